Context: an optimization exercise on an open-source flow, tuned for small area, a short achievable clock period and few clock cycles per item. The choices shown serve that exercise and are no tape-out recipe. In this exercise RTL edits were held to simulation tests only and were not proved equivalent to the original. Order is by start time. A run may have started before the one above it ended, and the first run may already hold edits. Not every run is shown, and edits may drop behaviour that the tests do not exercise.

===== flow/config.mk =====
export PLATFORM = sky130hd
export DESIGN_NAME = sha256_round_core
export DESIGN_NICKNAME = sha256_round_core
export VERILOG_FILES = /design/flow/design.v
export SDC_FILE = /design/flow/constraint.sdc
export NUM_CORES = 4
export LEC_CHECK = 0
export CAP_MARGIN = 20
export CORE_MARGIN = 2
export CORE_UTILIZATION = 40
export PLACE_DENSITY = 0.6
export SLEW_MARGIN = 20

===== flow/design.v =====
`default_nettype none
package sha256_pkg;
  localparam logic [255:0] c_iv = {
    32'h6a09e667, 32'hbb67ae85, 32'h3c6ef372, 32'ha54ff53a,
    32'h510e527f, 32'h9b05688c, 32'h1f83d9ab, 32'h5be0cd19
  };
  typedef enum logic [2:0] {
    ST_IDLE  = 3'd0,
    ST_LOAD  = 3'd1,
    ST_REQ   = 3'd2,
    ST_WAIT  = 3'd3,
    ST_ROUND = 3'd4,
    ST_FINAL = 3'd5,
    ST_DONE  = 3'd6
  } state_t;
  function automatic logic [31:0] rotr(input logic [31:0] x, input integer n);
    rotr = (x >> n) | (x << (32 - n));
  endfunction
endpackage
`default_nettype wire
`default_nettype none
module sha256_k_rom (
  input  logic [5:0]  i_addr,
  output logic [31:0] o_k
);
  always_comb begin
    o_k = 32'h0;
    unique case (i_addr)
      6'd0:  o_k = 32'h428a2f98;  6'd1:  o_k = 32'h71374491;
      6'd2:  o_k = 32'hb5c0fbcf;  6'd3:  o_k = 32'he9b5dba5;
      6'd4:  o_k = 32'h3956c25b;  6'd5:  o_k = 32'h59f111f1;
      6'd6:  o_k = 32'h923f82a4;  6'd7:  o_k = 32'hab1c5ed5;
      6'd8:  o_k = 32'hd807aa98;  6'd9:  o_k = 32'h12835b01;
      6'd10: o_k = 32'h243185be;  6'd11: o_k = 32'h550c7dc3;
      6'd12: o_k = 32'h72be5d74;  6'd13: o_k = 32'h80deb1fe;
      6'd14: o_k = 32'h9bdc06a7;  6'd15: o_k = 32'hc19bf174;
      6'd16: o_k = 32'he49b69c1;  6'd17: o_k = 32'hefbe4786;
      6'd18: o_k = 32'h0fc19dc6;  6'd19: o_k = 32'h240ca1cc;
      6'd20: o_k = 32'h2de92c6f;  6'd21: o_k = 32'h4a7484aa;
      6'd22: o_k = 32'h5cb0a9dc;  6'd23: o_k = 32'h76f988da;
      6'd24: o_k = 32'h983e5152;  6'd25: o_k = 32'ha831c66d;
      6'd26: o_k = 32'hb00327c8;  6'd27: o_k = 32'hbf597fc7;
      6'd28: o_k = 32'hc6e00bf3;  6'd29: o_k = 32'hd5a79147;
      6'd30: o_k = 32'h06ca6351;  6'd31: o_k = 32'h14292967;
      6'd32: o_k = 32'h27b70a85;  6'd33: o_k = 32'h2e1b2138;
      6'd34: o_k = 32'h4d2c6dfc;  6'd35: o_k = 32'h53380d13;
      6'd36: o_k = 32'h650a7354;  6'd37: o_k = 32'h766a0abb;
      6'd38: o_k = 32'h81c2c92e;  6'd39: o_k = 32'h92722c85;
      6'd40: o_k = 32'ha2bfe8a1;  6'd41: o_k = 32'ha81a664b;
      6'd42: o_k = 32'hc24b8b70;  6'd43: o_k = 32'hc76c51a3;
      6'd44: o_k = 32'hd192e819;  6'd45: o_k = 32'hd6990624;
      6'd46: o_k = 32'hf40e3585;  6'd47: o_k = 32'h106aa070;
      6'd48: o_k = 32'h19a4c116;  6'd49: o_k = 32'h1e376c08;
      6'd50: o_k = 32'h2748774c;  6'd51: o_k = 32'h34b0bcb5;
      6'd52: o_k = 32'h391c0cb3;  6'd53: o_k = 32'h4ed8aa4a;
      6'd54: o_k = 32'h5b9cca4f;  6'd55: o_k = 32'h682e6ff3;
      6'd56: o_k = 32'h748f82ee;  6'd57: o_k = 32'h78a5636f;
      6'd58: o_k = 32'h84c87814;  6'd59: o_k = 32'h8cc70208;
      6'd60: o_k = 32'h90befffa;  6'd61: o_k = 32'ha4506ceb;
      6'd62: o_k = 32'hbef9a3f7;  6'd63: o_k = 32'hc67178f2;
      default: o_k = 32'h0;
    endcase
  end
endmodule
`default_nettype wire
`default_nettype none
module sha256_round_core
#(
  parameter int W_LAT = 2    
) (
  input  logic         clock,
  input  logic         reset,
  input  logic         start,
  input  logic         first_block,
  input  logic         w_reg_rdy,
  input  logic [31:0]  w_reg_data,
  output logic         w_reg_read,
  output logic [5:0]   w_reg_addr,
  output logic         busy,
  output logic         done,
  output logic [255:0] digest
);
  localparam logic [2:0] c_wait_last = 3'(W_LAT - 1);
  sha256_pkg::state_t      r_state;
  sha256_pkg::state_t      w_next;
  logic [5:0]  r_round;
  logic [2:0]  r_wait;
  logic        r_first;
  logic [31:0] r_a, r_b, r_c, r_d, r_e, r_f, r_g, r_h;
  logic [31:0] r_hv [8];
  logic [31:0] w_k;
  logic [31:0] w_sig0, w_sig1, w_ch, w_maj, w_t1, w_t2;
  sha256_k_rom u_k_rom (
    .i_addr (r_round),
    .o_k    (w_k)
  );
  assign w_sig0 = sha256_pkg::rotr(r_a, 2) ^ sha256_pkg::rotr(r_a, 13) ^ sha256_pkg::rotr(r_a, 22);
  assign w_sig1 = sha256_pkg::rotr(r_e, 6) ^ sha256_pkg::rotr(r_e, 11) ^ sha256_pkg::rotr(r_e, 25);
  assign w_ch   = (r_e & r_f) ^ (~r_e & r_g);
  assign w_maj  = (r_a & r_b) ^ (r_a & r_c) ^ (r_b & r_c);
  assign w_t1   = r_h + w_sig1 + w_ch + w_k + w_reg_data;
  assign w_t2   = w_sig0 + w_maj;
  assign w_reg_addr = r_round;
  assign digest     = {r_hv[0], r_hv[1], r_hv[2], r_hv[3],
                       r_hv[4], r_hv[5], r_hv[6], r_hv[7]};
  always_ff @(posedge clock or posedge reset) begin
    if (reset) r_state <= sha256_pkg::ST_IDLE;
    else       r_state <= w_next;
  end
  always_comb begin
    w_next     = r_state;
    w_reg_read = 1'b0;
    busy       = 1'b0;
    done       = 1'b0;
    unique case (r_state)
      sha256_pkg::ST_IDLE:  if (start) w_next = sha256_pkg::ST_LOAD;
      sha256_pkg::ST_LOAD: begin
        busy   = 1'b1;
        w_next = sha256_pkg::ST_REQ;
      end
      sha256_pkg::ST_REQ: begin
        busy = 1'b1;
        if (w_reg_rdy) begin
          w_reg_read = 1'b1;
          w_next     = sha256_pkg::ST_WAIT;
        end
      end
      sha256_pkg::ST_WAIT: begin
        busy = 1'b1;
        if (r_wait == c_wait_last) w_next = sha256_pkg::ST_ROUND;
      end
      sha256_pkg::ST_ROUND: begin
        busy   = 1'b1;
        w_next = (r_round == 6'd63) ? sha256_pkg::ST_FINAL : sha256_pkg::ST_REQ;
      end
      sha256_pkg::ST_FINAL: begin
        busy   = 1'b1;
        w_next = sha256_pkg::ST_DONE;
      end
      sha256_pkg::ST_DONE: begin
        done = 1'b1;
        if (!start) w_next = sha256_pkg::ST_IDLE;
      end
      default: w_next = sha256_pkg::ST_IDLE;
    endcase
  end
  always_ff @(posedge clock or posedge reset) begin
    if (reset) begin
      r_round <= 6'd0;
      r_wait  <= 3'd0;
      r_first <= 1'b0;
      r_a <= 32'h0; r_b <= 32'h0; r_c <= 32'h0; r_d <= 32'h0;
      r_e <= 32'h0; r_f <= 32'h0; r_g <= 32'h0; r_h <= 32'h0;
      for (int i = 0; i < 8; i++) r_hv[i] <= 32'h0;
    end else begin
      unique case (r_state)
        sha256_pkg::ST_IDLE: if (start) r_first <= first_block;
        sha256_pkg::ST_LOAD: begin
          r_round <= 6'd0;
          r_wait  <= 3'd0;
          if (r_first) begin
            for (int i = 0; i < 8; i++) r_hv[i] <= sha256_pkg::c_iv[255-32*i -: 32];
            {r_a, r_b, r_c, r_d, r_e, r_f, r_g, r_h} <= sha256_pkg::c_iv;
          end else begin
            {r_a, r_b, r_c, r_d, r_e, r_f, r_g, r_h} <= digest;
          end
        end
        sha256_pkg::ST_WAIT: begin
          if (r_wait == c_wait_last) r_wait <= 3'd0;
          else                       r_wait <= r_wait + 3'd1;
        end
        sha256_pkg::ST_ROUND: begin
          r_h <= r_g;
          r_g <= r_f;
          r_f <= r_e;
          r_e <= r_d + w_t1;
          r_d <= r_c;
          r_c <= r_b;
          r_b <= r_a;
          r_a <= w_t1 + w_t2;
          if (r_round != 6'd63) r_round <= r_round + 6'd1;
        end
        sha256_pkg::ST_FINAL: begin
          r_hv[0] <= r_hv[0] + r_a;
          r_hv[1] <= r_hv[1] + r_b;
          r_hv[2] <= r_hv[2] + r_c;
          r_hv[3] <= r_hv[3] + r_d;
          r_hv[4] <= r_hv[4] + r_e;
          r_hv[5] <= r_hv[5] + r_f;
          r_hv[6] <= r_hv[6] + r_g;
          r_hv[7] <= r_hv[7] + r_h;
        end
        sha256_pkg::ST_DONE: if (!start) r_first <= 1'b0;
        default: ;
      endcase
    end
  end
endmodule
`default_nettype wire

===== flow/run.sh =====
#!/bin/bash
# synth_recipe.tcl (not shown) runs the flow's synth.tcl, then flattens the netlist and writes it again
# the make line also repeats each setting of config.mk as NAME=value (left out here)
make -C /OpenROAD-flow-scripts/flow DESIGN_CONFIG=/design/flow/config.mk WORK_HOME=/design/flow/orfs CLKGATE_MAP_FILE= SYNTH_SCRIPT=/design/flow/synth_recipe.tcl finish

===== flow/constraint.sdc =====
create_clock -name core_clock -period 10.0 [get_ports {clock}]
set_input_delay 2.0000 -clock core_clock [delete_from_list [all_inputs] [get_ports {clock}]]
set_output_delay 2.0000 -clock core_clock [all_outputs]
set_load 0.01 [all_outputs]

==> impl_metrics.yaml, run 1 <==
status:
  outcome: "complete, no violations"
logic_synthesis:
  ys_ff_latch: 525
  synth_ff_type: "dfrtp_1"
  synth_warnings: 3
  synth_fp_nets: 5792
  synth.avg_cell_area_um2: 8.424
  synth_edf_count: 0
  synth_area_mm2: 0.04433
  synth_cell_type_count: 88
  synthArstFlopShare_pct: 100.0
  synth-seq-area-share_pct: 29.63
  netlist_instances: 5263
finish:
  fillers: 10890
  area.growth.synth_to_final_pct: 15.77
  nNetsFinal: 5968
  layout_common_cells: "654 x nand2_1, 520 x dfrtp_1, 478 x a21oi_1"
  antenna_cells: 0
  drive_gt1_share_pct: 5.067
  final_common_cell: "nand2_1"
cts:
  cts_setup_buffers: 0
  cts_max_path_buffers: 3
  insertion_delay_ns: 0.65
  cts_num_sinks: 525
  cts_root_buf: "clkbuf_16"
  cts_resized: 0
  h-tree-depth: 3
  cts_buffers: 67
  clk_pin_slew_ns: 0.06
  cts_tree: "done"
  cts_hold_buf: 0
die:
  core_mm2: 0.1104
  io_pins: 302
  die_x_um: 336.9
  die_y_um: 336.9
  dieArea_mm2: 0.1135
  start_util_pct: 40.17
  rows: 122
flow_run:
  drv_cap: 0
sta:
  period_share_pct: 92.17
  timing.slew.headroom_pct: 26.90
  hold_violations: 0
  setup_tns_ns: 0
  final-max-slew-violation-count: 0
  rsz0062_at_grt: "no"
  finClkSkew_ns: 0.03268
  period_needed_ns: 9.217
  worst_pin_slew_ns: 1.096
  fmax_mhz: 108.5
  setup_viol: 0
critical_path:
  cp.arrival_ns: 9.74
  crit_slowest_cell: "fa_1"
  rrSetupSlack_ns: 0.78
  critical_path_buf_inv_count: 5
  cp.required_ns: 10.52
  path_class: "reg -> reg"
  start_kind: "flop"
  cpPeakStageDelay_ns: 0.51
  crit_path_end_kind: "flop"
  cp_top_family: "adder cells"
  crit_fanout: 19
  cpMostUsedCell: "fa_1"
routing:
  wire_per_inst_um: 26.50
  detail-route-antenna-nets: 0
  first_iter_violations: 4052
  route.met2.wl_um: 82080
  drcViolationCount: 0
  vias: 41800
  routed_wl_um: 184800
  met1_length_um: 79900
  highest_layer: "met5"
  vias_per_cell: 5.994
  dr.pass1.iters: 5
  wl_met3_um: 13930
hold_path:
  hp-class: "reg -> reg"
grt:
  global_route.overflow_total: 0
  grt_max_degree: 153
  grt_pass1_wl_um: 271600
  grt_util_all_layers_pct: 32.16
  grt_pass1_vias: 40360
  antenna_found_initial: 2
placed_design:
  place_congestion: 1.027
  dpl.hpwl_um: 140200
  port_buffers: 301
==> registers in the layout (all words and copies together), names as in the netlist <==
register and flops:
r_wait 3, r_f 32, r_state 3, r_h 32, r_hv 256, r_first 1
r_a 32, r_c 32, r_round 6, r_g 32, r_d 32, r_b 32
r_e 32
==> through the flow <==
stage          hold WS (ns)  std cells  utilization (%)  area [um2]  worst slack, ns
4_1_cts              0.5459       6974            46.51       51330           0.8160
5_1_grt              0.5621       6974            46.51       51330           0.1394
3_3_place_gp         0.5132       6858            44.43       49040           0.4699
6_report             0.5504       6974            46.51       51330           0.7826
2_1_floorplan        0.4817       5263                -       44340           0.8658
3_5_place_dp         0.5238       6858            44.43       49040           0.4632
==> synth_stat cells (35+ instances only) <==
library cell / number / area [um2]
a211oi_1: 54 / 405.4
a21o_1: 142 / 1066
a21oi_1: 478 / 2392
a22oi_1: 98 / 735.7
a31oi_1: 51 / 319.1
clkbuf_1: 269 / 1010
dfrtp_1: 525 / 13140
fa_1: 133 / 2663
ha_1: 359 / 4492
inv_1: 271 / 1017
nand2_1: 655 / 2459
nand2b_1: 47 / 294.0
nand3_1: 161 / 805.8
nor2_1: 319 / 1197
nor2b_1: 43 / 269.0
nor3_1: 68 / 340.3
nor3b_1: 35 / 262.8
o211ai_1: 58 / 435.4
o21a_1: 39 / 292.8
o21ai_0: 438 / 2192
o21bai_1: 56 / 420.4
or3_1: 43 / 269.0
xnor2_1: 258 / 2260
xor2_1: 182 / 1594
==> area by class of cell <==
type	instances	area [um2]	share of cell area (%)
multi-input combinational	4165	29100	56.69
clock inverter	18	312.8	0.6094
clock buffer	98	1974	3.847
tap	1488	1862	3.627
sequential	525	13150	25.62
inverter	274	1032	2.011
timing repair buffer	406	3901	7.601
==> cells by family after synthesis <==
group	share of synthesized area [%]
AND/OR/NAND/NOR	15.19
adder cells (fa/ha/maj)	16.66
XOR/XNOR	8.692
flip-flops	29.63
AO/OA/AOI/OAI	23.63
multiplexers	1.335
buffers and inverters	4.863
==> routing by layer <==
metal	GRT usage [%]	vias up
met2	49.92	1696
li1	-	19000
met5	0	-
met1	44.03	20750
met4	13.92	4
met3	5.516	354
==> worst paths after layout <==
path / to / from / depth (start not counted)
max reg2reg: r_a[28] / r_round[1] / 37
max in group asynchronous: r_c[13] / reset / 4
min reg2reg: r_hv[6][20] / r_hv[6][20] / 2
min in group asynchronous: r_hv[7][18] / reset / 2
min: r_hv[6][20] / r_hv[6][20] / 2
max: r_a[28] / r_round[1] / 37
==> worst reg2reg max path, delay by kind of cell (launching register included) <==
family                   cells  cell delay, ns
adder cells (fa/ha/maj)      9            3.71
AO/OA/AOI/OAI               17            3.09
AND/OR/NAND/NOR              5            0.80
buffers and inverters        5            0.75
XOR/XNOR                     1            0.41
flip-flops                   1            0.34
Testbench counts, summed over its fixed seeds: cycles 69,141, blocks 256.
Power of run 1 is left out: the tool's default activity adds up to more than one toggle a clock period on the data nets, which glitch-free logic cannot reach.
==> run 2, diff against run 1 <==
==> flow/design.v (replaced) <==
`default_nettype none
package sha256_pkg;
  localparam logic [255:0] c_iv = {
    32'h6a09e667, 32'hbb67ae85, 32'h3c6ef372, 32'ha54ff53a,
    32'h510e527f, 32'h9b05688c, 32'h1f83d9ab, 32'h5be0cd19
  };
  function automatic logic [31:0] rotr(input logic [31:0] x, input integer n);
    rotr = (x >> n) | (x << (32 - n));
  endfunction
endpackage
`default_nettype wire
`default_nettype none
module sha256_k_rom (
  input  logic [5:0]  i_addr,
  output logic [31:0] o_k
);
  always_comb begin
    o_k = 32'h0;
    unique case (i_addr)
      6'd0:  o_k = 32'h428a2f98;  6'd1:  o_k = 32'h71374491;
      6'd2:  o_k = 32'hb5c0fbcf;  6'd3:  o_k = 32'he9b5dba5;
      6'd4:  o_k = 32'h3956c25b;  6'd5:  o_k = 32'h59f111f1;
      6'd6:  o_k = 32'h923f82a4;  6'd7:  o_k = 32'hab1c5ed5;
      6'd8:  o_k = 32'hd807aa98;  6'd9:  o_k = 32'h12835b01;
      6'd10: o_k = 32'h243185be;  6'd11: o_k = 32'h550c7dc3;
      6'd12: o_k = 32'h72be5d74;  6'd13: o_k = 32'h80deb1fe;
      6'd14: o_k = 32'h9bdc06a7;  6'd15: o_k = 32'hc19bf174;
      6'd16: o_k = 32'he49b69c1;  6'd17: o_k = 32'hefbe4786;
      6'd18: o_k = 32'h0fc19dc6;  6'd19: o_k = 32'h240ca1cc;
      6'd20: o_k = 32'h2de92c6f;  6'd21: o_k = 32'h4a7484aa;
      6'd22: o_k = 32'h5cb0a9dc;  6'd23: o_k = 32'h76f988da;
      6'd24: o_k = 32'h983e5152;  6'd25: o_k = 32'ha831c66d;
      6'd26: o_k = 32'hb00327c8;  6'd27: o_k = 32'hbf597fc7;
      6'd28: o_k = 32'hc6e00bf3;  6'd29: o_k = 32'hd5a79147;
      6'd30: o_k = 32'h06ca6351;  6'd31: o_k = 32'h14292967;
      6'd32: o_k = 32'h27b70a85;  6'd33: o_k = 32'h2e1b2138;
      6'd34: o_k = 32'h4d2c6dfc;  6'd35: o_k = 32'h53380d13;
      6'd36: o_k = 32'h650a7354;  6'd37: o_k = 32'h766a0abb;
      6'd38: o_k = 32'h81c2c92e;  6'd39: o_k = 32'h92722c85;
      6'd40: o_k = 32'ha2bfe8a1;  6'd41: o_k = 32'ha81a664b;
      6'd42: o_k = 32'hc24b8b70;  6'd43: o_k = 32'hc76c51a3;
      6'd44: o_k = 32'hd192e819;  6'd45: o_k = 32'hd6990624;
      6'd46: o_k = 32'hf40e3585;  6'd47: o_k = 32'h106aa070;
      6'd48: o_k = 32'h19a4c116;  6'd49: o_k = 32'h1e376c08;
      6'd50: o_k = 32'h2748774c;  6'd51: o_k = 32'h34b0bcb5;
      6'd52: o_k = 32'h391c0cb3;  6'd53: o_k = 32'h4ed8aa4a;
      6'd54: o_k = 32'h5b9cca4f;  6'd55: o_k = 32'h682e6ff3;
      6'd56: o_k = 32'h748f82ee;  6'd57: o_k = 32'h78a5636f;
      6'd58: o_k = 32'h84c87814;  6'd59: o_k = 32'h8cc70208;
      6'd60: o_k = 32'h90befffa;  6'd61: o_k = 32'ha4506ceb;
      6'd62: o_k = 32'hbef9a3f7;  6'd63: o_k = 32'hc67178f2;
      default: o_k = 32'h0;
    endcase
  end
endmodule
`default_nettype wire
`default_nettype none
module sha256_round_core (
  input  logic         clock,
  input  logic         reset,
  input  logic         start,
  input  logic         first_block,
  input  logic         w_reg_rdy,
  input  logic [31:0]  w_reg_data,
  output logic         w_reg_read,
  output logic [5:0]   w_reg_addr,
  output logic         busy,
  output logic         done,
  output logic [255:0] digest
);
  logic        r_busy, r_done, r_read;
  logic [5:0]  r_addr;       
  logic        r_acc1, r_acc2;  
  logic [5:0]  r_kc;         
  logic        r_pv;         
  logic        r_fin;        
  logic        r_ld;         
  logic [1:0]  r_lcnt;
  logic        r_first;
  logic [31:0] r_a, r_b, r_c, r_d, r_e, r_f, r_g, r_h;
  logic [31:0] r_hkw;
  logic [31:0] r_p [4];      
  logic [31:0] r_q [4];      
  logic        w_go, w_ld, w_first, w_exec, w_add, w_acc;
  logic [31:0] w_k, w_x, w_ya, w_ye, w_iva, w_ive;
  logic [31:0] w_sig0, w_sig1, w_ch, w_maj, w_t1, w_na, w_ne;
  logic [31:0] w_suma, w_sume;
  assign w_go    = start & ~r_busy & ~r_done;
  assign w_ld    = w_go | r_ld;
  assign w_first = r_ld ? r_first : first_block;
  assign w_exec  = r_pv;
  assign w_add   = (w_exec & (r_kc == 6'd62 || r_kc == 6'd63 || r_kc == 6'd0)) | r_fin;
  assign w_acc   = r_read & w_reg_rdy;
  assign w_reg_read = r_read;
  assign w_reg_addr = r_addr;
  assign busy       = r_busy;
  assign done       = r_done;
  assign digest     = {r_p[0], r_p[1], r_p[2], r_p[3], r_q[0], r_q[1], r_q[2], r_q[3]};
  sha256_k_rom u_k_rom (
    .i_addr (r_kc),
    .o_k    (w_k)
  );
  always_comb begin
    unique case (r_lcnt)
      2'd0: begin w_iva = sha256_pkg::c_iv[159:128]; w_ive = sha256_pkg::c_iv[31:0];  end
      2'd1: begin w_iva = sha256_pkg::c_iv[191:160]; w_ive = sha256_pkg::c_iv[63:32]; end
      2'd2: begin w_iva = sha256_pkg::c_iv[223:192]; w_ive = sha256_pkg::c_iv[95:64]; end
      default: begin w_iva = sha256_pkg::c_iv[255:224]; w_ive = sha256_pkg::c_iv[127:96]; end
    endcase
  end
  assign w_ya = w_first ? w_iva : r_p[3];
  assign w_ye = w_first ? w_ive : r_q[3];
  assign w_sig0 = sha256_pkg::rotr(r_a, 2) ^ sha256_pkg::rotr(r_a, 13) ^ sha256_pkg::rotr(r_a, 22);
  assign w_sig1 = sha256_pkg::rotr(r_e, 6) ^ sha256_pkg::rotr(r_e, 11) ^ sha256_pkg::rotr(r_e, 25);
  assign w_ch   = (r_e & r_f) ^ (~r_e & r_g);
  assign w_maj  = (r_a & r_b) ^ (r_a & r_c) ^ (r_b & r_c);
  assign w_t1   = r_hkw + w_sig1 + w_ch;
  assign w_ne   = r_d + w_t1;
  assign w_na   = w_t1 + w_sig0 + w_maj;
  assign w_x    = (w_exec | w_ld) ? r_g : r_h;
  assign w_suma = r_p[3] + r_a;
  assign w_sume = r_q[3] + r_e;
  always_ff @(posedge clock or posedge reset) begin
    if (reset) begin
      r_busy  <= 1'b0;
      r_done  <= 1'b0;
      r_read  <= 1'b0;
      r_addr  <= 6'd0;
      r_acc1  <= 1'b0;
      r_acc2  <= 1'b0;
      r_kc    <= 6'd0;
      r_pv    <= 1'b0;
      r_fin   <= 1'b0;
      r_ld    <= 1'b0;
      r_lcnt  <= 2'd0;
      r_first <= 1'b0;
    end else begin
      r_done <= r_fin;
      r_fin  <= w_exec & (r_kc == 6'd0);
      if (w_go) begin
        r_busy  <= 1'b1;
        r_read  <= 1'b1;
        r_first <= first_block;
      end else if (r_fin) begin
        r_busy <= 1'b0;
      end
      if (w_acc) begin
        r_addr <= r_addr + 6'd1;
        if (r_addr == 6'd63) r_read <= 1'b0;
      end
      r_acc1 <= w_acc;
      r_acc2 <= r_acc1;
      r_pv   <= r_acc2;
      if (r_acc2) r_kc <= r_kc + 6'd1;
      if (w_ld) begin
        r_lcnt <= r_lcnt + 2'd1;
        r_ld   <= (r_lcnt != 2'd3);
      end
    end
  end
  always_ff @(posedge clock or posedge reset) begin
    if (reset) begin
      for (int i = 0; i < 4; i++) begin
        r_p[i] <= 32'h0;
        r_q[i] <= 32'h0;
      end
    end else if (w_ld | w_add) begin
      r_p[0] <= w_ld ? w_ya : w_suma;
      r_q[0] <= w_ld ? w_ye : w_sume;
      for (int i = 1; i < 4; i++) begin
        r_p[i] <= r_p[i-1];
        r_q[i] <= r_q[i-1];
      end
    end
  end
  always_ff @(posedge clock) begin
    if (w_ld | w_exec) begin
      r_a <= w_ld ? w_ya : w_na;
      r_e <= w_ld ? w_ye : w_ne;
      r_b <= r_a;
      r_c <= r_b;
      r_d <= r_c;
      r_f <= r_e;
      r_g <= r_f;
      r_h <= r_g;
    end
    if (r_acc2) r_hkw <= w_x + w_k + w_reg_data;
  end
endmodule
`default_nettype wire
==> run 2 against run 1 <==
First-iteration DRC count shrank 34%. Count of clock-buffer cells in the layout grew 2. Fmax grew 33%. Critical path type unchanged.
==> impl_metrics.yaml, run 2 <==
die:
  start_util_pct: 40.41
  core_mm2: 0.09001
  die_x_um: 305.6
  die_y_um: 305.6
  rows: 110
  dieArea_mm2: 0.09337
  io_pins: 302
logic_synthesis:
  netlist_instances: 3884
  synthTopCellsByCount: "761 x nand2_1, 298 x a21oi_1, 295 x inv_1, 279 x dfrtp_1, 256 x edfxtp_1"
  yosysMostFrequentCell: "nand2_1"
  synthArstFlopShare_pct: 49.21
  yosys-top-cells-area: "edfxtp_1 21%, dfrtp_1 19%, nand2_1 7.9%"
  synth-seq-area-share_pct: 42.09
  synth_edf_count: 256
  synth_ff_type: "dfrtp_1"
  synth_fp_nets: 4233
  synth-compound-area-share_pct: 15.45
  yosys-mux-area-fraction_pct: 2.470
  synth_fa_ha_area_share_pct: 13.41
  synth_comb_area_leader: "compound AO/OA/AOI/OAI gates"
  synth.avg_cell_area_um2: 9.366
  ys_ff_latch: 567
  synth_area_mm2: 0.03638
  synth_warnings: 4
  synth.largest_area_cell: "edfxtp_1"
  synthXorXnorAreaFrac_pct: 7.292
  synth_cell_type_count: 92
  yosys.area_share.simple_pct: 14.47
  yosysTopAreaCellShare_pct: 21.13
finish:
  reg.largest.list: "r_p (128), r_q (128)"
  antenna_cells: 0
  layout_common_cells: "760 x nand2_1, 301 x clkdlybuf4s50_1, 298 x a21oi_1"
  final_common_cell: "nand2_1"
  nNetsFinal: 4483
  drive_gt1_share_pct: 5.370
  area.growth.synth_to_final_pct: 18.01
critical_path:
  cp.arrival_ns: 7.29
  start_kind: "flop"
  cpMostUsedCell: "nor2_1"
  cp.required_ns: 10.36
  cpPeakStageDelay_ns: 0.59
  crit_slowest_cell: "edfxtp_1"
  reg2reg_depth: 28
  timing.rr.end: "r_a[23]"
  crit_fanout: 8
  path_class: "reg -> reg"
  r2r_start: "r_e[27]"
  rrSetupSlack_ns: 3.06
  crit_path_end_kind: "flop"
grt:
  antenna_found_initial: 3
  grt_util_all_layers_pct: 26.32
  global_route.overflow_total: 0
  grt_max_degree: 201
  grt_pass1_wl_um: 186600
  grt_pass1_vias: 28380
hold_path:
  holdPathStages: 0
  hold_start: "r_acc1"
  hp-class: "reg -> reg"
  hold_end: "r_acc2"
routing:
  wire_per_inst_um: 23.14
  vias: 29440
  routed_wl_um: 124200
  first_iter_violations: 2682
  dr.pass1.iters: 5
  detail-route-antenna-nets: 0
  drcViolationCount: 0
  vias_per_cell: 5.486
placed_design:
  port_buffers: 301
  dpl.hpwl_um: 92130
  place_congestion: 0.9454
sta:
  worst_pin_slew_ns: 1.241
  period_needed_ns: 6.937
  setup_viol: 0
  rsz0062_at_grt: "no"
  setup_tns_ns: 0
  hold_violations: 0
  finClkSkew_ns: 0.02535
  fmax_mhz: 144.2
  timing.slew.headroom_pct: 16.97
  final-max-slew-violation-count: 0
  whs_ns: 0.3474
  period_share_pct: 69.37
cts:
  cts_setup_buffers: 0
  h-tree-depth: 3
  insertion_delay_ns: 0.63
  clk_pin_slew_ns: 0.06
  cts_num_sinks: 567
  cts_hold_buf: 0
  cts_buffers: 70
  cts_max_path_buffers: 3
  cts_tree: "done"
  cts_resized: 0
  cts_root_buf: "clkbuf_16"
flow_run:
  drv_cap: 0
status:
  outcome: "complete, no violations"
[run 2: cell type report]
cell class | instances | area, um2
tap | 1176 | 1471
sequential | 567 | 15320
inverter | 296 | 1126
timing repair buffer | 344 | 3373
clock inverter | 28 | 276.5
clock buffer | 100 | 1987
multi-input combinational | 2855 | 19380
fill | 8524 | 47080
[run 2: cell families (layout without fill, tap and decap cells)]
logic type               Yosys count  after routing
multiplexers                      80             80
AND/OR/NAND/NOR                 1243           1243
flip-flops                       567            567
AO/OA/AOI/OAI                    895            895
adder cells (fa/ha/maj)          335            335
buffers and inverters            462            768
XOR/XNOR                         302            302
[run 2: how the worst max path moves through the flow]
stage                     startpoint        end
after floorplan                reset     r_acc1
after global placement         start  r_hkw[29]
after detailed placement       start  r_hkw[29]
after CTS                      start  r_hkw[29]
after global routing         r_e[27]    r_a[28]
final                        r_e[27]    r_a[23]
[run 2: through the flow]
stage	worst slack, ns	utilization [%]	instance area (um2)	instances
2_1_floorplan	0.3062	-	36380	3884
3_3_place_gp	2.587	45.17	40660	5238
3_5_place_dp	2.463	45.17	40660	5238
4_1_cts	3.126	47.68	42920	5366
5_1_grt	2.449	47.69	42930	5366
6_report	3.063	47.69	42930	5366
[run 2: layer usage]
metal  wire length [um]  up-vias  GRT usage (%)
met4               4374        0          9.188
met5                  0        -              0
met1              55410    14350          36.91
met2              56720     1004          41.43
met3               7675      207          4.021
li1                   -    13880              -
[run 2: critical path: cells and delay by family, from the launching register on]
| family | cells | cell delay [ns] |
|---|---|---|
| AO/OA/AOI/OAI | 12 | 2.39 |
| XOR/XNOR | 4 | 1.01 |
| adder cells (fa/ha/maj) | 4 | 1.71 |
| buffers and inverters | 1 | 0.06 |
| flip-flops | 1 | 0.59 |
| AND/OR/NAND/NOR | 7 | 0.88 |
Testbench counts for the RTL of run 2, summed over its fixed seeds: cycles 20,453, blocks 256.
Power of run 2 is left out for the same reason.
==> run 3, diff against run 2 <==
--- a/flow/design.v
+++ b/flow/design.v
@@ -85,3 +85,3 @@
   logic [31:0] w_k, w_x, w_ya, w_ye, w_iva, w_ive;
-  logic [31:0] w_sig0, w_sig1, w_ch, w_maj, w_t1, w_na, w_ne;
+  logic [31:0] w_sig0, w_sig1, w_ch, w_maj, w_na, w_ne;
   logic [31:0] w_suma, w_sume;
@@ -98,6 +98,10 @@
   assign digest     = {r_p[0], r_p[1], r_p[2], r_p[3], r_q[0], r_q[1], r_q[2], r_q[3]};
+  logic [5:0]  w_kc1;
+  logic [31:0] w_knext, r_k;
+  assign w_kc1 = r_kc + 6'd1;
   sha256_k_rom u_k_rom (
-    .i_addr (r_kc),
-    .o_k    (w_k)
+    .i_addr (w_kc1),
+    .o_k    (w_knext)
   );
+  assign w_k = r_k;
   always_comb begin
@@ -116,6 +120,5 @@
   assign w_maj  = (r_a & r_b) ^ (r_a & r_c) ^ (r_b & r_c);
-  assign w_t1   = r_hkw + w_sig1 + w_ch;
-  assign w_ne   = r_d + w_t1;
-  assign w_na   = w_t1 + w_sig0 + w_maj;
-  assign w_x    = (w_exec | w_ld) ? r_g : r_h;
+  assign w_ne   = r_d + r_hkw + w_sig1 + w_ch;
+  assign w_na   = r_hkw + w_sig1 + w_ch + w_sig0 + w_maj;
+  assign w_x    = (w_exec | r_ld) ? r_g : r_h;
   assign w_suma = r_p[3] + r_a;
@@ -136,4 +139,6 @@
       r_first <= 1'b0;
+      r_k     <= 32'h428a2f98;
     end else begin
       r_done <= r_fin;
+      if (r_acc2) r_k <= w_knext;
       r_fin  <= w_exec & (r_kc == 6'd0);
@@ -175,6 +180,10 @@
   end
+  logic        w_hold;
+  assign w_hold = ~(w_ld | w_exec);
   always_ff @(posedge clock) begin
-    if (w_ld | w_exec) begin
-      r_a <= w_ld ? w_ya : w_na;
-      r_e <= w_ld ? w_ye : w_ne;
+    r_a <= ({32{w_exec}} & w_na) | ({32{w_ld}} & w_ya) | ({32{w_hold}} & r_a);
+    r_e <= ({32{w_exec}} & w_ne) | ({32{w_ld}} & w_ye) | ({32{w_hold}} & r_e);
+  end
+  always_ff @(posedge clock) begin
+    if (r_ld | w_exec) begin
       r_b <= r_a;
--- a/flow/config.mk
+++ b/flow/config.mk
@@ -11,2 +11,3 @@
 export PLACE_DENSITY = 0.6
+export SETUP_SLACK_MARGIN = 5
 export SLEW_MARGIN = 20
==> run 3 against run 2 <==
Critical path depth is 13 lower. Global-route usage is 0.19 points higher. Largest cell class unchanged. Critical path type unchanged. Sequential cell count is 32 higher. Die area is 4.1% higher. Wire length is 5.8% higher. Cell count is 1.4% higher. Synthesized cell count is 1.2% higher. First-iteration DRC count is 13% higher. Via count is 3.9% higher. Worst setup slack better by 2.1 ns.
==> impl_metrics.yaml, run 3 <==
status:
  outcome: "complete, no violations"
critical_path:
  critical_path_buf_inv_count: 0
  crit_slowest_cell: "fa_1"
  cp.required_ns: 10.48
  cp_top_family: "adder cells"
  start_kind: "flop"
  path_class: "reg -> reg"
  crit_path_cell_trace: "xnor2_2 -> xnor2_1 -> fa_1 -> fa_1 -> fa_1 -> ha_1 -> and4_1 -> and3_1 -> o2bb2ai_1 -> a31oi_4 -> a31oi_4 -> and4_1 -> o31ai_1 -> xnor2_1 -> o21ai_1"
  cp.arrival_ns: 5.35
  cpMostUsedCell: "fa_1"
  cpPeakStageDelay_ns: 0.54
  crit_fanout: 7
  crit_path_end_kind: "flop"
finish:
  final_util_pct: 48.18
  reg.largest.list: "r_p (128), r_q (128)"
  nNetsFinal: 4532
  multi_input_area_mm2: 0.02159
  seqCellArea_mm2: 0.01558
  area.growth.synth_to_final_pct: 19.05
  fillers: 8774
  antenna_cells: 0
  final_common_cell: "nand2_1"
  drive_gt1_share_pct: 10.03
  layout_common_cells: "804 x nand2_1, 317 x a21oi_1, 299 x clkdlybuf4s50_1"
sta:
  setup_viol: 0
  rsz0062_at_grt: "yes"
  worst_pin_slew_ns: 1.050
  finClkSkew_ns: 0.04530
  fmax_mhz: 204.9
  period_needed_ns: 4.880
  timing.slew.headroom_pct: 29.99
  period_share_pct: 48.80
  hold_violations: 0
  setup_tns_ns: 0
  final-max-slew-violation-count: 0
cts:
  insertion_delay_ns: 0.66
  clk_pin_slew_ns: 0.06
  cts_buffers: 72
  cts_max_path_buffers: 3
  cts_root_buf: "clkbuf_16"
  cts_num_sinks: 599
  cts_hold_buf: 0
  cts_tree: "done"
  h-tree-depth: 3
grt:
  grt_pass1_vias: 29890
  grt_pass1_wl_um: 195100
  global_route.overflow_total: 0
  antenna_found_initial: 1
  grt_util_all_layers_pct: 26.52
  grt_max_degree: 193
die:
  start_util_pct: 40.47
  die_y_um: 311.8
  rows: 112
  io_pins: 302
  core_mm2: 0.09361
  dieArea_mm2: 0.09719
  die_x_um: 311.8
logic_synthesis:
  synth_warnings: 4
  synth_ff_type: "dfrtp_1"
  synthArstFlopShare_pct: 51.92
  synth.avg_cell_area_um2: 9.638
  yosysMostFrequentCell: "nand2_1"
  yosys-top-cells-area: "dfrtp_1 20%, edfxtp_1 15%, fa_1 9.9%"
  synth-seq-area-share_pct: 40.88
  ys_ff_latch: 599
  synthTopCellsByCount: "804 x nand2_1, 320 x a21oi_1, 298 x dfrtp_1, 254 x nor2_1, 229 x o21ai_0"
  synth_fp_nets: 4335
  netlist_instances: 3931
  synth.largest_area_cell: "dfrtp_1"
  synth_edf_count: 192
  yosysTopAreaCellShare_pct: 19.68
  synth_cell_type_count: 97
  synth_area_mm2: 0.03789
placed_design:
  dpl.hpwl_um: 97900
  port_buffers: 301
  place_congestion: 0.9234
routing:
  drcViolationCount: 0
  vias: 30590
  first_iter_violations: 3019
  wire_per_inst_um: 24.14
  vias_per_cell: 5.621
  routed_wl_um: 131400
  detail-route-antenna-nets: 0
  dr.pass1.iters: 6
hold_path:
  hp-class: "reg -> reg"
flow_run:
  drv_cap: 0
run 3: changes by cell type in the layout (fill, tap and decap cells not counted), sizes merged, moves of 53 or more:
cell	change
fa	+89
dfxtp	+64
mux2	+58
mux2i	-53
inv	-194
edfxtp	-64
run 3: kinds of logic after synthesis:
logic type,share of synthesized area [%]
XOR/XNOR,6.281
adder cells (fa/ha/maj),16.66
AO/OA/AOI/OAI,15.94
multiplexers,2.457
flip-flops,40.88
buffers and inverters,3.643
AND/OR/NAND/NOR,14.14
run 3: cell type report:
cell class,count,share of cell area (%)
timing repair buffer,365,7.848
clock buffer,98,4.505
inverter,104,0.8850
clock inverter,35,0.8766
tap,1254,3.479
multi-input combinational,2986,47.87
sequential,599,34.54
run 3: worst reg2reg max path, stage by stage, from the launching register on:
cell and delay (ns):
dfxtp_2 0.50, xnor2_2 0.15, xnor2_1 0.30, fa_1 0.50, fa_1 0.54, fa_1 0.48
ha_1 0.40, and4_1 0.29, and3_1 0.24, o2bb2ai_1 0.18, a31oi_4 0.24, a31oi_4 0.13
and4_1 0.25, o31ai_1 0.30, xnor2_1 0.16, o21ai_1 0.07
run 3: path summary, 6_finish.rpt:
kind	startpoint	to	slack, ns	cells past startpoint
setup reg to reg	r_e[12]	r_a[31]	5.12	15
min in group asynchronous	reset	r_p[1][31]	1.95	3
setup / recovery	r_e[12]	r_a[31]	5.12	15
max in group asynchronous	reset	r_q[2][14]	6.51	4
hold / removal	r_acc1	r_acc2	0.35	0
hold reg to reg	r_acc1	r_acc2	0.35	0
run 3: per-stage QoR:
| stage | hold slack (ns) | std cells | cell area (um2) | worst slack [ns] |
|---|---|---|---|---|
| 2_1_floorplan | 0.3312 | 3931 | 37910 | 3.870 |
| 3_3_place_gp | 0.3367 | 5293 | 42020 | 3.957 |
| 3_5_place_dp | 0.3396 | 5294 | 42030 | 3.940 |
| 4_1_cts | 0.3519 | 5435 | 44680 | 4.944 |
| 5_1_grt | 0.3669 | 5441 | 45100 | 4.966 |
| 6_report | 0.3507 | 5441 | 45100 | 5.120 |
run 3: timing repair:
item / 4_1_cts / 5_1_grt
pin swaps: 10 / 16
hold endpoints to repair: 0 / 0
setup buffers: 8 / 6
cloned: 0 / 0
gates resized for setup: 60 / 73
endpoints found under the setup margin: 30 / 84
run 3: per-layer routing:
layer / track usage [%] / part of all wire (%) / up-vias
li1: - / - / 14090
met1: 34.87 / 42 / 15160
met2: 44.04 / 48 / 1090
met3: 3.940 / 5.9 / 251
met4: 10.34 / 4.1 / 0
met5: 0 / 0 / -
Testbench counts for the RTL of run 3, summed over its fixed seeds: cycles 20,453, blocks 256.
Power of run 3 is left out for the same reason.
==> run 4, diff against run 3 <==
==> flow/flow/run.sh (new file) <==
#!/bin/bash
# Layout flow: the standard ORFS flow (standard synthesis unchanged), with
# the port buffers made of sky130_fd_sc_hd__buf_1 instead of the cell
# buffer_ports picks by default. Every ORFS step keeps its own log under
# orfs/logs; the make output goes to flow_make.log here.
set -euo pipefail
bash standard.sh "BUFFER_PORTS_ARGS=-buffer_cell sky130_fd_sc_hd__buf_1" finish > flow_make.log 2>&1
==> flow/standard.sh (new file) <==
#!/bin/bash
# synth_recipe.tcl (not shown) runs the flow's synth.tcl, then flattens the netlist and writes it again
# the make line also repeats each setting of config.mk as NAME=value (left out here)
make -C /OpenROAD-flow-scripts/flow DESIGN_CONFIG=/design/flow/config.mk WORK_HOME=/design/flow/orfs CLKGATE_MAP_FILE= SYNTH_SCRIPT=/design/flow/synth_recipe.tcl "${@:-finish}"
--- a/flow/config.mk
+++ b/flow/config.mk
@@ -10,2 +10,4 @@
 export CORE_UTILIZATION = 40
+export CTS_CLUSTER_DIAMETER = 80
+export CTS_CLUSTER_SIZE = 25
 export PLACE_DENSITY = 0.6
removed: flow/run.sh
==> run 4 against run 3 <==
Sequential share of layout area up 2.7 points. Count of clock-buffer cells in the layout shrank 51. Critical path depth increased by 2. Critical path type unchanged. Non-clock buffer count shrank 15. Wire length fell by 3.4%. Sequential cell count is the same. Register-to-register slack lost 0.03 ns.
==> impl_metrics.yaml, run 4 <==
cts:
  cts_root_buf: "clkbuf_16"
  h-tree-depth: 2
  clk_pin_slew_ns: 0.10
  cts_max_path_buffers: 3
  cts_num_sinks: 599
  insertion_delay_ns: 0.62
  cts_buffers: 40
  cts_tree: "done"
critical_path:
  critical_path_buf_inv_count: 3
  rrSetupSlack_ns: 5.09
  crit_slowest_cell: "fa_1"
  r2r_start: "r_e[28]"
  cpPeakStageDelay_ns: 0.51
  crit_fanout: 6
  cp.required_ns: 10.50
  crit_path_cell_trace: "buf_4 -> xnor2_1 -> xnor2_1 -> buf_4 -> fa_1 -> fa_1 -> ha_2 -> nand4_2 -> nor3_2 -> a41oi_2 -> a31oi_4 -> a211oi_2 -> buf_4 -> or4_1 -> o311ai_1 -> nor4_1 -> nand3b_1"
  crit_path_end_kind: "flop"
  path_class: "reg -> reg"
  cp_top_family: "adder cells"
  startpoint: "r_e[28]"
  cp.arrival_ns: 5.41
  cpMostUsedCell: "buf_4"
  start_kind: "flop"
grt:
  grt_max_degree: 197
  global_route.overflow_total: 0
  grt_pass1_vias: 28640
  antenna_found_initial: 1
  grt_util_all_layers_pct: 25.50
  grt_pass1_wl_um: 188400
logic_synthesis:
  yosys-top-cells-area: "dfrtp_1 20%, edfxtp_1 15%, fa_1 9.9%"
  synth_edf_count: 192
  synthArstFlopShare_pct: 51.92
  synth.avg_cell_area_um2: 9.638
  synthTopCellsByCount: "804 x nand2_1, 320 x a21oi_1, 298 x dfrtp_1, 254 x nor2_1, 229 x o21ai_0"
  synth_cell_type_count: 97
  synth_warnings: 4
  synth_ff_type: "dfrtp_1"
  synth_area_mm2: 0.03789
  synth_fp_nets: 4335
  netlist_instances: 3931
  synth.largest_area_cell: "dfrtp_1"
  ys_ff_latch: 599
  yosysMostFrequentCell: "nand2_1"
  synth-seq-area-share_pct: 40.88
  yosysTopAreaCellShare_pct: 19.68
sta:
  finClkSkew_ns: 0.03422
  period_needed_ns: 4.913
  hold_violations: 0
  final-max-slew-violation-count: 0
  timing.slew.headroom_pct: 22.12
  period_share_pct: 49.13
  rsz0062_at_grt: "no"
  setup_viol: 0
  fmax_mhz: 203.5
  whs_ns: 0.3784
  worst_pin_slew_ns: 1.164
  setup_tns_ns: 0
die:
  core_mm2: 0.09361
  die_x_um: 311.8
  start_util_pct: 40.47
  rows: 112
  io_pins: 302
  die_y_um: 311.8
  dieArea_mm2: 0.09719
routing:
  dr.pass1.iters: 5
  detail-route-antenna-nets: 0
  drcViolationCount: 0
  first_iter_violations: 3207
  vias: 30170
  vias_per_cell: 5.625
  routed_wl_um: 126900
  wire_per_inst_um: 23.67
finish:
  reg.largest.list: "r_p (128), r_q (128)"
  layout_common_cells: "804 x nand2_1, 318 x a21oi_1, 301 x buf_1"
  nNetsFinal: 4485
  antenna_cells: 0
  final_common_cell: "nand2_1"
  area.growth.synth_to_final_pct: 10.50
  drive_gt1_share_pct: 8.005
hold_path:
  hp-class: "reg -> reg"
  hold_start: "r_acc1"
placed_design:
  port_buffers: 301
  place_congestion: 0.9635
  dpl.hpwl_um: 95190
status:
  outcome: "complete, no violations"
flow_run:
  drv_cap: 0
==> run 4: metal layers <==
metal | track usage (%) | up-vias | wire length (um)
li1 | - | 13980 | -
met1 | 34.50 | 14970 | 53630
met2 | 43.06 | 1021 | 62330
met3 | 3.075 | 195 | 7152
met4 | 7.135 | 0 | 3834
met5 | 0 | - | 0
==> run 4: metrics by stage <==
step                      area (um2)  setup WS, ns  util, %  std cells
after floorplan                37910         3.870        -       3931
after global placement         40080         4.430    42.82       5286
after detailed placement       40080         4.402    42.82       5286
after CTS                      41570         4.946    44.40       5359
after global routing           41860         4.973    44.72       5364
final                          41860         5.087    44.72       5364
==> run 4: layout make-up <==
type / count / area [um2]
clock buffer: 47 / 1070
timing repair buffer: 350 / 1568
inverter: 104 / 399.1
clock inverter: 24 / 327.8
fill: 9136 / 51750
tap: 1254 / 1569
multi-input combinational: 2986 / 21320
sequential: 599 / 15610
==> run 4: worst reg2reg max path, cell delays in order, from the launching register on <==
cell and delay [ns]:
dfxtp_2 0.41, buf_4 0.24, xnor2_1 0.12, xnor2_1 0.25, buf_4 0.16, fa_1 0.41, fa_1 0.51, ha_2 0.44
nand4_2 0.18, nor3_2 0.33, a41oi_2 0.21, a31oi_4 0.37, a211oi_2 0.16, buf_4 0.15, or4_1 0.46, o311ai_1 0.18
nor4_1 0.08, nand3b_1 0.18
==> run 4: what timing repair did <==
action                                 4_1_cts  5_1_grt
gates resized for setup                     42       65
setup buffers                                2        4
endpoints found under the hold margin        0        0
pin swaps                                    2        5
hold buffers                                 0        0
setup endpoints to repair                   21       20
==> run 4: path summary, 6_finish.rpt <==
check | end | cells past startpoint
worst max register to register | r_e[31] | 17
worst max-delay path | r_e[31] | 17
max in group asynchronous | r_q[0][14] | 5
min in group asynchronous | r_p[1][31] | 2
worst min-delay path | r_acc2 | 0
worst min register to register | r_acc2 | 0
==> run 4: logic make-up (layout without fill, tap and decap cells) <==
kind of cell    Yosys count  in the layout  synth area share [%]
compound gates          950            950                 15.94
xor+xnor                270            270                 6.281
fa+ha+maj               398            398                 16.66
buf+inv                 346            525                 3.643
flops                   599            599                 40.88
mux                      81             81                 2.457
simple gates           1287           1287                 14.14
Power of run 4 is left out for the same reason.
==> run 5, diff against run 4 <==
--- a/flow/design.v
+++ b/flow/design.v
@@ -8,2 +8,28 @@
     rotr = (x >> n) | (x << (32 - n));
+  endfunction
+  function automatic logic [31:0] csa_c(input logic [31:0] x, input logic [31:0] y,
+                                        input logic [31:0] z);
+    logic [31:0] m;
+    m = (x & y) | (x & z) | (y & z);
+    csa_c = {m[30:0], 1'b0};
+  endfunction
+  function automatic logic [31:0] add32(input logic [31:0] x, input logic [31:0] y);
+    logic [31:0] g, p, gg, pp, gn, pn;
+    g  = x & y;
+    p  = x ^ y;
+    gg = g;
+    pp = p;
+    for (int l = 0; l < 5; l++) begin
+      gn = gg;
+      pn = pp;
+      for (int i = 0; i < 32; i++) begin
+        if (((i >> l) & 1) == 1) begin
+          gn[i] = gg[i] | (pp[i] & gg[((i >> l) << l) - 1]);
+          pn[i] = pp[i] & pp[((i >> l) << l) - 1];
+        end
+      end
+      gg = gn;
+      pp = pn;
+    end
+    add32 = p ^ {gg[30:0], 1'b0};
   endfunction
@@ -85,3 +111,3 @@
   logic [31:0] w_k, w_x, w_ya, w_ye, w_iva, w_ive;
-  logic [31:0] w_sig0, w_sig1, w_ch, w_maj, w_na, w_ne;
+  logic [31:0] w_sig0, w_sig1, w_maj, w_na, w_ne, w_t1s, w_t1c;
   logic [31:0] w_suma, w_sume;
@@ -118,9 +144,25 @@
   assign w_sig1 = sha256_pkg::rotr(r_e, 6) ^ sha256_pkg::rotr(r_e, 11) ^ sha256_pkg::rotr(r_e, 25);
-  assign w_ch   = (r_e & r_f) ^ (~r_e & r_g);
   assign w_maj  = (r_a & r_b) ^ (r_a & r_c) ^ (r_b & r_c);
-  assign w_ne   = r_d + r_hkw + w_sig1 + w_ch;
-  assign w_na   = r_hkw + w_sig1 + w_ch + w_sig0 + w_maj;
+  logic [31:0] w_us, w_uc, w_vs, w_vc, w_es, w_ec;
+  logic [31:0] w_t1x, w_t1m;
+  always_comb begin
+    for (int i = 0; i < 32; i++) begin
+      w_t1x[i] = r_e[i] ? (r_hkw[i] ^ r_f[i]) : (r_hkw[i] ^ r_g[i]);
+      w_t1m[i] = r_e[i] ? (w_sig1[i] ? (r_hkw[i] | r_f[i]) : (r_hkw[i] & r_f[i]))
+                        : (w_sig1[i] ? (r_hkw[i] | r_g[i]) : (r_hkw[i] & r_g[i]));
+    end
+  end
+  assign w_t1s  = w_sig1 ^ w_t1x;
+  assign w_t1c  = {w_t1m[30:0], 1'b0};
+  assign w_es   = r_d ^ w_t1s ^ w_t1c;
+  assign w_ec   = sha256_pkg::csa_c(r_d, w_t1s, w_t1c);
+  assign w_ne   = sha256_pkg::add32(w_es, w_ec);
+  assign w_us   = w_t1s ^ w_t1c ^ w_sig0;
+  assign w_uc   = sha256_pkg::csa_c(w_t1s, w_t1c, w_sig0);
+  assign w_vs   = w_us ^ w_uc ^ w_maj;
+  assign w_vc   = sha256_pkg::csa_c(w_us, w_uc, w_maj);
+  assign w_na   = sha256_pkg::add32(w_vs, w_vc);
   assign w_x    = (w_exec | r_ld) ? r_g : r_h;
-  assign w_suma = r_p[3] + r_a;
-  assign w_sume = r_q[3] + r_e;
+  assign w_suma = sha256_pkg::add32(r_p[3], r_a);
+  assign w_sume = sha256_pkg::add32(r_q[3], r_e);
   always_ff @(posedge clock or posedge reset) begin
@@ -195,3 +237,4 @@
     end
-    if (r_acc2) r_hkw <= w_x + w_k + w_reg_data;
+    if (r_acc2) r_hkw <= sha256_pkg::add32(w_x ^ w_k ^ w_reg_data,
+                                           sha256_pkg::csa_c(w_x, w_k, w_reg_data));
   end
==> flow/flow/run.sh (replaced) <==
#!/bin/bash
# Layout flow: the standard ORFS flow (standard synthesis unchanged), with
# the port buffers made of sky130_fd_sc_hd__buf_1 instead of the cell
# buffer_ports picks by default, and timing repair aiming at 5.5 ns of setup
# slack instead of config.mk's 5 (the clock and constraints are unchanged).
# Every ORFS step keeps its own log under orfs/logs; the make output goes to
# flow_make.log here.
set -euo pipefail
bash standard.sh "BUFFER_PORTS_ARGS=-buffer_cell sky130_fd_sc_hd__buf_1" \
  SETUP_SLACK_MARGIN=5.5 finish > flow_make.log 2>&1
==> run 5 against run 4 <==
First-iteration DRC count is 0.37% lower. Still clean on timing, DRC and antenna. Sequential share of layout area fell by 0.50 points. Worst setup slack improved by 0.27 ns. Wire length shrank 0.96%. Worst hold slack got worse by 0.027 ns. Fmax is 5.9% higher.
==> impl_metrics.yaml, run 5 <==
grt:
  antenna_found_initial: 2
  grt_max_degree: 181
  grt_pass1_wl_um: 184200
  top_usage_layer: "met2"
  global_route.overflow_total: 0
  grt_use_met2_pct: 42.09
  grt_pass1_vias: 28130
  use_met1_pct: 34.63
  grt_util_met3_pct: 4.184
  grt_util_all_layers_pct: 25.89
critical_path:
  crit_path_end_kind: "flop"
  cpMostUsedCell: "inv_1"
  reg2reg_depth: 20
  cpPeakStageDelay_ns: 0.50
  path_class: "reg -> reg"
  cp.required_ns: 10.47
  crit_slowest_cell: "fa_1"
  timing.rr.end: "r_a[29]"
  critical_path_buf_inv_count: 5
  cp.arrival_ns: 5.11
  cp_top_family: "adder cells"
  crit_path_cell_trace: "mux2i_4 -> xnor2_1 -> xnor2_1 -> inv_1 -> fa_1 -> inv_1 -> fa_1 -> inv_1 -> ha_4 -> nand4_1 -> nor3_2 -> buf_4 -> a32oi_4 -> a211o_1 -> a21oi_4 -> buf_6 -> o31a_1 -> nor2_1 -> xor2_1 -> o21ai_1"
  r2r_start: "r_e[18]"
  start_kind: "flop"
  rrSetupSlack_ns: 5.36
  crit_fanout: 5
placed_design:
  dpl.hpwl_um: 92230
  dp.cells: 5256
  dpl_worst_slack_ns: 4.653
  place_congestion: 0.9695
  port_buffers: 301
finish:
  final_util_pct: 46.33
  area.growth.synth_to_final_pct: 15.01
  finalNonFillerCells: 5413
  layout_common_cells: "767 x nand2_1, 344 x inv_1, 301 x buf_1"
  reg.largest.list: "r_p (128), r_q (128)"
  nNetsFinal: 4555
  final_common_cell: "nand2_1"
  drive_gt1_share_pct: 11.48
logic_synthesis:
  synth_edf_count: 192
  yosysTopAreaCellShare_pct: 20.23
  synth_area_mm2: 0.03687
  yosys-mux-area-fraction_pct: 2.308
  synth_warnings: 4
  synthXorXnorAreaFrac_pct: 7.979
  synth_fa_ha_area_share_pct: 13.94
  synth_cell_type_count: 87
  synth-compound-area-share_pct: 14.95
  netlist_instances: 3962
  synth_ff_type: "dfrtp_1"
  ys_ff_latch: 599
  synth_fp_nets: 4319
  yosys-top-cells-area: "dfrtp_1 20%, edfxtp_1 16%, nand2_1 7.8%"
  synth_comb_area_leader: "compound AO/OA/AOI/OAI gates"
  synthArstFlopShare_pct: 51.92
  synth.avg_cell_area_um2: 9.305
  yosys.area_share.simple_pct: 12.71
  synth.largest_area_cell: "dfrtp_1"
  synthTopCellsByCount: "770 x nand2_1, 357 x inv_1, 299 x a21oi_1, 298 x dfrtp_1, 248 x xnor2_1"
  yosysMostFrequentCell: "nand2_1"
  synth-seq-area-share_pct: 42.01
routing:
  wire_per_inst_um: 23.23
  first_iter_violations: 3195
  drcViolationCount: 0
  vias: 30050
  dr.pass1.iters: 6
  vias_per_cell: 5.551
  routed_wl_um: 125700
  detail-route-antenna-nets: 0
flow_run:
  drv_cap: 0
sta:
  finClkSkew_ns: 0.03050
  period_share_pct: 46.40
  setup_ws_ns: 5.360
  setup_tns_ns: 0
  setup_viol: 0
  timing.slew.headroom_pct: 22.57
  worst_pin_slew_ns: 1.132
  final-max-slew-violation-count: 0
  fmax_mhz: 215.5
  hold_violations: 0
  rsz0062_at_grt: "yes"
  period_needed_ns: 4.640
cts:
  cts_max_path_buffers: 3
  cts_root_buf: "clkbuf_16"
  clk_pin_slew_ns: 0.10
  h-tree-depth: 2
  cts_hold_buf: 0
  cts_num_sinks: 599
  cts_buffers: 39
  insertion_delay_ns: 0.60
  cts_tree: "done"
die:
  io_pins: 302
  rows: 111
  dieArea_mm2: 0.09461
  die_y_um: 307.6
  die_x_um: 307.6
  core_mm2: 0.09152
  start_util_pct: 40.28
hold_path:
  hp-class: "reg -> reg"
  hold_end: "r_acc2"
  hold_start: "r_acc1"
  holdPathStages: 0
status:
  outcome: "complete, no violations"
[run 5: area by class of cell]
cell class,instances,area (um2)
inverters,358,1351
clock inverters,23,309.0
repair buffers,434,2220
fillers,8629,49120
diodes,3,7.507
well taps,1186,1484
flip-flops and latches,599,15600
clock buffers,44,1005
multi-input cells,2766,20430
[run 5: worst reg2reg max path: cells and delay by family, from the launching register on]
kind / cells / cell delay, ns
adders and majority gates: 3 / 1.28
xor gates and xnor gates: 3 / 0.51
buffers and inverters: 5 / 0.51
muxes: 1 / 0.34
AOI/OAI and AO/OA: 5 / 0.89
and+or+nand+nor: 3 / 0.52
DFF: 1 / 0.46
[run 5: timing repair]
action / in CTS / in global routing
hold endpoints to repair: 0 / 0
gates cloned: 0 / 0
setup endpoints to repair: 41 / 86
pin swaps: 72 / 87
resized for setup: 158 / 95
setup buffers: 51 / 36
[run 5: how the worst max path moves through the flow]
stage	cells past startpoint	from	slack, ns	end
after floorplan	1	reset	3.87	r_acc1
after global placement	20	r_e[20]	4.74	r_a[27]
after detailed placement	20	r_e[20]	4.65	r_a[27]
after CTS	20	r_e[25]	5.40	r_a[29]
after global routing	20	r_e[25]	5.17	r_a[17]
final	20	r_e[18]	5.36	r_a[29]
[run 5: routing by layer]
| layer | part of all wire [%] | wire, um |
|---|---|---|
| met1 | 41 | 51410 |
| met2 | 47 | 59270 |
| met3 | 7.5 | 9413 |
| met4 | 4.5 | 5624 |
| met5 | 0.010 | 13 |
[run 5: kinds of logic after synthesis]
| family | Yosys count |
|---|---|
| buffers and inverters | 597 |
| adders and majority gates | 326 |
| DFF | 599 |
| AOI/OAI and AO/OA | 875 |
| and+or+nand+nor | 1152 |
| xor gates and xnor gates | 335 |
| muxes | 78 |
[run 5: metrics by stage]
stage | hold WS (ns) | instance area [um2]
after global placement | 0.3338 | 39170
after floorplan | 0.3312 | 37010
final | 0.3518 | 42400
after CTS | 0.3542 | 41570
after global routing | 0.3719 | 42390
after detailed placement | 0.3362 | 39170
Testbench counts for the RTL of run 5, summed over its fixed seeds: cycles 20,453, blocks 256.
Power of run 5 is left out for the same reason.
==> run 6, diff against run 5 <==
--- a/flow/design.v
+++ b/flow/design.v
@@ -124,7 +124,7 @@
   assign digest     = {r_p[0], r_p[1], r_p[2], r_p[3], r_q[0], r_q[1], r_q[2], r_q[3]};
-  logic [5:0]  w_kc1;
+  logic [5:0]  w_kc_next;
   logic [31:0] w_knext, r_k;
-  assign w_kc1 = r_kc + 6'd1;
+  assign w_kc_next = r_kc + {5'd0, r_acc2};
   sha256_k_rom u_k_rom (
-    .i_addr (w_kc1),
+    .i_addr (w_kc_next),
     .o_k    (w_knext)
@@ -181,6 +181,4 @@
       r_first <= 1'b0;
-      r_k     <= 32'h428a2f98;
     end else begin
       r_done <= r_fin;
-      if (r_acc2) r_k <= w_knext;
       r_fin  <= w_exec & (r_kc == 6'd0);
@@ -200,3 +198,3 @@
       r_pv   <= r_acc2;
-      if (r_acc2) r_kc <= r_kc + 6'd1;
+      r_kc   <= w_kc_next;
       if (w_ld) begin
@@ -237,4 +235,5 @@
     end
-    if (r_acc2) r_hkw <= sha256_pkg::add32(w_x ^ w_k ^ w_reg_data,
-                                           sha256_pkg::csa_c(w_x, w_k, w_reg_data));
+    r_k   <= w_knext;
+    r_hkw <= sha256_pkg::add32(w_x ^ w_k ^ w_reg_data,
+                              sha256_pkg::csa_c(w_x, w_k, w_reg_data));
   end
==> run 6 against run 5 <==
Still clean on timing, DRC and antenna. First-iteration DRC count up 1.1%. Final area decreased by 2.9%. Register-to-register slack lost 0.17 ns. Count of clock-buffer cells in the layout increased by 6. Clock skew increased by 0.026 ns. Synthesized cell count fell by 2.8%. Die area decreased by 2.6%. Non-clock buffer count down 15. Cell count fell by 2.4%. Synthesized area fell by 2.7%. Critical path depth fell by 2. Wire length decreased by 2.7%.
==> impl_metrics.yaml, run 6 <==
cts:
  cts_hold_buf: 0
  cts_max_path_buffers: 3
  cts_tree: "done"
  cts_buffers: 38
  clk_pin_slew_ns: 0.10
  cts_num_sinks: 599
  h-tree-depth: 2
  cts_root_buf: "clkbuf_16"
  insertion_delay_ns: 0.62
die:
  core_mm2: 0.08865
  die_y_um: 303.5
  die_x_um: 303.5
  start_util_pct: 40.48
  io_pins: 302
  rows: 109
  dieArea_mm2: 0.09213
critical_path:
  crit_path_cell_trace: "mux2i_1 -> xnor2_1 -> xnor2_2 -> fa_1 -> inv_1 -> fa_1 -> ha_1 -> a21oi_4 -> nor2b_4 -> a311o_2 -> a221oi_4 -> buf_6 -> o2bb2ai_4 -> nand4_1 -> nand2_2 -> o41ai_4 -> xor2_1 -> o221ai_1"
  start_kind: "flop"
  path_class: "reg -> reg"
  critical_path_buf_inv_count: 2
  crit_path_end_kind: "flop"
  crit_fanout: 5
  cp_top_family: "compound AO/OA/AOI/OAI gates"
  crit_slowest_cell: "fa_1"
  cp.arrival_ns: 5.28
  cp.required_ns: 10.47
  cpMostUsedCell: "fa_1"
  rrSetupSlack_ns: 5.19
  cpPeakStageDelay_ns: 0.49
logic_synthesis:
  yosys-top-cells-area: "dfrtp_1 19%, edfxtp_1 13%, dfxtp_1 8.9%"
  synth_edf_count: 160
  synth_ff_type: "dfrtp_1"
  synth.avg_cell_area_um2: 9.319
  synth_area_mm2: 0.03589
  synth_warnings: 4
  synthTopCellsByCount: "774 x nand2_1, 335 x inv_1, 279 x dfrtp_1, 261 x a21oi_1, 224 x xnor2_1"
  synth.largest_area_cell: "dfrtp_1"
  synthArstFlopShare_pct: 46.58
  synth-seq-area-share_pct: 41.77
  ys_ff_latch: 599
  synth_cell_type_count: 82
  yosysTopAreaCellShare_pct: 19.45
  yosysMostFrequentCell: "nand2_1"
  netlist_instances: 3851
  synth_fp_nets: 4208
sta:
  finClkSkew_ns: 0.05687
  period_share_pct: 48.13
  worst_pin_slew_ns: 1.011
  setup_viol: 0
  rsz0062_at_grt: "yes"
  setup_tns_ns: 0
  period_needed_ns: 4.813
  fmax_mhz: 207.8
  timing.slew.headroom_pct: 32.63
  hold_violations: 0
  final-max-slew-violation-count: 0
finish:
  reg.largest.list: "r_p (128), r_q (128)"
  final_area_mm2: 0.04117
  fillers: 8412
  drive_gt1_share_pct: 10.43
  multi_input_area_mm2: 0.01990
  finalNonFillerCells: 5281
  seqCellArea_mm2: 0.01509
  area.growth.synth_to_final_pct: 14.73
  nNetsFinal: 4444
  final_common_cell: "nand2_1"
  layout_common_cells: "772 x nand2_1, 328 x inv_1, 301 x buf_1"
grt:
  grt_pass1_wl_um: 180100
  global_route.overflow_total: 0
  grt_util_all_layers_pct: 25.96
  antenna_found_initial: 5
  grt_pass1_vias: 27570
  grt_max_degree: 167
status:
  outcome: "complete, no violations"
routing:
  drcViolationCount: 0
  wire_per_inst_um: 23.17
  vias_per_cell: 5.539
  dr.pass1.iters: 9
  vias: 29250
  detail-route-antenna-nets: 0
  routed_wl_um: 122400
  first_iter_violations: 3230
placed_design:
  dpl.hpwl_um: 89960
  dp.cells: 5136
  place_congestion: 0.9504
  port_buffers: 301
  placed_cell_area_mm2: 0.03813
flow_run:
  drv_cap: 0
hold_path:
  hp-class: "reg -> reg"
run 6: changes by cell type after synthesis, sizes merged, moves of 13 or more:
cell and change:
inv -21, dfxtp +64, o22a +13, a21oi -35, nor2 -36, o21ai -25
a21o +16, edfxtp -32, dfrtp -19, xnor2 -24, dfstp -13
run 6: routing by layer:
metal	track usage (%)	routed length [um]
met5	0	58
met4	8.438	4476
met3	3.441	9138
met2	40.88	56750
met1	36.99	51960
run 6: final cells by class:
class                   instances  area share, %
clock buffers                  50          2.677
inverters                     339          3.109
flip-flops and latches        599          36.66
multi-input cells            2690          48.32
clock inverters                18         0.6716
diodes                          1       0.006078
repair buffers                419          5.011
well taps                    1165          3.540
run 6: path summary, 6_finish.rpt:
check | cells past startpoint | to | start
worst max register to register | 18 | r_a[30] | r_e[1]
worst min register to register | 0 | r_acc2 | r_acc1
worst min-delay path | 0 | r_acc2 | r_acc1
max in group asynchronous | 4 | r_ld | reset
worst max-delay path | 18 | r_a[30] | r_e[1]
min in group asynchronous | 3 | r_p[1][25] | reset
run 6: logic make-up after synthesis:
logic type      after synthesis  synth area share [%]
compound gates              847                 15.29
flops                       599                 41.77
mux                          75                 2.228
fa+ha+maj                   326                 14.32
buf+inv                     562                 5.924
simple gates               1134                 12.96
xor+xnor                    308                 7.517
run 6: repair_timing:
item                                    CTS  global route
pin swaps                                34            50
resized for setup                       121           101
setup buffers                            35            41
endpoints found under the setup margin   52            45
run 6: stage by stage:
| stage | worst slack [ns] | utilization [%] | hold WS, ns |
|---|---|---|---|
| floorplan | 4.307 | - | 0.3312 |
| global placement | 4.711 | 43.02 | 0.3476 |
| detailed placement | 4.655 | 43.02 | 0.3557 |
| CTS | 5.210 | 45.46 | 0.3935 |
| global route | 5.063 | 46.44 | 0.4030 |
| finish | 5.187 | 46.45 | 0.3893 |
Testbench counts for the RTL of run 6, summed over its fixed seeds: cycles 20,453, blocks 256.
Power of run 6 is left out for the same reason.
==> run 7, diff against run 6 <==
==> flow/flow/run.sh (replaced) <==
#!/bin/bash
# Layout flow: the standard ORFS flow (standard synthesis unchanged), with
# - the port buffers made of sky130_fd_sc_hd__buf_1 instead of the cell
#   buffer_ports picks by default,
# - timing repair aiming at 6 ns of setup slack instead of config.mk's 5 (the
#   clock and constraints are unchanged), and
# - resizing not held to the original cell footprint.
# Every ORFS step keeps its own log under orfs/logs; the make output goes to
# flow_make.log here.
set -euo pipefail
bash standard.sh "BUFFER_PORTS_ARGS=-buffer_cell sky130_fd_sc_hd__buf_1" \
  SETUP_SLACK_MARGIN=6 MATCH_CELL_FOOTPRINT=0 finish > flow_make.log 2>&1
==> run 7 against run 6 <==
Synthesized area unchanged. Critical path type unchanged. Synthesized cell count unchanged. Worst hold slack lost 0.034 ns. Cell count is 0.93% higher. Critical path depth up 4. Highest routed layer unchanged. Final area up 2.6%. Still clean on timing, DRC and antenna. Via count up 0.70%. Count of clock-buffer cells in the layout fell by 3. Die area did not move. Register-to-register slack better by 0.13 ns.
==> impl_metrics.yaml, run 7 <==
critical_path:
  cp.arrival_ns: 5.16
  cpMostUsedCell: "xnor2_2"
  path_class: "reg -> reg"
  critical_path_buf_inv_count: 5
  crit_slowest_cell: "fa_1"
  crit_path_end_kind: "flop"
  cp_top_family: "compound AO/OA/AOI/OAI gates"
  crit_fanout: 4
  cpPeakStageDelay_ns: 0.49
  crit_path_cell_trace: "xor2_2 -> xnor2_2 -> xnor2_2 -> xnor2_2 -> inv_1 -> fa_1 -> inv_1 -> fa_1 -> inv_2 -> ha_4 -> a21oi_4 -> nor2b_4 -> a311o_2 -> a221oi_4 -> buf_6 -> o21bai_4 -> buf_6 -> a21o_1 -> a21o_1 -> a21oi_2 -> xor2_1 -> o21ai_1"
  cp.required_ns: 10.47
  start_kind: "flop"
grt:
  grt_pass1_wl_um: 177900
  grt_pass1_vias: 27670
  grt_util_all_layers_pct: 25.66
  antenna_found_initial: 3
  grt_max_degree: 157
  global_route.overflow_total: 0
cts:
  cts_tree: "done"
  h-tree-depth: 2
  insertion_delay_ns: 0.61
  cts_root_buf: "clkbuf_16"
  cts_num_sinks: 599
  cts_max_path_buffers: 3
  cts_buffers: 39
  cts_hold_buf: 0
  clk_pin_slew_ns: 0.09
finish:
  reg.largest.list: "r_p (128), r_q (128)"
  area.growth.synth_to_final_pct: 17.67
  final_common_cell: "nand2_1"
  layout_common_cells: "769 x nand2_1, 322 x inv_1, 301 x buf_1"
  fillers: 8316
  finalNonFillerCells: 5330
  drive_gt1_share_pct: 13.19
  nNetsFinal: 4490
sta:
  setup_tns_ns: 0
  setup_viol: 0
  fmax_mhz: 213.5
  hold_violations: 0
  worst_pin_slew_ns: 1.074
  period_needed_ns: 4.683
  timing.slew.headroom_pct: 27.51
  finClkSkew_ns: 0.03917
  final-max-slew-violation-count: 0
  rsz0062_at_grt: "yes"
  period_share_pct: 46.83
die:
  rows: 109
  core_mm2: 0.08865
  dieArea_mm2: 0.09213
  start_util_pct: 40.48
  die_x_um: 303.5
  die_y_um: 303.5
  io_pins: 302
placed_design:
  dpl.hpwl_um: 87740
  dp.cells: 5135
  place_congestion: 0.9847
  port_buffers: 301
logic_synthesis:
  synth-seq-area-share_pct: 41.77
  synth_fp_nets: 4208
  synth_warnings: 4
  synthTopCellsByCount: "774 x nand2_1, 335 x inv_1, 279 x dfrtp_1, 261 x a21oi_1, 224 x xnor2_1"
  synth_ff_type: "dfrtp_1"
  ys_ff_latch: 599
  synth.avg_cell_area_um2: 9.319
  synth_area_mm2: 0.03589
  synthArstFlopShare_pct: 46.58
  synth_cell_type_count: 82
  yosysMostFrequentCell: "nand2_1"
  yosys-top-cells-area: "dfrtp_1 19%, edfxtp_1 13%, dfxtp_1 8.9%"
  synth.largest_area_cell: "dfrtp_1"
  yosysTopAreaCellShare_pct: 19.45
  netlist_instances: 3851
  synth_edf_count: 160
routing:
  dr.pass1.iters: 7
  wire_per_inst_um: 22.81
  routed_wl_um: 121600
  first_iter_violations: 2975
  detail-route-antenna-nets: 0
  vias_per_cell: 5.527
  drcViolationCount: 0
  vias: 29460
hold_path:
  hp-class: "reg -> reg"
status:
  outcome: "complete, no violations"
flow_run:
  drv_cap: 0
==> run 7: changes by cell type in the layout (fill, tap and decap cells not counted), moves of 6 or more <==
cell,before,now
buf_4,111,126
inv_1,328,322
xnor2_1,183,166
xnor2_2,37,51
a21oi_1,232,225
nor2_1,176,168
xor2_2,13,19
a21oi_4,9,16
ha_1,167,161
xor2_1,68,57
buf_6,4,29
==> run 7: cells by family (layout without fill, tap and decap cells) <==
| family | after synthesis | count (layout) | share of synthesized area, % |
|---|---|---|---|
| flip-flops | 599 | 599 | 41.77 |
| AND/OR/NAND/NOR | 1134 | 1134 | 12.96 |
| other | 0 | 3 | 0 |
| multiplexers | 75 | 75 | 2.228 |
| XOR/XNOR | 308 | 308 | 7.517 |
| AO/OA/AOI/OAI | 847 | 847 | 15.29 |
| adder cells (fa/ha/maj) | 326 | 326 | 14.32 |
| buffers and inverters | 562 | 873 | 5.924 |
==> run 7: path summary, 6_finish.rpt <==
kind / end / from / slack [ns] / cells past startpoint
worst max-delay path: r_a[19] / r_e[13] / 5.32 / 22
worst max register to register: r_a[19] / r_e[13] / 5.32 / 22
worst min-delay path: r_acc2 / r_acc1 / 0.36 / 0
worst min register to register: r_acc2 / r_acc1 / 0.36 / 0
max in group asynchronous: r_q[1][24] / reset / 6.89 / 4
min in group asynchronous: r_p[1][30] / reset / 1.65 / 3
==> run 7: through the flow <==
stage / util [%] / setup slack, ns / hold slack [ns] / area [um2]
after global placement: 43.14 / 4.726 / 0.3349 / 38240
final: 47.64 / 5.317 / 0.3558 / 42230
after global routing: 47.63 / 5.165 / 0.3760 / 42230
after floorplan: - / 4.307 / 0.3312 / 36140
after CTS: 46.41 / 5.368 / 0.3574 / 41140
after detailed placement: 43.14 / 4.645 / 0.3347 / 38240
==> run 7: routing by layer <==
metal  wire, um  track usage [%]
met5         13                0
met3       9941            4.119
met2      55850            40.59
met1      51770            36.12
met4       3996            7.960
==> run 7: worst register-to-register path: cells and delay by family, from the launching register on <==
kind	cells	cell delay, ns
AND/OR/NAND/NOR	1	0.05
flip-flops	1	0.39
adder cells (fa/ha/maj)	3	1.21
buffers and inverters	5	0.49
XOR/XNOR	5	0.92
AO/OA/AOI/OAI	8	1.49
==> run 7: layout make-up <==
class                      instances  area [um2]  share of cell area [%]
antenna                            3       7.507                 0.01778
clock buffer                      47        1069                   2.530
clock inverter                    23       267.8                  0.6341
inverter                         339        1285                   3.043
multi-input combinational       2690       20480                   48.50
sequential                       599       15100                   35.76
tap                             1165        1458                   3.452
timing repair buffer             463        2555                   6.050
timing repair inverter             1       5.005                 0.01185
==> run 7: repair_timing <==
action / CTS / global route
gates resized for setup: 205 / 135
endpoints found under the setup margin: 302 / 302
setup buffers: 68 / 51
pin swaps: 65 / 79
gates cloned: 2 / 1
Power of run 7 is left out for the same reason.
==> run 8, diff against run 7 <==
--- a/flow/design.v
+++ b/flow/design.v
@@ -42,39 +42,73 @@
 );
+  localparam logic [2047:0] c_k = {
+    32'hc67178f2,   
+    32'hbef9a3f7,   
+    32'ha4506ceb,   
+    32'h90befffa,   
+    32'h8cc70208,   
+    32'h84c87814,   
+    32'h78a5636f,   
+    32'h748f82ee,   
+    32'h682e6ff3,   
+    32'h5b9cca4f,   
+    32'h4ed8aa4a,   
+    32'h391c0cb3,   
+    32'h34b0bcb5,   
+    32'h2748774c,   
+    32'h1e376c08,   
+    32'h19a4c116,   
+    32'h106aa070,   
+    32'hf40e3585,   
+    32'hd6990624,   
+    32'hd192e819,   
+    32'hc76c51a3,   
+    32'hc24b8b70,   
+    32'ha81a664b,   
+    32'ha2bfe8a1,   
+    32'h92722c85,   
+    32'h81c2c92e,   
+    32'h766a0abb,   
+    32'h650a7354,   
+    32'h53380d13,   
+    32'h4d2c6dfc,   
+    32'h2e1b2138,   
+    32'h27b70a85,   
+    32'h14292967,   
+    32'h06ca6351,   
+    32'hd5a79147,   
+    32'hc6e00bf3,   
+    32'hbf597fc7,   
+    32'hb00327c8,   
+    32'ha831c66d,   
+    32'h983e5152,   
+    32'h76f988da,   
+    32'h5cb0a9dc,   
+    32'h4a7484aa,   
+    32'h2de92c6f,   
+    32'h240ca1cc,   
+    32'h0fc19dc6,   
+    32'hefbe4786,   
+    32'he49b69c1,   
+    32'hc19bf174,   
+    32'h9bdc06a7,   
+    32'h80deb1fe,   
+    32'h72be5d74,   
+    32'h550c7dc3,   
+    32'h243185be,   
+    32'h12835b01,   
+    32'hd807aa98,   
+    32'hab1c5ed5,   
+    32'h923f82a4,   
+    32'h59f111f1,   
+    32'h3956c25b,   
+    32'he9b5dba5,   
+    32'hb5c0fbcf,   
+    32'h71374491,   
+    32'h428a2f98   
+  };
+  logic [63:0] w_sel;
+  assign w_sel = 64'd1 << i_addr;
   always_comb begin
     o_k = 32'h0;
-    unique case (i_addr)
-      6'd0:  o_k = 32'h428a2f98;  6'd1:  o_k = 32'h71374491;
-      6'd2:  o_k = 32'hb5c0fbcf;  6'd3:  o_k = 32'he9b5dba5;
-      6'd4:  o_k = 32'h3956c25b;  6'd5:  o_k = 32'h59f111f1;
-      6'd6:  o_k = 32'h923f82a4;  6'd7:  o_k = 32'hab1c5ed5;
-      6'd8:  o_k = 32'hd807aa98;  6'd9:  o_k = 32'h12835b01;
-      6'd10: o_k = 32'h243185be;  6'd11: o_k = 32'h550c7dc3;
-      6'd12: o_k = 32'h72be5d74;  6'd13: o_k = 32'h80deb1fe;
-      6'd14: o_k = 32'h9bdc06a7;  6'd15: o_k = 32'hc19bf174;
-      6'd16: o_k = 32'he49b69c1;  6'd17: o_k = 32'hefbe4786;
-      6'd18: o_k = 32'h0fc19dc6;  6'd19: o_k = 32'h240ca1cc;
-      6'd20: o_k = 32'h2de92c6f;  6'd21: o_k = 32'h4a7484aa;
-      6'd22: o_k = 32'h5cb0a9dc;  6'd23: o_k = 32'h76f988da;
-      6'd24: o_k = 32'h983e5152;  6'd25: o_k = 32'ha831c66d;
-      6'd26: o_k = 32'hb00327c8;  6'd27: o_k = 32'hbf597fc7;
-      6'd28: o_k = 32'hc6e00bf3;  6'd29: o_k = 32'hd5a79147;
-      6'd30: o_k = 32'h06ca6351;  6'd31: o_k = 32'h14292967;
-      6'd32: o_k = 32'h27b70a85;  6'd33: o_k = 32'h2e1b2138;
-      6'd34: o_k = 32'h4d2c6dfc;  6'd35: o_k = 32'h53380d13;
-      6'd36: o_k = 32'h650a7354;  6'd37: o_k = 32'h766a0abb;
-      6'd38: o_k = 32'h81c2c92e;  6'd39: o_k = 32'h92722c85;
-      6'd40: o_k = 32'ha2bfe8a1;  6'd41: o_k = 32'ha81a664b;
-      6'd42: o_k = 32'hc24b8b70;  6'd43: o_k = 32'hc76c51a3;
-      6'd44: o_k = 32'hd192e819;  6'd45: o_k = 32'hd6990624;
-      6'd46: o_k = 32'hf40e3585;  6'd47: o_k = 32'h106aa070;
-      6'd48: o_k = 32'h19a4c116;  6'd49: o_k = 32'h1e376c08;
-      6'd50: o_k = 32'h2748774c;  6'd51: o_k = 32'h34b0bcb5;
-      6'd52: o_k = 32'h391c0cb3;  6'd53: o_k = 32'h4ed8aa4a;
-      6'd54: o_k = 32'h5b9cca4f;  6'd55: o_k = 32'h682e6ff3;
-      6'd56: o_k = 32'h748f82ee;  6'd57: o_k = 32'h78a5636f;
-      6'd58: o_k = 32'h84c87814;  6'd59: o_k = 32'h8cc70208;
-      6'd60: o_k = 32'h90befffa;  6'd61: o_k = 32'ha4506ceb;
-      6'd62: o_k = 32'hbef9a3f7;  6'd63: o_k = 32'hc67178f2;
-      default: o_k = 32'h0;
-    endcase
+    for (int i = 0; i < 64; i++) o_k = o_k | ({32{w_sel[i]}} & c_k[32*i +: 32]);
   end
==> run 8 against run 7 <==
Largest cell class unchanged. Synthesized area down 1.1%. Wire length up 9.5%. Critical path depth down 6. Via count up 1.3%. Still clean on timing, DRC and antenna. First-iteration DRC count up 0.34%.
==> impl_metrics.yaml, run 8 <==
placed_design:
  place_congestion: 1.000
  dpl.hpwl_um: 97430
  port_buffers: 301
finish:
  final_common_cell: "nand2_1"
  nNetsFinal: 4356
  layout_common_cells: "741 x nand2_1, 291 x buf_1, 277 x dfrtp_1"
  reg.largest.list: "r_p (128), r_q (128)"
  multi_input_area_mm2: 0.02088
  drive_gt1_share_pct: 15.95
  seqCellArea_mm2: 0.01511
  area.growth.synth_to_final_pct: 18.69
  fillers: 8314
sta:
  period_share_pct: 44.00
  fmax_mhz: 227.3
  period_needed_ns: 4.400
  finClkSkew_ns: 0.07588
  rsz0062_at_grt: "yes"
  timing.slew.headroom_pct: 33.40
  hold_violations: 0
  setup_tns_ns: 0
  setup_viol: 0
  whs_ns: 0.3565
  final-max-slew-violation-count: 0
  worst_pin_slew_ns: 0.9990
logic_synthesis:
  synth_warnings: 4
  yosysTopAreaCellShare_pct: 19.67
  synth-seq-area-share_pct: 42.23
  netlist_instances: 3714
  synth_edf_count: 160
  synth_cell_type_count: 97
  synth.largest_area_cell: "dfrtp_1"
  synth_ff_type: "dfrtp_1"
  yosys-top-cells-area: "dfrtp_1 20%, edfxtp_1 14%, dfxtp_1 9.0%"
  synth_area_mm2: 0.03550
  synth_fp_nets: 4055
  ys_ff_latch: 599
  yosysMostFrequentCell: "nand2_1"
  synthTopCellsByCount: "745 x nand2_1, 279 x dfrtp_1, 252 x xnor2_1, 221 x a21oi_1, 214 x nor2_1"
  synth.avg_cell_area_um2: 9.558
  synthArstFlopShare_pct: 46.58
cts:
  cts_buffers: 38
  cts_tree: "done"
  cts_root_buf: "clkbuf_16"
  h-tree-depth: 2
  cts_hold_buf: 0
  clk_pin_slew_ns: 0.11
  cts_max_path_buffers: 3
  insertion_delay_ns: 0.65
  cts_num_sinks: 599
grt:
  grt_pass1_wl_um: 193100
  grt_util_all_layers_pct: 28.56
  antenna_found_initial: 0
  grt_max_degree: 169
  global_route.overflow_total: 0
  grt_pass1_vias: 28930
status:
  outcome: "complete, no violations"
routing:
  routed_wl_um: 133100
  first_iter_violations: 2985
  vias: 29850
  drcViolationCount: 0
  vias_per_cell: 5.728
  dr.pass1.iters: 6
  detail-route-antenna-nets: 0
  wire_per_inst_um: 25.54
die:
  io_pins: 302
  rows: 109
  die_y_um: 301.9
  core_mm2: 0.08810
  dieArea_mm2: 0.09114
  start_util_pct: 40.29
  die_x_um: 301.9
critical_path:
  path_class: "reg -> reg"
  cp.arrival_ns: 4.94
  crit_path_end_kind: "flop"
  cp.required_ns: 10.54
  start_kind: "flop"
  crit_fanout: 7
hold_path:
  hp-class: "reg -> reg"
flow_run:
  drv_cap: 0
-- run 8: cell count changes in the layout (fill, tap and decap cells not counted), moves of 28 or more --
cell / before / now
nor2_1: 168 / 206
a21oi_1: 225 / 193
nand2_1: 769 / 741
inv_1: 322 / 178
ha_1: 161 / 122
nand3_1: 27 / 65
-- run 8: worst max-delay path, stage by stage (launching register included) --
cell,delay (ns)
dfxtp_1,0.70
xnor2_1,0.15
xnor2_1,0.22
fa_1,0.59
inv_1,0.06
fa_1,0.49
inv_2,0.05
ha_4,0.23
buf_4,0.14
and4_1,0.20
a221oi_2,0.31
o21ai_4,0.14
a41oi_4,0.28
o211ai_1,0.18
a31oi_1,0.19
xnor2_1,0.08
a221o_1,0.28
-- run 8: cell families (layout without fill, tap and decap cells) --
family,after synthesis,count (layout),synth area share (%)
buf+inv,397,725,4.374
mux,78,78,2.418
compound gates,757,758,13.68
other cells,0,2,0
xor+xnor,321,321,7.941
flops,599,599,42.23
fa+ha+maj,332,332,14.53
simple gates,1230,1231,14.83
-- run 8: area by class of cell --
type                       instances  share of cell area (%)
antenna                            2                 0.01188
clock buffer                      51                   2.524
clock inverter                    18                  0.6029
inverter                         188                   1.705
multi-input combinational       2720                   49.56
sequential                       599                   35.86
tap                             1165                   3.460
timing repair buffer             468                   6.272
-- run 8: path summary, 6_finish.rpt --
kind                                   end  cells after the start   start  slack, ns
worst max register to register     r_a[31]                     16  r_a[3]       5.60
worst max-delay path               r_a[31]                     16  r_a[3]       5.60
worst min-delay path                r_acc2                      0  r_acc1       0.36
worst min register to register      r_acc2                      0  r_acc1       0.36
min in group asynchronous       r_q[2][20]                      3   reset       1.53
max in group asynchronous       r_p[1][12]                      4   reset       6.84
-- run 8: per-layer routing --
metal / track usage [%] / up-vias / part of all wire (%)
li1: - / 13300 / -
met1: 36.77 / 14760 / 40
met2: 47.73 / 1399 / 48
met3: 3.814 / 386 / 6.8
met4: 13.41 / 0 / 5.9
met5: 0 / - / 0
-- run 8: timing repair --
action / CTS / global route
gates resized for setup: 234 / 138
pin swaps: 86 / 92
endpoints found under the setup margin: 287 / 73
cloned: 5 / 1
setup buffers: 70 / 44
-- run 8: stage by stage --
stage	utilization [%]	area (um2)	setup slack, ns	std cells
detailed placement	43.22	38080	4.752	5020
CTS	46.63	41080	5.539	5164
global route	47.82	42130	5.472	5209
finish	47.82	42130	5.600	5211
global placement	43.22	38080	4.786	5020
floorplan	-	35950	4.307	3714
Testbench counts for the RTL of run 8, summed over its fixed seeds: cycles 20,453, blocks 256.
Power of run 8 is left out for the same reason.
==> run 9, diff against run 8 <==
--- a/flow/design.v
+++ b/flow/design.v
@@ -177,3 +177,3 @@
   assign w_sig0 = sha256_pkg::rotr(r_a, 2) ^ sha256_pkg::rotr(r_a, 13) ^ sha256_pkg::rotr(r_a, 22);
-  assign w_sig1 = sha256_pkg::rotr(r_e, 6) ^ sha256_pkg::rotr(r_e, 11) ^ sha256_pkg::rotr(r_e, 25);
+  assign w_sig1 = r_s1;
   assign w_maj  = (r_a & r_b) ^ (r_a & r_c) ^ (r_b & r_c);
@@ -193,6 +193,6 @@
   assign w_ne   = sha256_pkg::add32(w_es, w_ec);
-  assign w_us   = w_t1s ^ w_t1c ^ w_sig0;
-  assign w_uc   = sha256_pkg::csa_c(w_t1s, w_t1c, w_sig0);
-  assign w_vs   = w_us ^ w_uc ^ w_maj;
-  assign w_vc   = sha256_pkg::csa_c(w_us, w_uc, w_maj);
+  assign w_us   = w_t1s ^ w_t1c ^ w_maj;
+  assign w_uc   = sha256_pkg::csa_c(w_t1s, w_t1c, w_maj);
+  assign w_vs   = w_us ^ w_uc ^ w_sig0;
+  assign w_vc   = sha256_pkg::csa_c(w_us, w_uc, w_sig0);
   assign w_na   = sha256_pkg::add32(w_vs, w_vc);
@@ -255,6 +255,10 @@
   logic        w_hold;
-  assign w_hold = ~(w_ld | w_exec);
+  logic [31:0] w_e_next, r_s1;
+  assign w_hold   = ~(w_ld | w_exec);
+  assign w_e_next = ({32{w_exec}} & w_ne) | ({32{w_ld}} & w_ye) | ({32{w_hold}} & r_e);
   always_ff @(posedge clock) begin
     r_a <= ({32{w_exec}} & w_na) | ({32{w_ld}} & w_ya) | ({32{w_hold}} & r_a);
-    r_e <= ({32{w_exec}} & w_ne) | ({32{w_ld}} & w_ye) | ({32{w_hold}} & r_e);
+    r_e  <= w_e_next;
+    r_s1 <= sha256_pkg::rotr(w_e_next, 6) ^ sha256_pkg::rotr(w_e_next, 11) ^
+            sha256_pkg::rotr(w_e_next, 25);
   end
==> run 9 against run 8 <==
Still clean. Worst setup slack got worse by 0.045 ns. Final area up 1.8%. Sequential cell count rose by 32. Synthesized cell count is 0.81% lower. Cell count up 0.33%. Sequential share of layout area up 0.77 points. First-iteration DRC count increased by 2.9%. Register-to-register slack lost 0.05 ns.
==> impl_metrics.yaml, run 9 <==
status:
  outcome: "complete, no violations"
critical_path:
  start_kind: "flop"
  rrSetupSlack_ns: 5.56
  cp.required_ns: 10.49
  startpoint: "r_g[8]"
  crit_fanout: 3
  timing.rr.end: "r_a[17]"
  reg2reg_depth: 18
  crit_path_end_kind: "flop"
  path_class: "reg -> reg"
  endpoint: "r_a[17]"
  r2r_start: "r_g[8]"
  cp.arrival_ns: 4.94
finish:
  nNetsFinal: 4371
  final_common_cell: "nand2_1"
  area.growth.synth_to_final_pct: 20.92
  layout_common_cells: "767 x nand2_1, 298 x buf_1, 277 x dfrtp_1"
  drive_gt1_share_pct: 16.07
  reg.largest.list: "r_p (128), r_q (128)"
  finalNonFillerCells: 5228
sta:
  setup_tns_ns: 0
  period_share_pct: 44.45
  setup_viol: 0
  setup_ws_ns: 5.555
  worst_pin_slew_ns: 1.134
  hold_violations: 0
  final-max-slew-violation-count: 0
  rsz0062_at_grt: "yes"
  finClkSkew_ns: 0.03900
  period_needed_ns: 4.445
  fmax_mhz: 225.0
  timing.slew.headroom_pct: 24.14
die:
  start_util_pct: 40.26
  dieArea_mm2: 0.09107
  rows: 109
  die_y_um: 301.8
  die_x_um: 301.8
  io_pins: 302
  core_mm2: 0.08810
logic_synthesis:
  yosysMostFrequentCell: "nand2_1"
  yosysTopAreaCellShare_pct: 19.68
  netlist_instances: 3684
  synth_ff_type: "dfrtp_1"
  synthTopCellsByCount: "778 x nand2_1, 279 x dfrtp_1, 248 x a21oi_1, 215 x nor2_1, 197 x inv_1"
  synth_warnings: 4
  synthArstFlopShare_pct: 44.22
  synth_area_mm2: 0.03547
  synth_cell_type_count: 81
  synth-seq-area-share_pct: 44.07
  synth_edf_count: 160
  yosys-top-cells-area: "dfrtp_1 20%, edfxtp_1 14%, dfxtp_1 11%"
  ys_ff_latch: 631
  synth.largest_area_cell: "dfrtp_1"
  synth.avg_cell_area_um2: 9.628
  synth_fp_nets: 4025
flow_run:
  drv_cap: 0
grt:
  grt_pass1_wl_um: 179600
  grt_util_all_layers_pct: 26.27
  grt_max_degree: 158
  antenna_found_initial: 4
  grt_pass1_vias: 27480
  global_route.overflow_total: 0
placed_design:
  place_congestion: 0.9553
  port_buffers: 301
  dp.cells: 5010
  dpl.hpwl_um: 87880
  dpl_worst_slack_ns: 4.723
routing:
  dr.pass1.iters: 6
  routed_wl_um: 123500
  wl_met3_um: 9134
  highest_layer: "met4"
  wire_per_inst_um: 23.63
  detail-route-antenna-nets: 0
  met1_length_um: 50150
  vias: 29040
  drcViolationCount: 0
  first_iter_violations: 3073
  route.met2.wl_um: 58840
  vias_per_cell: 5.554
cts:
  h-tree-depth: 2
  cts_hold_buf: 0
  cts_max_path_buffers: 3
  insertion_delay_ns: 0.61
  cts_buffers: 40
  cts_tree: "done"
  clk_pin_slew_ns: 0.11
  cts_root_buf: "clkbuf_16"
  cts_num_sinks: 631
hold_path:
  hp-class: "reg -> reg"
  holdPathStages: 0
run 9: cell type report:
| class | count | area (um2) |
|---|---|---|
| antenna | 5 | 12.51 |
| sequential | 631 | 15710 |
| clock buffer | 47 | 1080 |
| fill | 8124 | 45210 |
| tap | 1165 | 1458 |
| timing repair buffer | 489 | 2865 |
| multi-input combinational | 2664 | 20640 |
| inverter | 204 | 783.3 |
| clock inverter | 23 | 336.6 |
run 9: per-stage QoR:
step	hold WS, ns	utilization, %	instance area, um2
floorplan	0.3312	-	35820
global placement	0.3359	43.31	38150
detailed placement	0.3362	43.31	38150
CTS	0.3573	47.16	41550
global route	0.3705	48.67	42880
finish	0.3542	48.68	42890
run 9: per-layer routing:
| layer | vias to the layer above | track usage, % |
|---|---|---|
| met5 | - | 0 |
| met4 | 0 | 10.09 |
| met3 | 236 | 3.347 |
| met2 | 1254 | 43.10 |
| met1 | 14340 | 35.49 |
| li1 | 13210 | - |
run 9: kinds of logic (layout without fill, tap and decap cells):
| kind of cell | count (synthesis) | after routing | synth area share, % |
|---|---|---|---|
| AO/OA/AOI/OAI | 822 | 822 | 14.99 |
| XOR/XNOR | 312 | 312 | 7.704 |
| adder cells (fa/ha/maj) | 307 | 307 | 13.84 |
| buffers and inverters | 390 | 763 | 4.127 |
| flip-flops | 631 | 631 | 44.07 |
| multiplexers | 71 | 71 | 2.127 |
| other | 0 | 5 | 0 |
| AND/OR/NAND/NOR | 1151 | 1152 | 13.15 |
run 9: worst max-delay path, cell delays in order, from the launching register on:
cell,delay (ns)
edfxtp_1,0.46
mux2i_4,0.25
xor2_2,0.20
inv_1,0.09
fa_2,0.59
fa_1,0.44
inv_2,0.10
ha_4,0.20
and3_4,0.18
o2111a_1,0.14
a22oi_2,0.25
buf_4,0.19
nand2_4,0.06
a41o_1,0.20
a21o_1,0.21
fa_2,0.34
xor2_1,0.17
a22oi_1,0.16
o21ai_1,0.09
run 9: how the worst min path moves through the flow:
stage                     endpoint  slack, ns   start
final                       r_acc2       0.35  r_acc1
after global routing        r_acc2       0.37  r_acc1
after CTS                   r_acc2       0.36  r_acc1
after detailed placement    r_acc2       0.34  r_acc1
after global placement      r_acc2       0.34  r_acc1
after floorplan             r_acc2       0.33  r_acc1
run 9: what timing repair did:
action                                  in CTS  in global routing
endpoints found under the setup margin     267                 88
setup buffers                               90                 47
cloned                                       3                  3
gates resized for setup                    252                162
pin swaps                                  120                 83
Testbench counts for the RTL of run 9, summed over its fixed seeds: cycles 20,453, blocks 256.
Power of run 9 is left out for the same reason.
==> run 10, diff against run 9 <==
--- a/flow/design.v
+++ b/flow/design.v
@@ -177,3 +177,3 @@
   assign w_sig0 = sha256_pkg::rotr(r_a, 2) ^ sha256_pkg::rotr(r_a, 13) ^ sha256_pkg::rotr(r_a, 22);
-  assign w_sig1 = r_s1;
+  assign w_sig1 = sha256_pkg::rotr(r_e, 6) ^ sha256_pkg::rotr(r_e, 11) ^ sha256_pkg::rotr(r_e, 25);
   assign w_maj  = (r_a & r_b) ^ (r_a & r_c) ^ (r_b & r_c);
@@ -193,6 +193,6 @@
   assign w_ne   = sha256_pkg::add32(w_es, w_ec);
-  assign w_us   = w_t1s ^ w_t1c ^ w_maj;
-  assign w_uc   = sha256_pkg::csa_c(w_t1s, w_t1c, w_maj);
-  assign w_vs   = w_us ^ w_uc ^ w_sig0;
-  assign w_vc   = sha256_pkg::csa_c(w_us, w_uc, w_sig0);
+  assign w_us   = w_t1s ^ w_t1c ^ w_sig0;
+  assign w_uc   = sha256_pkg::csa_c(w_t1s, w_t1c, w_sig0);
+  assign w_vs   = w_us ^ w_uc ^ w_maj;
+  assign w_vc   = sha256_pkg::csa_c(w_us, w_uc, w_maj);
   assign w_na   = sha256_pkg::add32(w_vs, w_vc);
@@ -255,10 +255,6 @@
   logic        w_hold;
-  logic [31:0] w_e_next, r_s1;
-  assign w_hold   = ~(w_ld | w_exec);
-  assign w_e_next = ({32{w_exec}} & w_ne) | ({32{w_ld}} & w_ye) | ({32{w_hold}} & r_e);
+  assign w_hold = ~(w_ld | w_exec);
   always_ff @(posedge clock) begin
     r_a <= ({32{w_exec}} & w_na) | ({32{w_ld}} & w_ya) | ({32{w_hold}} & r_a);
-    r_e  <= w_e_next;
-    r_s1 <= sha256_pkg::rotr(w_e_next, 6) ^ sha256_pkg::rotr(w_e_next, 11) ^
-            sha256_pkg::rotr(w_e_next, 25);
+    r_e <= ({32{w_exec}} & w_ne) | ({32{w_ld}} & w_ye) | ({32{w_hold}} & r_e);
   end
--- a/flow/flow/run.sh
+++ b/flow/flow/run.sh
@@ -4,3 +4,3 @@
 #   buffer_ports picks by default,
-# - timing repair aiming at 6 ns of setup slack instead of config.mk's 5 (the
+# - timing repair aiming at 5.75 ns of setup slack instead of config.mk's 5 (the
 #   clock and constraints are unchanged), and
@@ -11,2 +11,2 @@
 bash standard.sh "BUFFER_PORTS_ARGS=-buffer_cell sky130_fd_sc_hd__buf_1" \
-  SETUP_SLACK_MARGIN=6 MATCH_CELL_FOOTPRINT=0 finish > flow_make.log 2>&1
+  SETUP_SLACK_MARGIN=5.75 MATCH_CELL_FOOTPRINT=0 finish > flow_make.log 2>&1
==> run 10 against run 9 <==
Via count grew 2.2%. Core utilization fell by 1.4 points. Count of clock-buffer cells in the layout is 5 lower. Worst setup slack got worse by 0.038 ns. Global-route usage is 1.6 points higher. Synthesized cell count increased by 0.81%. Critical path type unchanged. Final area fell by 2.9%. Register-to-register slack worse by 0.04 ns. First-iteration DRC count shrank 3.0%. Wire length up 5.6%.
==> impl_metrics.yaml, run 10 <==
logic_synthesis:
  synth_ff_type: "dfrtp_1"
  synth_fp_nets: 4055
  ys_ff_latch: 599
  synthArstFlopShare_pct: 46.58
  synth_edf_count: 160
  yosys-top-cells-area: "dfrtp_1 20%, edfxtp_1 14%, dfxtp_1 9.0%"
  synthTopCellsByCount: "745 x nand2_1, 279 x dfrtp_1, 252 x xnor2_1, 221 x a21oi_1, 214 x nor2_1"
  yosysMostFrequentCell: "nand2_1"
  synth.largest_area_cell: "dfrtp_1"
  synth.avg_cell_area_um2: 9.558
  synth_warnings: 4
  synth_cell_type_count: 97
  synth-seq-area-share_pct: 42.23
  yosysTopAreaCellShare_pct: 19.67
  synth_area_mm2: 0.03550
  netlist_instances: 3714
finish:
  reg.largest.list: "r_p (128), r_q (128)"
  final_area_mm2: 0.04166
  fillers: 8388
  drive_gt1_share_pct: 14.48
  area.growth.synth_to_final_pct: 17.36
  final_util_pct: 47.29
  layout_common_cells: "741 x nand2_1, 294 x buf_1, 278 x dfrtp_1"
  finalNonFillerCells: 5191
  final_common_cell: "nand2_1"
  nNetsFinal: 4341
  antenna_cells: 0
flow_run:
  drv_cap: 0
critical_path:
  crit_fanout: 5
  rrSetupSlack_ns: 5.52
  timing.rr.end: "r_a[31]"
  crit_path_end_kind: "flop"
  startpoint: "r_e[10]"
  cp.arrival_ns: 4.99
  start_kind: "flop"
  cp.required_ns: 10.51
  endpoint: "r_a[31]"
  path_class: "reg -> reg"
  r2r_start: "r_e[10]"
  reg2reg_depth: 19
sta:
  hold_violations: 0
  setup_viol: 0
  finClkSkew_ns: 0.05337
  final-max-slew-violation-count: 0
  fmax_mhz: 223.1
  timing.slew.headroom_pct: 28.02
  rsz0062_at_grt: "yes"
  period_share_pct: 44.83
  setup_tns_ns: 0
  worst_pin_slew_ns: 1.080
  period_needed_ns: 4.483
routing:
  highest_layer: "met5"
  wire_per_inst_um: 25.12
  met1_length_um: 53140
  detail-route-antenna-nets: 0
  wl_met3_um: 9963
  route.met2.wl_um: 61800
  drcViolationCount: 0
  vias_per_cell: 5.716
  first_iter_violations: 2982
  dr.pass1.iters: 6
  vias: 29670
  routed_wl_um: 130400
cts:
  h-tree-depth: 2
  cts_max_path_buffers: 3
  clk_pin_slew_ns: 0.10
  cts_tree: "done"
  cts_buffers: 36
  cts_root_buf: "clkbuf_16"
  insertion_delay_ns: 0.61
  cts_num_sinks: 599
die:
  dieArea_mm2: 0.09114
  die_x_um: 301.9
  core_mm2: 0.08810
  rows: 109
  start_util_pct: 40.29
  io_pins: 302
  die_y_um: 301.9
grt:
  grt_pass1_wl_um: 188200
  global_route.overflow_total: 0
  grt_pass1_vias: 27910
  grt_max_degree: 180
  grt_util_all_layers_pct: 27.82
  antenna_found_initial: 3
hold_path:
  hp-class: "reg -> reg"
status:
  outcome: "complete, no violations"
placed_design:
  dp.cells: 5020
  place_congestion: 0.9954
  dpl.hpwl_um: 96450
  placed_cell_area_mm2: 0.03792
  port_buffers: 301
==> run 10: cells by family after synthesis <==
kind of cell               count (synthesis)  share of synthesized area [%]
xor gates and xnor gates                 321                          7.941
adders and majority gates                332                          14.53
and+or+nand+nor                         1230                          14.83
buffers and inverters                    397                          4.374
DFF                                      599                          42.23
AOI/OAI and AO/OA                        757                          13.68
muxes                                     78                          2.418
==> run 10: how the worst min path moves through the flow <==
stage,start,end,slack [ns],cells past startpoint
CTS,r_acc1,r_acc2,0.36,0
global route,r_acc1,r_acc2,0.38,0
floorplan,r_acc1,r_acc2,0.33,0
finish,r_acc1,r_acc2,0.36,0
global placement,r_acc1,r_acc2,0.33,0
detailed placement,r_acc1,r_acc2,0.34,0
==> run 10: final cells by class <==
cell class,count,area (um2),share of cell area [%]
Multi-Input combinational cell,2718,20600,49.44
Sequential cell,599,15090,36.22
Timing Repair Buffer,456,2514,6.034
Tap cell,1165,1458,3.499
Clock buffer,42,954.7,2.291
Inverter,188,721.9,1.733
Clock inverter,22,321.6,0.7718
Timing Repair inverter,1,5.005,0.01201
==> run 10: repair_timing <==
item / 4_1_cts / 5_1_grt
hold buffers: 0 / 0
setup buffers: 64 / 40
pin swaps: 47 / 68
gates cloned: 1 / 2
resized for setup: 214 / 122
endpoints found under the setup margin: 216 / 126
==> run 10: per-stage QoR <==
stage	setup WS [ns]	hold slack [ns]
2_1_floorplan	4.307	0.3312
3_3_place_gp	4.583	0.3326
3_5_place_dp	4.561	0.3395
4_1_cts	5.589	0.3607
5_1_grt	5.388	0.3765
6_report	5.517	0.3579
==> run 10: critical path, cell delays in order (launching register included) <==
cell and delay [ns]:
dfxtp_4 0.39, buf_4 0.14, xor2_2 0.15, xnor2_2 0.26, buf_4 0.19, xnor2_4 0.10
fa_1 0.55, inv_1 0.07, fa_1 0.47, inv_1 0.06, ha_4 0.25, a21o_1 0.17
a21o_1 0.22, a21oi_1 0.15, o21ai_1 0.12, a41oi_4 0.33, o211ai_1 0.17, a31oi_1 0.22
xnor2_1 0.09, a221o_1 0.28
==> run 10: layer usage <==
metal | vias up | GRT usage (%)
met1 | 14740 | 37.54
met5 | - | 0
li1 | 13290 | -
met4 | 6 | 9.866
met3 | 310 | 4.367
met2 | 1332 | 45.47
Testbench counts for the RTL of run 10, summed over its fixed seeds: cycles 20,453, blocks 256.
Power of run 10 is left out for the same reason.
==> run 11, diff against run 10 <==
--- a/flow/design.v
+++ b/flow/design.v
@@ -141,2 +141,3 @@
   logic [31:0] r_hkw;
+  logic [31:0] r_s1;         
   logic [31:0] r_p [4];      
@@ -177,3 +178,3 @@
   assign w_sig0 = sha256_pkg::rotr(r_a, 2) ^ sha256_pkg::rotr(r_a, 13) ^ sha256_pkg::rotr(r_a, 22);
-  assign w_sig1 = sha256_pkg::rotr(r_e, 6) ^ sha256_pkg::rotr(r_e, 11) ^ sha256_pkg::rotr(r_e, 25);
+  assign w_sig1 = r_s1;
   assign w_maj  = (r_a & r_b) ^ (r_a & r_c) ^ (r_b & r_c);
@@ -193,6 +194,6 @@
   assign w_ne   = sha256_pkg::add32(w_es, w_ec);
-  assign w_us   = w_t1s ^ w_t1c ^ w_sig0;
-  assign w_uc   = sha256_pkg::csa_c(w_t1s, w_t1c, w_sig0);
-  assign w_vs   = w_us ^ w_uc ^ w_maj;
-  assign w_vc   = sha256_pkg::csa_c(w_us, w_uc, w_maj);
+  assign w_us   = w_t1s ^ w_t1c ^ w_maj;
+  assign w_uc   = sha256_pkg::csa_c(w_t1s, w_t1c, w_maj);
+  assign w_vs   = w_us ^ w_uc ^ w_sig0;
+  assign w_vc   = sha256_pkg::csa_c(w_us, w_uc, w_sig0);
   assign w_na   = sha256_pkg::add32(w_vs, w_vc);
@@ -255,6 +256,10 @@
   logic        w_hold;
-  assign w_hold = ~(w_ld | w_exec);
+  logic [31:0] w_e_next;
+  assign w_hold   = ~(w_ld | w_exec);
+  assign w_e_next = ({32{w_exec}} & w_ne) | ({32{w_ld}} & w_ye) | ({32{w_hold}} & r_e);
   always_ff @(posedge clock) begin
     r_a <= ({32{w_exec}} & w_na) | ({32{w_ld}} & w_ya) | ({32{w_hold}} & r_a);
-    r_e <= ({32{w_exec}} & w_ne) | ({32{w_ld}} & w_ye) | ({32{w_hold}} & r_e);
+    r_e  <= w_e_next;
+    r_s1 <= sha256_pkg::rotr(w_e_next, 6) ^ sha256_pkg::rotr(w_e_next, 11) ^
+            sha256_pkg::rotr(w_e_next, 25);
   end
==> run 11 against run 10 <==
Still clean on timing, DRC and antenna. Register-to-register slack better by 0.08 ns. Die area barely moved. Final area decreased by 0.53%. Critical path depth fell by 2. Clock skew shrank 0.0019 ns. Worst hold slack better by 0.0011 ns. Fmax grew 1.9%. Core utilization shrank 0.25 points. Synthesized cell count fell by 0.81%. Count of clock-buffer cells in the layout up 2. Critical endpoint is now r_a[27].
==> impl_metrics.yaml, run 11 <==
finish:
  drive_gt1_share_pct: 12.25
  final_common_cell: "nand2_1"
  nNetsFinal: 4328
  reg.largest.list: "r_p (128), r_q (128)"
  area.growth.synth_to_final_pct: 16.84
  layout_common_cells: "772 x nand2_1, 300 x buf_1, 278 x dfrtp_1"
cts:
  h-tree-depth: 2
  insertion_delay_ns: 0.63
  cts_max_path_buffers: 3
  cts_root_buf: "clkbuf_16"
  cts_buffers: 39
  cts_tree: "done"
  cts_num_sinks: 631
  clk_pin_slew_ns: 0.10
logic_synthesis:
  synth_edf_count: 160
  synthArstFlopShare_pct: 44.22
  synth_ff_type: "dfrtp_1"
  synth_area_mm2: 0.03547
  yosys-top-cells-area: "dfrtp_1 20%, edfxtp_1 14%, dfxtp_1 11%"
  netlist_instances: 3684
  yosysTopAreaCellShare_pct: 19.68
  synth_warnings: 4
  synth.avg_cell_area_um2: 9.628
  yosysMostFrequentCell: "nand2_1"
  synth.largest_area_cell: "dfrtp_1"
  synth_cell_type_count: 81
  synthTopCellsByCount: "778 x nand2_1, 279 x dfrtp_1, 248 x a21oi_1, 215 x nor2_1, 197 x inv_1"
  synth_fp_nets: 4025
  ys_ff_latch: 631
  synth-seq-area-share_pct: 44.07
critical_path:
  endpoint: "r_a[27]"
  rrSetupSlack_ns: 5.60
  timing.rr.end: "r_a[27]"
  crit_slowest_cell: "fa_1"
  startpoint: "r_e[5]"
  cp.required_ns: 10.51
  cp_top_family: "compound AO/OA/AOI/OAI gates"
  reg2reg_depth: 17
  path_class: "reg -> reg"
  cp.arrival_ns: 4.91
  start_kind: "flop"
  crit_fanout: 4
  r2r_start: "r_e[5]"
  critical_path_buf_inv_count: 3
  crit_path_cell_trace: "mux2i_4 -> xor2_2 -> inv_1 -> fa_1 -> fa_1 -> inv_1 -> ha_4 -> o21a_1 -> o2111a_1 -> a22oi_2 -> a211oi_2 -> o21a_2 -> a21o_1 -> buf_4 -> a21o_1 -> xor2_1 -> a221o_1"
  crit_path_end_kind: "flop"
  path_depth: 17
  cpPeakStageDelay_ns: 0.49
routing:
  drcViolationCount: 0
  first_iter_violations: 2917
  wire_per_inst_um: 22.70
  routed_wl_um: 117700
  detail-route-antenna-nets: 0
  vias_per_cell: 5.509
  vias: 28550
  dr.pass1.iters: 6
grt:
  grt_max_degree: 184
  global_route.overflow_total: 0
  antenna_found_initial: 2
  grt_pass1_vias: 27210
  grt_pass1_wl_um: 174100
  grt_util_all_layers_pct: 25.33
flow_run:
  drv_cap: 0
die:
  rows: 109
  io_pins: 302
  dieArea_mm2: 0.09107
  start_util_pct: 40.26
  core_mm2: 0.08810
  die_y_um: 301.8
  die_x_um: 301.8
sta:
  final-max-slew-violation-count: 0
  worst_pin_slew_ns: 1.119
  timing.slew.headroom_pct: 25.38
  period_needed_ns: 4.399
  fmax_mhz: 227.3
  setup_ws_ns: 5.601
  hold_violations: 0
  rsz0062_at_grt: "yes"
  period_share_pct: 43.99
  finClkSkew_ns: 0.05150
  setup_viol: 0
  setup_tns_ns: 0
placed_design:
  place_congestion: 0.9351
  port_buffers: 301
  dpl.hpwl_um: 86380
  dpl_worst_slack_ns: 4.681
hold_path:
  hp-class: "reg -> reg"
status:
  outcome: "complete, no violations"
## run 11: changes by cell type after synthesis, sizes merged, moves of 25 or more
cell   previous run  this run
xnor2           252       177
xor2             69       135
nand3            70        31
dfxtp           160       192
nand2           747       778
a21oi           222       249
mux2             62        35
maj3             28         3
## run 11: cells by family after synthesis
logic type / after synthesis / share of synthesized area, %
and+or+nand+nor: 1151 / 13.15
adders and majority gates: 307 / 13.84
buffers and inverters: 390 / 4.127
AOI/OAI and AO/OA: 822 / 14.99
xor gates and xnor gates: 312 / 7.704
muxes: 71 / 2.127
DFF: 631 / 44.07
## run 11: cell type report
type                            instances  area (um2)
Antenna cell                            1       2.502
Clock buffer                           44       994.7
Clock inverter                         26       337.8
Fill cell                            8363       46660
Inverter                              204       773.2
Multi-Input combinational cell       2663       19820
Sequential cell                       631       15710
Tap cell                             1165        1458
Timing Repair Buffer                  448        2341
## run 11: worst min path at each step
stage / from / endpoint / slack [ns] / cells after the start
2_1_floorplan: r_acc1 / r_acc2 / 0.33 / 0
4_1_cts: r_acc1 / r_acc2 / 0.36 / 0
3_5_place_dp: r_acc1 / r_acc2 / 0.34 / 0
3_3_place_gp: r_acc1 / r_acc2 / 0.34 / 0
5_1_grt: r_acc1 / r_acc2 / 0.37 / 0
6_report: r_acc1 / r_acc2 / 0.36 / 0
## run 11: what timing repair did
action / in CTS / in global routing
setup endpoints to repair: 86 / 143
cloned: 1 / 0
setup buffers: 63 / 38
hold endpoints to repair: 0 / 0
pin swaps: 69 / 64
resized for setup: 171 / 78
hold buffers: 0 / 0
## run 11: through the flow
step	std cells	cell area (um2)	hold slack [ns]	util (%)
5_1_grt	5182	41440	0.3662	47.04
2_1_floorplan	3684	35800	0.3312	-
4_1_cts	5143	40730	0.3617	46.23
6_report	5182	41440	0.3590	47.04
3_3_place_gp	5009	38100	0.3368	43.24
3_5_place_dp	5009	38100	0.3385	43.24
## run 11: layer usage
metal,routed length (um),global-route usage [%]
met1,48350,33.91
met2,56310,41.99
met3,8330,3.685
met4,4659,8.840
met5,0,0
Testbench counts for the RTL of run 11, summed over its fixed seeds: cycles 20,453, blocks 256.
Power of run 11 is left out for the same reason.

## afterwards: timing with drivers on the ports
No port has a modelled driver above. Below, the same layouts with a new extraction and two added sets of constraints.
Step 1: set_driving_cell puts a clkbuf_16 on clock and a buf_2 on each other input, an assumption about the parent block.
Step 2 adds t to the input delays and takes it off the output delays; t is the mean of the earliest and latest rising clock arrival at the registers after step 1. Input paths then give back, and output paths get back, about the clock's delay inside the block.
a / b / c = ideal ports / drivers / drivers and shift; a / b = the first two.
run	t, ns	slack for setup (ns)	clock arrival spread, ns
run 1	0.714	0.783 / 0.783 / 0.315	0.033 / 0.033
run 2	0.685	3.063 / 3.063 / 2.454	0.025 / 0.026
run 3	0.705	5.120 / 5.120 / 4.477	0.046 / 0.047
run 4	0.668	5.087 / 5.087 / 4.588	0.036 / 0.036
run 5	0.657	5.360 / 5.360 / 4.987	0.032 / 0.033
run 6	0.645	5.187 / 5.187 / 4.909	0.057 / 0.057
run 7	0.666	5.317 / 5.317 / 4.861	0.040 / 0.040
run 8	0.683	5.600 / 5.600 / 5.028	0.076 / 0.076
run 9	0.667	5.555 / 5.555 / 5.134	0.043 / 0.043
run 10	0.651	5.517 / 5.517 / 5.073	0.054 / 0.055
run 11	0.668	5.601 / 5.601 / 5.099	0.051 / 0.051
After both steps setup and hold are still met in every run listed. For run 3, which loses most, drivers alone change the setup slack by 0.000 ns; drivers and shift together by -0.643 ns.
